Background: an optimization exercise with open tools, aiming at a short achievable clock period and few clock cycles. Do not read the settings as production practice.
The RTL was checked by simulation tests, not by an equivalence proof against the original design.
The runs stand in the order in which they began. Some may have run side by side, so a run need not build on the results above it, and the first need not be the original design.
Not every run is shown, and edits may drop behaviour that the tests do not exercise.
Power figures rest on the tool's default switching activity, not on a simulated workload.

[run.sh]
#!/bin/bash
# synth_recipe.tcl (not shown) runs the flow's synth.tcl, then flattens the netlist and writes it again
# the make line also repeats each setting of config.mk as NAME=value (left out here)
make -C /OpenROAD-flow-scripts/flow DESIGN_CONFIG=/design/flow/config.mk WORK_HOME=/design/flow/orfs CLKGATE_MAP_FILE= SYNTH_SCRIPT=/design/flow/synth_recipe.tcl finish
[config.mk]
export PLATFORM = sky130hd
export DESIGN_NAME = mips_uniciclo
export DESIGN_NICKNAME = mips_uniciclo
export VERILOG_FILES = /design/flow/design.v
export SDC_FILE = /design/flow/constraint.sdc
export NUM_CORES = 4
export LEC_CHECK = 0
export CAP_MARGIN = 20
export CORE_MARGIN = 2
export CORE_UTILIZATION = 40
export SLEW_MARGIN = 20
[constraint.sdc]
create_clock -name core_clock -period 9.5 [get_ports {clk}]
set_input_delay 1.9000 -clock core_clock [delete_from_list [all_inputs] [get_ports {clk}]]
set_output_delay 1.9000 -clock core_clock [all_outputs]
set_load 0.01 [all_outputs]
[design.v]
`default_nettype none
package isa_pkg;
	localparam logic [5:0] op_rtype = 6'h00;	 
	localparam logic [5:0] op_j     = 6'h02;
	localparam logic [5:0] op_jal   = 6'h03;
	localparam logic [5:0] op_beq   = 6'h04;
	localparam logic [5:0] op_bne   = 6'h05;
	localparam logic [5:0] op_addiu = 6'h09;
	localparam logic [5:0] op_slti  = 6'h0a;
	localparam logic [5:0] op_andi  = 6'h0c;
	localparam logic [5:0] op_ori   = 6'h0d;
	localparam logic [5:0] op_xori  = 6'h0e;
	localparam logic [5:0] op_lui   = 6'h0f;
	localparam logic [5:0] op_lw    = 6'h23;
	localparam logic [5:0] op_sw    = 6'h2b;
	localparam logic [5:0] fn_jr   = 6'h08;
	localparam logic [5:0] fn_addu = 6'h21;
	localparam logic [5:0] fn_subu = 6'h23;
	localparam logic [5:0] fn_and  = 6'h24;
	localparam logic [5:0] fn_or   = 6'h25;
	localparam logic [5:0] fn_xor  = 6'h26;
	localparam logic [5:0] fn_slt  = 6'h2a;
	localparam logic [5:0] fn_sltu = 6'h2b;
	localparam int unsigned op_hi  = 31;
	localparam int unsigned op_lo  = 26;
	localparam int unsigned rs_hi  = 25;
	localparam int unsigned rs_lo  = 21;
	localparam int unsigned rt_hi  = 20;
	localparam int unsigned rt_lo  = 16;
	localparam int unsigned rd_hi  = 15;
	localparam int unsigned rd_lo  = 11;
	localparam int unsigned fn_hi  = 5;
	localparam int unsigned fn_lo  = 0;
	localparam int unsigned imm_hi = 15;
	localparam int unsigned imm_lo = 0;
	localparam int unsigned idx_hi = 25;
	localparam int unsigned idx_lo = 0;
endpackage
`default_nettype wire
`default_nettype none
package core_pkg;
	typedef enum logic [3:0] {
		alu_add  = 4'd0,	 
		alu_sub  = 4'd1,	 
		alu_and  = 4'd2,
		alu_or   = 4'd3,
		alu_xor  = 4'd4,
		alu_slt  = 4'd5,	 
		alu_sltu = 4'd6,	 
		alu_lui  = 4'd7	 
	} alu_op_t;
	typedef enum logic [1:0] {
		wb_alu  = 2'd0,
		wb_mem  = 2'd1,	 
		wb_link = 2'd2	 
	} wb_sel_t;
	typedef enum logic [1:0] {
		pc_seq    = 2'd0,	 
		pc_branch = 2'd1,	 
		pc_jump   = 2'd2,	 
		pc_reg    = 2'd3	 
	} pc_sel_t;
	typedef enum logic [1:0] {
		dst_rt  = 2'd0,	 
		dst_rd  = 2'd1,	 
		dst_r31 = 2'd2	 
	} dst_sel_t;
endpackage
`default_nettype wire
`timescale 1ns/1ps
`default_nettype none
module control_unit (
	input  wire logic [5:0]         opcode,
	input  wire logic [5:0]         funct,
	output core_pkg::alu_op_t       alu_op,
	output core_pkg::wb_sel_t       wb_sel,
	output core_pkg::pc_sel_t       pc_sel,
	output core_pkg::dst_sel_t      dst_sel,
	output logic                    alu_src_imm,	 
	output logic                    sign_ext,	 
	output logic                    reg_we,
	output logic                    mem_we,
	output logic                    branch_ne	 
);
	always_comb begin
		alu_op      = core_pkg::alu_add;	 
		wb_sel      = core_pkg::wb_alu;
		pc_sel      = core_pkg::pc_seq;
		dst_sel     = core_pkg::dst_rt;
		alu_src_imm = 1'b0;
		sign_ext    = 1'b1;
		reg_we      = 1'b0;
		mem_we      = 1'b0;
		branch_ne   = 1'b0;
		case (opcode)
			isa_pkg::op_rtype: begin
				dst_sel = core_pkg::dst_rd;
				reg_we  = 1'b1;	 
				case (funct)
					isa_pkg::fn_addu: alu_op = core_pkg::alu_add;
					isa_pkg::fn_subu: alu_op = core_pkg::alu_sub;
					isa_pkg::fn_and:  alu_op = core_pkg::alu_and;
					isa_pkg::fn_or:   alu_op = core_pkg::alu_or;
					isa_pkg::fn_xor:  alu_op = core_pkg::alu_xor;
					isa_pkg::fn_slt:  alu_op = core_pkg::alu_slt;
					isa_pkg::fn_sltu: alu_op = core_pkg::alu_sltu;
					isa_pkg::fn_jr: begin
						pc_sel = core_pkg::pc_reg;	 
						reg_we = 1'b0;
					end
					default: reg_we = 1'b0;	 
				endcase
			end
			isa_pkg::op_addiu, isa_pkg::op_slti, isa_pkg::op_andi,
			isa_pkg::op_ori, isa_pkg::op_xori, isa_pkg::op_lui: begin
				alu_src_imm = 1'b1;
				reg_we      = 1'b1;
				sign_ext    = (opcode == isa_pkg::op_addiu) || (opcode == isa_pkg::op_slti);
				case (opcode)
					isa_pkg::op_slti: alu_op = core_pkg::alu_slt;
					isa_pkg::op_andi: alu_op = core_pkg::alu_and;
					isa_pkg::op_ori:  alu_op = core_pkg::alu_or;
					isa_pkg::op_xori: alu_op = core_pkg::alu_xor;
					isa_pkg::op_lui:  alu_op = core_pkg::alu_lui;
					default:          alu_op = core_pkg::alu_add;
				endcase
			end
			isa_pkg::op_lw: begin
				alu_src_imm = 1'b1;	 
				wb_sel      = core_pkg::wb_mem;
				reg_we      = 1'b1;
			end
			isa_pkg::op_sw: begin
				alu_src_imm = 1'b1;
				mem_we      = 1'b1;
			end
			isa_pkg::op_beq, isa_pkg::op_bne: begin
				alu_op    = core_pkg::alu_sub;	 
				pc_sel    = core_pkg::pc_branch;
				branch_ne = (opcode == isa_pkg::op_bne);
			end
			isa_pkg::op_j: pc_sel = core_pkg::pc_jump;
			isa_pkg::op_jal: begin
				pc_sel  = core_pkg::pc_jump;
				wb_sel  = core_pkg::wb_link;	 
				dst_sel = core_pkg::dst_r31;
				reg_we  = 1'b1;
			end
			default: ;	 
		endcase
	end
endmodule
`default_nettype wire
`timescale 1ns/1ps
`default_nettype none
module register_bank (
	input  wire logic                    clk,
	input  wire logic                    rst_n,
	input  wire logic [5-1:0] raddr1,	 
	input  wire logic [5-1:0] raddr2,	 
	input  wire logic [5-1:0] waddr,
	input  wire logic                    we,
	input  wire logic [32-1:0]   wdata,
	output logic      [32-1:0]   rdata1,
	output logic      [32-1:0]   rdata2
);
	logic [32-1:0] regs [32];	 
	always_ff @(posedge clk) begin
		if (!rst_n) begin
			for (int i = 0; i < 32; i++) begin
				regs[i] <= '0;	 
			end
		end else if (we && (waddr != '0)) begin
			regs[waddr] <= wdata;	 
		end
	end
	assign rdata1 = (raddr1 == '0) ? '0 : regs[raddr1];
	assign rdata2 = (raddr2 == '0) ? '0 : regs[raddr2];
endmodule
`default_nettype wire
`timescale 1ns/1ps
`default_nettype none
module alu (
	input  wire logic [32-1:0] a,	 
	input  wire logic [32-1:0] b,	 
	input  core_pkg::alu_op_t          op,
	output logic      [32-1:0] result,
	output logic                       zero
);
	localparam int half = 32 / 2;
	logic lt_signed;
	logic lt_unsigned;
	assign lt_signed   = $signed(a) < $signed(b);
	assign lt_unsigned = a < b;
	always_comb begin
		case (op)
			core_pkg::alu_add:  result = a + b;	 
			core_pkg::alu_sub:  result = a - b;
			core_pkg::alu_and:  result = a & b;
			core_pkg::alu_or:   result = a | b;
			core_pkg::alu_xor:  result = a ^ b;
			core_pkg::alu_slt:  result = {{(32-1){1'b0}}, lt_signed};
			core_pkg::alu_sltu: result = {{(32-1){1'b0}}, lt_unsigned};
			core_pkg::alu_lui:  result = {b[half-1:0], {half{1'b0}}};	 
			default:            result = '0;
		endcase
	end
	assign zero = (a == b);
endmodule
`default_nettype wire
`timescale 1ns/1ps
`default_nettype none
module program_counter (
	input  wire logic                      clk,
	input  wire logic                      rst_n,
	input  core_pkg::pc_sel_t              pc_sel,
	input  wire logic                      zero,	 
	input  wire logic                      branch_ne,
	input  wire logic [32-1:0]     imm_ext,	 
	input  wire logic [26-1:0]   jump_index,
	input  wire logic [32-1:0]     reg_target,	 
	output logic      [32-1:0]     pc,
	output logic      [32-1:0]     pc_plus4	 
);
	logic                  taken;
	logic [32-1:0] branch_target;
	logic [32-1:0] jump_target;
	logic [32-1:0] pc_next;
	assign pc_plus4      = pc + 32'd4;
	assign taken         = zero ^ branch_ne;	 
	assign branch_target = pc_plus4 + {imm_ext[32-3:0], 2'b00};
	assign jump_target   = {pc_plus4[32-1:26+2], jump_index, 2'b00};	 
	always_comb begin
		case (pc_sel)
			core_pkg::pc_branch: pc_next = taken ? branch_target : pc_plus4;
			core_pkg::pc_jump:   pc_next = jump_target;
			core_pkg::pc_reg:    pc_next = reg_target;
			default:             pc_next = pc_plus4;
		endcase
	end
	always_ff @(posedge clk) begin
		if (!rst_n) begin
			pc <= '0;	 
		end else begin
			pc <= pc_next;
		end
	end
endmodule
`default_nettype wire
`timescale 1ns/1ps
`default_nettype none
module mips_uniciclo (
	input  wire logic                    clk,
	input  wire logic                    rst_n,
	output logic      [32-1:0]   imem_addr,	 
	input  wire logic [32-1:0]   imem_data,
	output logic      [32-1:0]   dmem_addr,
	output logic      [32-1:0]   dmem_wdata,
	output logic                         dmem_we,	 
	input  wire logic [32-1:0]   dmem_rdata,
	output logic                         rf_we,	 
	output logic      [5-1:0] rf_waddr,
	output logic      [32-1:0]   rf_wdata
);
	logic [5:0]                opcode;
	logic [5:0]                funct;
	logic [5-1:0]   rs;
	logic [5-1:0]   rt;
	logic [5-1:0]   rd;
	logic [16-1:0]    imm;
	logic [26-1:0]   jump_index;
	core_pkg::alu_op_t  alu_op;
	core_pkg::wb_sel_t  wb_sel;
	core_pkg::pc_sel_t  pc_sel;
	core_pkg::dst_sel_t dst_sel;
	logic               alu_src_imm;
	logic               sign_ext;
	logic               reg_we;
	logic               mem_we;
	logic               branch_ne;
	logic [32-1:0] rs_data;
	logic [32-1:0] rt_data;
	logic [32-1:0] imm_ext;
	logic [32-1:0] alu_b;
	logic [32-1:0] alu_result;
	logic                  zero;
	logic [32-1:0] pc;
	logic [32-1:0] pc_plus4;
	assign opcode     = imem_data[isa_pkg::op_hi:isa_pkg::op_lo];
	assign rs         = imem_data[isa_pkg::rs_hi:isa_pkg::rs_lo];
	assign rt         = imem_data[isa_pkg::rt_hi:isa_pkg::rt_lo];
	assign rd         = imem_data[isa_pkg::rd_hi:isa_pkg::rd_lo];
	assign funct      = imem_data[isa_pkg::fn_hi:isa_pkg::fn_lo];
	assign imm        = imem_data[isa_pkg::imm_hi:isa_pkg::imm_lo];
	assign jump_index = imem_data[isa_pkg::idx_hi:isa_pkg::idx_lo];
	assign imm_ext = sign_ext ? {{(32-16){imm[16-1]}}, imm}
	                          : {{(32-16){1'b0}}, imm};
	assign alu_b   = alu_src_imm ? imm_ext : rt_data;
	always_comb begin
		case (dst_sel)
			core_pkg::dst_rd:  rf_waddr = rd;
			core_pkg::dst_r31: rf_waddr = '1;	 
			default:           rf_waddr = rt;
		endcase
		case (wb_sel)
			core_pkg::wb_mem:  rf_wdata = dmem_rdata;
			core_pkg::wb_link: rf_wdata = pc_plus4;
			default:           rf_wdata = alu_result;
		endcase
	end
	assign rf_we      = reg_we & rst_n;	 
	assign dmem_we    = mem_we & rst_n;
	assign dmem_addr  = alu_result;
	assign dmem_wdata = rt_data;	 
	assign imem_addr  = pc;
	control_unit ctrl_i (
		.opcode      (opcode),
		.funct       (funct),
		.alu_op      (alu_op),
		.wb_sel      (wb_sel),
		.pc_sel      (pc_sel),
		.dst_sel     (dst_sel),
		.alu_src_imm (alu_src_imm),
		.sign_ext    (sign_ext),
		.reg_we      (reg_we),
		.mem_we      (mem_we),
		.branch_ne   (branch_ne)
	);
	register_bank regs_i (
		.clk    (clk),
		.rst_n  (rst_n),
		.raddr1 (rs),
		.raddr2 (rt),
		.waddr  (rf_waddr),
		.we     (rf_we),
		.wdata  (rf_wdata),
		.rdata1 (rs_data),
		.rdata2 (rt_data)
	);
	alu alu_i (
		.a      (rs_data),
		.b      (alu_b),
		.op     (alu_op),
		.result (alu_result),
		.zero   (zero)
	);
	program_counter pc_i (
		.clk        (clk),
		.rst_n      (rst_n),
		.pc_sel     (pc_sel),
		.zero       (zero),
		.branch_ne  (branch_ne),
		.imm_ext    (imm_ext),
		.jump_index (jump_index),
		.reg_target (rs_data),	 
		.pc         (pc),
		.pc_plus4   (pc_plus4)
	);
endmodule
`default_nettype wire
==> flow_metrics.py, run 1 <==
metrics = {
    "layout": {
        "n_fill_cell": 13607,
        "fin_util": 0.486,
        "diodes": 0,
        "final_area_um2": 75900,
        "final_nets": 5654,
        "largest_reg_flops": 1024,
        "area_growth_syn_to_layout_pct": 20.6,
        "drive_gt1_frac": 0.298,
    },
    "clock_network": {
        "cts_tree": "built",
        "clkTransAtPathRegs_ps": 60,
        "clk_latency_ps": 770,
        "clock-root-buffer": "clkbuf_16",
        "clock-sinks": 1056,
        "clk_path_buf_depth": 3,
        "cts_buffers": 109,
        "holdBufCountCts": 0,
        "htree_levels": 3,
    },
    "sta": {
        "finalHoldViolCount": 0,
        "tightest_slew_ps": 1230,
        "relSlewSlack": 0.182,
        "maxSlewViolCount": 0,
        "setup_viol": 0,
        "min_period_ps": 9390,
        "fmax_mhz": 107,
        "finClkSkew_ps": 55.0,
        "period_share": 0.988,
    },
    "critical_path": {
        "crit_fanout": 16,
        "critical-path-max-stage-delay_ps": 510,
        "worst_setup_path_start_kind": "input port",
        "path_cells": "buf_12 -> buf_12 -> mux4_2 -> mux4_2 -> mux2_2 -> o21ai_0 -> buf_4 -> buf_4 -> inv_1 -> ha_1 -> fa_2 -> nor2b_1 -> o21ai_2 -> nand4_1 -> a31oi_1 -> buf_4 -> nand2_1 -> buf_4 -> a221o_1 -> a21o_4 -> o21ai_2 -> buf_4 -> inv_1 -> clkdlybuf4s50_1",
        "slowest_stage": "mux4_2",
        "path_common_cell": "buf_4",
        "worstSetupPathType": "in2out",
        "worstSetupEndpointType": "output pin",
        "critical_path.top_delay_family": "buffers and inverters",
        "path_buf_inv": 10,
        "r2r_slack_ps": 3680,
        "worstPathRequired_ps": 7600,
        "cp.arrival_ps": 7490,
    },
    "synth": {
        "synth_cell_types": 100,
        "yosys-top-cells-area": "edfxtp_1 (49%), mux4_2 (22%), nor2_1 (6.2%), ha_1 (2.5%), clkbuf_1 (2.1%)",
        "synth_top_area_frac": 0.489,
        "synth_seq_cells": 1056,
        "netlist_top_cells_count": "nor2_1 (1033), edfxtp_1 (1024), mux4_2 (627), clkbuf_1 (355), nand2_1 (243)",
        "synth_ff_type": "edfxtp_1",
        "synth_area_per_cell_um2": 12.7,
        "yosysWarnings": 5,
        "netlist_area_um2": 62900,
        "synthArstFlopShare": 0,
        "ys_seq_area_frac": 0.499,
        "synth_edf_count": 1024,
        "yosysMostFrequentCell": "nor2_1",
        "yosys.area.top_type": "edfxtp_1",
        "synthCells": 4971,
    },
    "drt": {
        "drt_iter0_markers": 7778,
        "drc_errors": 0,
        "ant_nets": 0,
        "wl_per_cell_um": 34.6,
        "dr.pass1.iters": 7,
        "avgViaCountPerCell": 6.52,
        "dr_total_vias": 49614,
        "wirelength_mm": 263,
    },
    "power": {
        "powerDensity_nw_per_um2": 190,
        "p_leak_nw": 28.4,
        "power_mw": 14.4,
        "vdd_ir_drop_max_mv": 0.155,
    },
    "grt": {
        "grt_pass1_wl_mm": 368,
        "grt_max_degree": 47,
        "grt_pass1_vias": 48345,
        "grt_antenna_before_repair": 8,
        "grt_overflow": 0,
        "grt_use_total": 0.322,
    },
    "place": {
        "placedInstanceArea_um2": 71600,
        "place_hpwl_mm": 171,
        "numPortBuffers": 200,
        "gp_congestion": 1.01,
    },
    "hold_path": {
        "holdCritPathClass": "reg2reg",
    },
    "die": {
        "die_area_um2": 160000,
        "die_h_um": 401,
        "rows": 145,
        "start_util": 0.403,
        "coreArea_um2": 156000,
        "num_io_pins": 201,
        "die_x_um": 401,
    },
    "job": {
        "max_cap_viol_count": 0,
    },
    "outcome": {
        "status": "no timing/DRC/antenna violations",
    },
}
final cells by class:
class,instances,area (µm²),area share
tap,2058,2570,0.0339
clock inverter,74,743,0.00980
clock buffer,126,2860,0.0376
inverter,145,544,0.00717
sequential,1056,31400,0.414
multi-input combinational,3322,30200,0.398
timing repair buffer,825,7570,0.0998
what timing repair did:
| action | 4_1_cts | 5_1_grt |
|---|---|---|
| resized for setup | 23 | 80 |
| setup buffers | 2 | 12 |
| endpoints found under the setup margin | 23 | 34 |
| pin swaps | 5 | 11 |
| gates cloned | 0 | 3 |
metrics by stage:
stage | TNS, ps | hold slack, ps | cells | setup WS [ps]
global route | -9.66 | 617 | 7606 | -6.22
finish | 0 | 569 | 7606 | 111
CTS | -11.1 | 564 | 7591 | -11.1
global placement | -1850 | 562 | 7389 | -342
floorplan | 0 | 546 | 5002 | 71.7
detailed placement | -3310 | 551 | 7389 | -366
placed cells by master, fill, tap and decap left out, types with 35 or more instances in the layout:
cell type	count
a21oi_1	139
buf_12	57
buf_4	559
clkbuf_16	115
clkdlybuf4s50_1	186
edfxtp_1	1024
ha_1	120
inv_1	143
mux2i_1	61
mux4_2	627
nand2_1	181
nand2_2	42
nor2_1	1025
nor3_1	210
o21ai_0	137
xnor2_1	35
final timing paths:
kind | startpoint | end | cells past startpoint
max | imem_data[21] | rf_wdata[18] | 24
max reg2reg | regs_i.regs[19][0] | regs_i.regs[28][18] | 22
min | pc_i.pc[0] | pc_i.pc[0] | 2
min reg2reg | pc_i.pc[0] | pc_i.pc[0] | 2
power by group:
part	internal, mW	switching (mW)	total (mW)
Clock	2.48	1.95	4.43
Sequential	5.27	0.0938	5.37
Combinational	1.84	2.79	4.63
worst min-delay path: cells and delay by family (launching register included):
kind,cells,cell delay (ps)
AOI/OAI and AO/OA,1,140
DFF,1,340
and+or+nand+nor,1,50
routing by layer:
metal,up-vias,routed length [µm],GRT usage
met4,10,17600,0.184
met2,3675,122000,0.508
li1,20001,-,-
met5,-,59,0
met1,25135,93800,0.412
met3,793,30200,0.0687
cell families (layout without fill, tap and decap cells):
| group | Yosys count | in the layout | share of synthesized area |
|---|---|---|---|
| fa+ha+maj | 130 | 130 | 0.0262 |
| mux | 719 | 719 | 0.240 |
| flops | 1056 | 1056 | 0.499 |
| other cells | 1 | 32 | 0.0000596 |
| compound gates | 689 | 689 | 0.0729 |
| buf+inv | 624 | 1170 | 0.0389 |
| simple gates | 1687 | 1687 | 0.114 |
| xor+xnor | 65 | 65 | 0.00935 |
Testbench counts, summed over its fixed seeds: cycles 89,920.
==> run 2: changes to the inputs <==
--- a/design.v
+++ b/design.v
@@ -262,99 +262,342 @@
 	output logic      [5-1:0] rf_waddr,
 	output logic      [32-1:0]   rf_wdata
 );
-	logic [5:0]                opcode;
-	logic [5:0]                funct;
-	logic [5-1:0]   rs;
-	logic [5-1:0]   rt;
-	logic [5-1:0]   rd;
-	logic [16-1:0]    imm;
-	logic [26-1:0]   jump_index;
-	core_pkg::alu_op_t  alu_op;
-	core_pkg::wb_sel_t  wb_sel;
-	core_pkg::pc_sel_t  pc_sel;
-	core_pkg::dst_sel_t dst_sel;
-	logic               alu_src_imm;
-	logic               sign_ext;
-	logic               reg_we;
-	logic               mem_we;
-	logic               branch_ne;
-	logic [32-1:0] rs_data;
-	logic [32-1:0] rt_data;
-	logic [32-1:0] imm_ext;
-	logic [32-1:0] alu_b;
-	logic [32-1:0] alu_result;
-	logic                  zero;
-	logic [32-1:0] pc;
-	logic [32-1:0] pc_plus4;
-	assign opcode     = imem_data[isa_pkg::op_hi:isa_pkg::op_lo];
-	assign rs         = imem_data[isa_pkg::rs_hi:isa_pkg::rs_lo];
-	assign rt         = imem_data[isa_pkg::rt_hi:isa_pkg::rt_lo];
-	assign rd         = imem_data[isa_pkg::rd_hi:isa_pkg::rd_lo];
-	assign funct      = imem_data[isa_pkg::fn_hi:isa_pkg::fn_lo];
-	assign imm        = imem_data[isa_pkg::imm_hi:isa_pkg::imm_lo];
-	assign jump_index = imem_data[isa_pkg::idx_hi:isa_pkg::idx_lo];
-	assign imm_ext = sign_ext ? {{(32-16){imm[16-1]}}, imm}
-	                          : {{(32-16){1'b0}}, imm};
-	assign alu_b   = alu_src_imm ? imm_ext : rt_data;
-	always_comb begin
-		case (dst_sel)
-			core_pkg::dst_rd:  rf_waddr = rd;
-			core_pkg::dst_r31: rf_waddr = '1;	 
-			default:           rf_waddr = rt;
+	localparam logic [2:0] op_add  = 3'd0;
+	localparam logic [2:0] op_sub  = 3'd1;
+	localparam logic [2:0] op_and  = 3'd2;
+	localparam logic [2:0] op_or   = 3'd3;	 
+	localparam logic [2:0] op_xor  = 3'd4;
+	localparam logic [2:0] op_slt  = 3'd5;
+	localparam logic [2:0] op_sltu = 3'd6;
+	logic [31:0] pc;	 
+	logic [31:0] lp;	 
+	logic        d_valid;
+	logic [31:0] d_ir;
+	logic [31:0] d_pc4;
+	logic [31:0] d_tgt;	 
+	logic        d_pred;	 
+	logic        e_wr;	 
+	logic        e_ld;
+	logic        e_st;
+	logic        e_br;	 
+	logic        e_bne;
+	logic        e_jr;
+	logic        e_pred;
+	logic        e_zok;	 
+	logic [4:0]  e_dst;
+	logic [2:0]  e_op;
+	logic [31:0] e_a;
+	logic [31:0] e_b;
+	logic [31:0] e_s;	 
+	logic [31:0] e_tgt;
+	logic [31:0] e_pc4;
+	logic        m_wr;
+	logic        m_ld;
+	logic        m_st;
+	logic        m_z;	 
+	logic        m_o;	 
+	logic [4:0]  m_dst;
+	logic [31:0] m_res;	 
+	logic [31:0] m_sd;
+	logic        w_we;
+	logic [4:0]  w_dst;
+	logic [31:0] w_data;
+	logic [31:0] regs [1:31];
+	logic        zf [1:31];	 
+	logic        of [1:31];	 
+	logic        e_eq;
+	logic        e_taken;
+	logic        e_mis;
+	logic [31:0] e_ntgt;
+	logic [31:0] e_res;
+	logic        e_z;	 
+	assign e_eq    = (e_a == e_b);
+	assign e_taken = e_eq ^ e_bne;
+	assign e_mis   = (e_br && (e_taken != e_pred)) || (e_jr && (e_a != e_tgt));
+	assign e_ntgt  = e_jr ? e_a : (e_taken ? e_tgt : e_pc4);
+	always_comb begin
+		case (e_op)
+			op_add:  e_res = e_a + e_b;
+			op_sub:  e_res = e_a - e_b;
+			op_and:  e_res = e_a & e_b;
+			op_or:   e_res = e_a | e_b;
+			op_xor:  e_res = e_a ^ e_b;
+			op_slt:  e_res = {31'd0, $signed(e_a) < $signed(e_b)};
+			op_sltu: e_res = {31'd0, e_a < e_b};
+			default: e_res = e_a + e_b;
 		endcase
-		case (wb_sel)
-			core_pkg::wb_mem:  rf_wdata = dmem_rdata;
-			core_pkg::wb_link: rf_wdata = pc_plus4;
-			default:           rf_wdata = alu_result;
+	end
+	always_comb begin
+		case (e_op)
+			op_add:  e_z = ((e_a ^ e_b) == {e_a[30:0] | e_b[30:0], 1'b0});
+			op_and:  e_z = ((e_a & e_b) == 32'd0);
+			op_or:   e_z = ((e_a | e_b) == 32'd0);
+			default: e_z = e_eq;	 
 		endcase
 	end
-	assign rf_we      = reg_we & rst_n;	 
-	assign dmem_we    = mem_we & rst_n;
-	assign dmem_addr  = alu_result;
-	assign dmem_wdata = rt_data;	 
-	assign imem_addr  = pc;
-	control_unit ctrl_i (
-		.opcode      (opcode),
-		.funct       (funct),
-		.alu_op      (alu_op),
-		.wb_sel      (wb_sel),
-		.pc_sel      (pc_sel),
-		.dst_sel     (dst_sel),
-		.alu_src_imm (alu_src_imm),
-		.sign_ext    (sign_ext),
-		.reg_we      (reg_we),
-		.mem_we      (mem_we),
-		.branch_ne   (branch_ne)
-	);
-	register_bank regs_i (
-		.clk    (clk),
-		.rst_n  (rst_n),
-		.raddr1 (rs),
-		.raddr2 (rt),
-		.waddr  (rf_waddr),
-		.we     (rf_we),
-		.wdata  (rf_wdata),
-		.rdata1 (rs_data),
-		.rdata2 (rt_data)
-	);
-	alu alu_i (
-		.a      (rs_data),
-		.b      (alu_b),
-		.op     (alu_op),
-		.result (alu_result),
-		.zero   (zero)
-	);
-	program_counter pc_i (
-		.clk        (clk),
-		.rst_n      (rst_n),
-		.pc_sel     (pc_sel),
-		.zero       (zero),
-		.branch_ne  (branch_ne),
-		.imm_ext    (imm_ext),
-		.jump_index (jump_index),
-		.reg_target (rs_data),	 
-		.pc         (pc),
-		.pc_plus4   (pc_plus4)
-	);
+	logic        e_one;
+	logic [31:0] e_cin;	 
+	assign e_cin = {(e_a[30:0] | e_b[30:0]) & ~31'd1 | (e_a[30:0] & e_b[30:0]), 1'b0};
+	assign e_one = (e_op == op_add) && ((e_a ^ e_b ^ 32'd1) == e_cin);
+	logic [31:0] m_val;
+	logic        m_vz;
+	logic        m_vo;
+	assign m_val = m_ld ? dmem_rdata : m_res;
+	assign m_vz  = m_ld ? (dmem_rdata == 32'd0) : m_z;
+	assign m_vo  = m_ld ? (dmem_rdata == 32'd1) : m_o;
+	assign dmem_addr  = m_res;
+	assign dmem_wdata = m_sd;
+	assign dmem_we    = m_st & rst_n;
+	assign rf_we    = w_we & rst_n;
+	assign rf_waddr = w_dst;
+	assign rf_wdata = w_data;
+	logic [5:0]  f_op;
+	logic        f_j;
+	logic        f_jal;
+	logic        f_jr;
+	logic        f_br;
+	logic        f_pred;
+	logic [31:0] f_pc4;
+	logic [31:0] f_tgt;
+	assign imem_addr = pc;
+	assign f_op  = imem_data[31:26];
+	assign f_j   = (f_op == 6'h02) || (f_op == 6'h03);
+	assign f_jal = (f_op == 6'h03);
+	assign f_jr  = (f_op == 6'h00) && (imem_data[5:0] == 6'h08);
+	assign f_br  = (f_op == 6'h04) || (f_op == 6'h05);
+	assign f_pc4 = pc + 32'd4;
+	always_comb begin
+		if (f_j)       f_tgt = {f_pc4[31:28], imem_data[25:0], 2'b00};
+		else if (f_jr) f_tgt = lp;
+		else           f_tgt = f_pc4 + {{14{imem_data[15]}}, imem_data[15:0], 2'b00};
+		if (imem_data[25:21] == imem_data[20:16])
+			f_pred = f_j || f_jr || (f_op == 6'h04);	 
+		else if (f_br && f_zok)
+			f_pred = f_j || f_jr || (f_zval ^ (f_op == 6'h05));
+		else
+			f_pred = f_j || f_jr || (f_br && imem_data[15]);	 
+	end
+	logic [4:0] f_zr;
+	logic       f_zok;
+	logic       f_zval;
+	logic       d_dec;	 
+	logic       d_yone;	 
+	assign f_zr  = (imem_data[20:16] == 5'd0) ? imem_data[25:21] : imem_data[20:16];
+	assign d_dec = d_valid && (d_ir[31:26] == 6'h09) && (d_ir[15:0] == 16'hffff);
+	always_comb begin
+		if (e_wr && e_dst == d_ir[25:21])        d_yone = e_one;
+		else if (m_wr && m_dst == d_ir[25:21])   d_yone = m_vo;
+		else if (d_ir[25:21] == 5'd0)            d_yone = 1'b0;
+		else                                     d_yone = of[d_ir[25:21]];
+	end
+	always_comb begin
+		f_zok = 1'b1;
+		if (d_wr && d_dst == f_zr) begin
+			f_zval = d_yone;
+			f_zok  = d_dec && !(e_ld && e_wr && e_dst == d_ir[25:21]);
+		end else if (e_wr && e_dst == f_zr) begin
+			f_zval = e_z;
+			f_zok  = e_zok && !e_ld;
+		end else if (m_wr && m_dst == f_zr) begin
+			f_zval = m_vz;
+		end else if (f_zr == 5'd0) begin
+			f_zval = 1'b1;
+		end else begin
+			f_zval = zf[f_zr];
+		end
+		if (!((imem_data[25:21] == 5'd0) || (imem_data[20:16] == 5'd0))) f_zok = 1'b0;
+	end
+	logic [5:0]  op;
+	logic [5:0]  fn;
+	logic [4:0]  rs;
+	logic [4:0]  rt;
+	logic [4:0]  rd;
+	logic [15:0] imm;
+	logic [31:0] sx;
+	assign op  = d_ir[31:26];
+	assign rs  = d_ir[25:21];
+	assign rt  = d_ir[20:16];
+	assign rd  = d_ir[15:11];
+	assign fn  = d_ir[5:0];
+	assign imm = d_ir[15:0];
+	assign sx  = {{16{imm[15]}}, imm};
+	logic d_ralu, d_jr, d_ialu, d_lui, d_lw, d_sw, d_beq, d_bne, d_jal;
+	logic d_use_rs, d_use_rt, d_imm, d_zx, d_wr, d_zok;
+	logic [4:0] d_dst;
+	logic [2:0] d_op;
+	always_comb begin
+		d_ralu = 1'b0;
+		d_op   = op_add;
+		if (op == 6'h00) begin
+			d_ralu = 1'b1;
+			case (fn)
+				6'h21: d_op = op_add;
+				6'h23: d_op = op_sub;
+				6'h24: d_op = op_and;
+				6'h25: d_op = op_or;
+				6'h26: d_op = op_xor;
+				6'h2a: d_op = op_slt;
+				6'h2b: d_op = op_sltu;
+				default: d_ralu = 1'b0;
+			endcase
+		end else begin
+			case (op)
+				6'h0a: d_op = op_slt;
+				6'h0c: d_op = op_and;
+				6'h0d: d_op = op_or;
+				6'h0e: d_op = op_xor;
+				6'h0f: d_op = op_or;
+				6'h03: d_op = op_or;
+				default: d_op = op_add;
+			endcase
+		end
+		d_ralu = d_ralu && d_valid;
+		d_jr   = d_valid && (op == 6'h00) && (fn == 6'h08);
+		d_ialu = d_valid && ((op == 6'h09) || (op == 6'h0a) || (op == 6'h0c) || (op == 6'h0d) || (op == 6'h0e));
+		d_zx   = (op == 6'h0c) || (op == 6'h0d) || (op == 6'h0e);
+		d_lui  = d_valid && (op == 6'h0f);
+		d_lw   = d_valid && (op == 6'h23);
+		d_sw   = d_valid && (op == 6'h2b);
+		d_beq  = d_valid && (op == 6'h04);
+		d_bne  = d_valid && (op == 6'h05);
+		d_jal  = d_valid && (op == 6'h03);
+		d_imm  = d_ialu || d_lw || d_sw;
+		d_zok  = (d_op != op_slt) && (d_op != op_sltu);
+		d_use_rs = d_ralu || d_jr || d_ialu || d_lw || d_sw || d_beq || d_bne;
+		d_use_rt = d_ralu || d_sw || d_beq || d_bne;
+		if (d_ralu)      d_dst = rd;
+		else if (d_jal)  d_dst = 5'd31;
+		else             d_dst = rt;
+		d_wr = (d_ralu || d_ialu || d_lui || d_lw || d_jal) && (d_dst != 5'd0);
+	end
+	logic [31:0] rs_val;
+	logic [31:0] rt_val;
+	always_comb begin
+		if (e_wr && e_dst == rs)         rs_val = e_res;
+		else if (m_wr && m_dst == rs)    rs_val = m_val;
+		else if (rs == 5'd0)             rs_val = 32'd0;
+		else                             rs_val = regs[rs];
+		if (e_wr && e_dst == rt)         rt_val = e_res;
+		else if (m_wr && m_dst == rt)    rt_val = m_val;
+		else if (rt == 5'd0)             rt_val = 32'd0;
+		else                             rt_val = regs[rt];
+	end
+	logic stall;
+	assign stall = e_ld && e_wr && ((d_use_rs && rs == e_dst) || (d_use_rt && rt == e_dst));
+	logic [4:0] zr;	 
+	logic       z_ok;
+	logic       z_val;
+	logic       d_taken;
+	logic       d_mis;
+	assign zr = (rt == 5'd0) ? rs : rt;
+	always_comb begin
+		z_ok = 1'b1;
+		if (e_wr && e_dst == zr) begin
+			z_val = e_z;
+			z_ok  = e_zok && !e_ld;
+		end else if (m_wr && m_dst == zr) begin
+			z_val = m_vz;
+		end else if (zr == 5'd0) begin
+			z_val = 1'b1;
+		end else begin
+			z_val = zf[zr];
+		end
+		if (!((rs == 5'd0) || (rt == 5'd0))) z_ok = 1'b0;
+	end
+	assign d_taken = z_val ^ d_bne;
+	assign d_mis   = (d_beq || d_bne) && z_ok && (d_taken != d_pred);
+	always_ff @(posedge clk) begin
+		if (!rst_n) begin
+			pc      <= 32'd0;
+			d_valid <= 1'b0;
+		end else if (e_mis) begin
+			pc      <= e_ntgt;
+			d_valid <= 1'b0;
+		end else if (d_mis && !stall) begin
+			pc      <= d_taken ? d_tgt : d_pc4;
+			d_valid <= 1'b0;
+		end else if (!stall) begin
+			pc      <= f_pred ? f_tgt : f_pc4;
+			d_valid <= 1'b1;
+		end
+	end
+	always_ff @(posedge clk) begin
+		if (!stall || e_mis) begin
+			d_ir   <= imem_data;
+			d_pc4  <= f_pc4;
+			d_tgt  <= f_tgt;
+			d_pred <= f_pred;
+		end
+		if (!rst_n) begin
+			lp <= 32'd0;
+		end else if (f_jal && !e_mis && !(d_mis && !stall)) begin
+			lp <= f_pc4;
+		end
+	end
+	always_ff @(posedge clk) begin
+		if (!rst_n || stall || e_mis) begin
+			e_wr  <= 1'b0;
+			e_ld  <= 1'b0;
+			e_st  <= 1'b0;
+			e_br  <= 1'b0;
+			e_jr  <= 1'b0;
+		end else begin
+			e_wr  <= d_wr;
+			e_ld  <= d_lw;
+			e_st  <= d_sw;
+			e_br  <= d_beq || d_bne;
+			e_jr  <= d_jr;
+		end
+	end
+	always_ff @(posedge clk) begin
+		e_bne  <= d_bne;
+		e_pred <= (d_beq || d_bne) && z_ok ? d_taken : d_pred;
+		e_zok  <= d_zok;
+		e_dst  <= d_dst;
+		e_op   <= d_op;
+		e_a    <= (d_lui || d_jal) ? 32'd0 : rs_val;
+		if (d_lui)      e_b <= {imm, 16'd0};
+		else if (d_jal) e_b <= d_pc4;
+		else if (d_imm) e_b <= d_zx ? {16'd0, imm} : sx;
+		else            e_b <= rt_val;
+		e_s    <= rt_val;
+		e_tgt  <= d_tgt;
+		e_pc4  <= d_pc4;
+	end
+	always_ff @(posedge clk) begin
+		if (!rst_n) begin
+			m_wr <= 1'b0;
+			m_ld <= 1'b0;
+			m_st <= 1'b0;
+			w_we <= 1'b0;
+		end else begin
+			m_wr <= e_wr;
+			m_ld <= e_ld;
+			m_st <= e_st;
+			w_we <= m_wr;
+		end
+	end
+	always_ff @(posedge clk) begin
+		m_dst  <= e_dst;
+		m_res  <= e_res;
+		m_z    <= (e_res == 32'd0);
+		m_o    <= (e_res == 32'd1);
+		m_sd   <= e_s;
+		w_dst  <= m_dst;
+		w_data <= m_val;
+	end
+	always_ff @(posedge clk) begin
+		if (!rst_n) begin
+			for (int i = 1; i < 32; i++) begin
+				regs[i] <= 32'd0;	 
+				zf[i]   <= 1'b1;
+				of[i]   <= 1'b0;
+			end
+		end else if (m_wr) begin
+			regs[m_dst] <= m_val;
+			zf[m_dst]   <= m_vz;
+			of[m_dst]   <= m_vo;
+		end
+	end
 endmodule
 `default_nettype wire
==> flow/run.sh (new file) <==
#!/bin/bash
set -uo pipefail
cd "$(dirname "${BASH_SOURCE[0]}")/.."
export SETUP_SLACK_MARGIN=5.6
bash standard.sh > standard_flow.log 2>&1
status=$?
tail -n 40 standard_flow.log
exit $status
==> standard.sh (new file) <==
#!/bin/bash
# synth_recipe.tcl (not shown) runs the flow's synth.tcl, then flattens the netlist and writes it again
# the make line also repeats each setting of config.mk as NAME=value (left out here)
make -C /OpenROAD-flow-scripts/flow DESIGN_CONFIG=/design/flow/config.mk WORK_HOME=/design/flow/orfs CLKGATE_MAP_FILE= SYNTH_SCRIPT=/design/flow/synth_recipe.tcl "${@:-finish}"
--- a/config.mk
+++ b/config.mk
@@ -5,6 +5,7 @@
 export SDC_FILE = /design/flow/constraint.sdc
 export NUM_CORES = 4
 export LEC_CHECK = 0
+export ABC_CLOCK_PERIOD_IN_PS = 3000
 export CAP_MARGIN = 20
 export CORE_MARGIN = 2
 export CORE_UTILIZATION = 40
removed: run.sh
==> flow_metrics.py, run 2 <==
metrics = {
    "layout": {
        "area_growth_syn_to_layout_pct": 21.1,
        "final_cell_mix": "nor2_1 (1220), edfxtp_1 (1153), mux4_2 (660), dfxtp_1 (314), buf_4 (308)",
        "final_nets": 6928,
        "area.sequential_um2": 42700,
        "drive_gt1_frac": 0.298,
        "multiInputGateArea_um2": 39000,
        "regMostFlops": "regs",
        "largest_reg_flops": 1024,
        "n_fill_cell": 17169,
        "mostFrequentLayoutCell": "nor2_1",
    },
    "critical_path": {
        "timing.rr.start": "e_a[14]",
        "worstPathRequired_ps": 10200,
        "cp.arrival_ps": 5470,
        "r2r_cells": 18,
        "worstSetupPathType": "in2reg",
        "worst_r2r_endpoint": "pc[10]",
        "worst_setup_path_start_kind": "input port",
        "r2r_slack_ps": 4870,
        "crit_fanout": 6,
        "worstSetupEndpointType": "flip-flop",
    },
    "drt": {
        "ant_nets": 0,
        "drc_errors": 0,
        "dr_total_vias": 61529,
        "drt_iter0_markers": 8926,
        "wirelength_mm": 325,
        "wl_per_cell_um": 34.1,
        "dr.pass1.iters": 6,
        "avgViaCountPerCell": 6.46,
    },
    "synth": {
        "netlist_top_cells_count": "nor2_1 (1259), edfxtp_1 (1153), mux4_2 (660), clkbuf_1 (452), dfxtp_1 (394)",
        "synth_seq_cells": 1547,
        "netlist_area_um2": 80600,
        "synth_ff_type": "edfxtp_1",
        "synth_cell_types": 87,
        "synthCells": 6482,
        "synth.area.mux_share": 0.212,
        "synth_comb_area_leader": "multiplexers",
        "synth_adder_area_share": 0.0211,
        "synth_edf_count": 1153,
        "ys_seq_area_frac": 0.528,
        "yosysWarnings": 1,
        "yosysMostFrequentCell": "nor2_1",
        "yosys.area.top_type": "edfxtp_1",
        "synthArstFlopShare": 0,
        "synthXorXnorAreaFrac": 0.0195,
        "synth_top_area_frac": 0.430,
        "synth_area_per_cell_um2": 12.4,
        "synthSimpleGateAreaFrac": 0.106,
        "yosys-top-cells-area": "edfxtp_1 (43%), mux4_2 (18%), dfxtp_1 (9.8%), nor2_1 (5.9%), mux2i_1 (2.5%)",
        "synth-compound-area-share": 0.0762,
    },
    "sta": {
        "maxSlewViolCount": 0,
        "relSlewSlack": 0.265,
        "finalHoldViolCount": 0,
        "finClkSkew_ps": 40.4,
        "setup_viol": 0,
        "fmax_mhz": 210,
        "hold_ws_ps": 326,
        "period_share": 0.502,
        "grt_setup_unrepaired": "yes",
        "setup_tns_ps": 0,
        "min_period_ps": 4770,
        "tightest_slew_ps": 1100,
    },
    "hold_path": {
        "holdPathStages": 0,
        "min_to": "m_sd[12]",
        "holdCritPathClass": "reg2reg",
        "worstHoldStart": "e_s[12]",
    },
    "clock_network": {
        "clk_latency_ps": 840,
        "clkTransAtPathRegs_ps": 60,
        "clock-root-buffer": "clkbuf_16",
        "cts_tree": "built",
        "htree_levels": 4,
        "clk_path_buf_depth": 3,
        "clock-sinks": 1547,
        "cts_buffers": 160,
    },
    "place": {
        "gp_congestion": 0.972,
        "numPortBuffers": 200,
        "place_hpwl_mm": 198,
    },
    "die": {
        "die_h_um": 453,
        "coreArea_um2": 200000,
        "rows": 164,
        "start_util": 0.403,
        "die_area_um2": 205000,
        "num_io_pins": 201,
        "die_x_um": 453,
    },
    "power": {
        "power_mw": 19.5,
        "powerDensity_nw_per_um2": 199,
        "vdd_ir_drop_max_mv": 0.150,
        "p_leak_nw": 36.1,
    },
    "job": {
        "max_cap_viol_count": 0,
    },
    "outcome": {
        "status": "no timing/DRC/antenna violations",
    },
    "grt": {
        "grt_pass1_vias": 60154,
        "grt_pass1_wl_mm": 451,
        "grt_overflow": 0,
        "grt_use_total": 0.309,
        "grt_antenna_before_repair": 10,
        "grt_max_degree": 66,
    },
}
run 2: worst max path at each step:
stage          slack [ps]  cells after the start     end            from
2_1_floorplan        4560                     16   pc[2]   imem_data[18]
3_3_place_gp         2290                     15   lp[2]  dmem_rdata[12]
3_5_place_dp         2300                     15   lp[2]  dmem_rdata[12]
4_1_cts              4850                     20   pc[9]   dmem_rdata[1]
5_1_grt              4740                     20  pc[10]  dmem_rdata[23]
6_report             4730                     20  pc[10]  dmem_rdata[25]
run 2: what timing repair did:
item / 4_1_cts / 5_1_grt
gates cloned: 43 / 4
pin swaps: 119 / 165
setup buffers: 137 / 108
hold buffers: 0 / 0
endpoints found under the setup margin: 998 / 417
resized for setup: 724 / 338
run 2: layout make-up:
class / count / area share
multi-input combinational: 4166 / 0.399
timing repair inverter: 1 / 0.0000769
clock inverter: 70 / 0.00671
sequential: 1547 / 0.437
inverter: 222 / 0.00864
tap: 2656 / 0.0341
antenna: 3 / 0.0000769
timing repair buffer: 630 / 0.0675
clock buffer: 225 / 0.0462
run 2: through the flow:
step	setup WS (ps)	cells	util	instance area (µm²)
floorplan	4560	6482	-	81100
CTS	4850	9405	0.476	95300
global placement	2290	8930	0.430	86000
detailed placement	2300	8930	0.430	86000
global route	4740	9518	0.488	97600
finish	4730	9520	0.488	97600
run 2: power breakdown:
group	total, mW	internal (mW)	leakage [nW]	switching, mW
Clock	6.37	3.54	2.52	2.83
Sequential	8.20	7.72	15.2	0.484
Combinational	4.89	1.78	18.4	3.11
Total	19.5	13.0	36.1	6.42
run 2: critical path, cell delays in order:
cell	delay (ps)
buf_6	110
nor4_4	280
nand4_1	470
nor2_4	290
buf_6	120
a22oi_2	80
buf_12	150
nand3_4	80
o41ai_4	80
mux2i_4	260
xor2_4	210
buf_6	130
buf_6	90
buf_8	90
buf_6	100
buf_8	130
mux2_4	380
and3b_2	280
a21oi_2	150
a21oi_2	70
run 2: per-layer routing:
| layer | global-route usage | share of wire |
|---|---|---|
| met5 | 0 | 0.000040 |
| met4 | 0.177 | 0.066 |
| met3 | 0.0711 | 0.11 |
| met2 | 0.490 | 0.47 |
| met1 | 0.388 | 0.36 |
run 2: cell families after synthesis:
family                   after synthesis
adder cells (fa/ha/maj)              134
flip-flops                          1547
multiplexers                         877
AND/OR/NAND/NOR                     2000
XOR/XNOR                             177
buffers and inverters                786
AO/OA/AOI/OAI                        961
Testbench counts for the RTL of run 2, summed over its fixed seeds: cycles 92,950.
==> run 3: changes to the inputs <==
--- a/design.v
+++ b/design.v
@@ -270,11 +270,19 @@
 	localparam logic [2:0] op_slt  = 3'd5;
 	localparam logic [2:0] op_sltu = 3'd6;
 	logic [31:0] pc;	 
+	logic [31:0] pc4;	 
+	logic        lf;	 
+	logic        lfn;	 
+	logic [31:0] lt;
+	logic [31:0] lt4;	 
 	logic [31:0] lp;	 
+	logic [31:0] lp4;	 
 	logic        d_valid;
 	logic [31:0] d_ir;
 	logic [31:0] d_pc4;
+	logic [31:0] d_pc8;
 	logic [31:0] d_tgt;	 
+	logic [31:0] d_tgt4;	 
 	logic        d_pred;	 
 	logic        e_wr;	 
 	logic        e_ld;
@@ -291,6 +299,8 @@
 	logic [31:0] e_s;	 
 	logic [31:0] e_tgt;
 	logic [31:0] e_pc4;
+	logic [31:0] e_pc8;
+	logic [31:0] e_tgt4;
 	logic        m_wr;
 	logic        m_ld;
 	logic        m_st;
@@ -305,40 +315,85 @@
 	logic [31:0] regs [1:31];
 	logic        zf [1:31];	 
 	logic        of [1:31];	 
+	logic [7:0]  hf [1:31];	 
+	function automatic logic [31:0] ks_add(input logic [31:0] a, input logic [31:0] b, input logic cin);
+		logic [31:0] p;
+		logic [31:0] g;
+		logic [31:0] pp;
+		p  = a ^ b;
+		g  = a & b;
+		g[0] = g[0] | (p[0] & cin);
+		pp = p;
+		for (int d = 1; d < 32; d = d * 2) begin
+			for (int i = 31; i >= d; i--) begin
+				g[i]  = g[i] | (pp[i] & g[i - d]);
+				pp[i] = pp[i] & pp[i - d];
+			end
+		end
+		ks_add = p ^ {g[30:0], cin};
+	endfunction
+	function automatic logic [7:0] fold(input logic [31:0] v);
+		fold = v[7:0] ^ v[15:8] ^ v[23:16] ^ v[31:24];
+	endfunction
 	logic        e_eq;
 	logic        e_taken;
 	logic        e_mis;
 	logic [31:0] e_ntgt;
+	logic [31:0] e_ntgt4;
 	logic [31:0] e_res;
 	logic        e_z;	 
+	logic        e_lt;	 
+	assign e_lt = (e_op == op_slt) ? ($signed(e_a) < $signed(e_b)) : (e_a < e_b);
 	assign e_eq    = (e_a == e_b);
 	assign e_taken = e_eq ^ e_bne;
 	assign e_mis   = (e_br && (e_taken != e_pred)) || (e_jr && (e_a != e_tgt));
 	assign e_ntgt  = e_jr ? e_a : (e_taken ? e_tgt : e_pc4);
+	assign e_ntgt4 = e_jr ? ks_add(e_a, 32'd4, 1'b0) : (e_taken ? e_tgt4 : e_pc8);
 	always_comb begin
 		case (e_op)
-			op_add:  e_res = e_a + e_b;
-			op_sub:  e_res = e_a - e_b;
+			op_add:  e_res = ks_add(e_a, e_b, 1'b0);
+			op_sub:  e_res = ks_add(e_a, ~e_b, 1'b1);
 			op_and:  e_res = e_a & e_b;
 			op_or:   e_res = e_a | e_b;
 			op_xor:  e_res = e_a ^ e_b;
-			op_slt:  e_res = {31'd0, $signed(e_a) < $signed(e_b)};
-			op_sltu: e_res = {31'd0, e_a < e_b};
-			default: e_res = e_a + e_b;
+			op_slt:  e_res = {31'd0, e_lt};
+			op_sltu: e_res = {31'd0, e_lt};
+			default: e_res = ks_add(e_a, e_b, 1'b0);
 		endcase
 	end
+	logic        e_one;
+	logic [31:0] e_nb;
+	logic [31:0] e_cin;	 
+	assign e_nb  = ~e_b;
+	assign e_cin = {(e_a[30:0] | e_b[30:0]) & ~31'd1 | (e_a[30:0] & e_b[30:0]), 1'b0};
 	always_comb begin
 		case (e_op)
-			op_add:  e_z = ((e_a ^ e_b) == {e_a[30:0] | e_b[30:0], 1'b0});
-			op_and:  e_z = ((e_a & e_b) == 32'd0);
-			op_or:   e_z = ((e_a | e_b) == 32'd0);
-			default: e_z = e_eq;	 
+			op_add: begin
+				e_z   = ((e_a ^ e_b) == {e_a[30:0] | e_b[30:0], 1'b0});
+				e_one = ((e_a ^ e_b ^ 32'd1) == e_cin);
+			end
+			op_sub: begin
+				e_z   = e_eq;
+				e_one = ((e_a ^ e_nb) == {e_a[30:0] | e_nb[30:0], 1'b0});
+			end
+			op_and: begin
+				e_z   = ((e_a & e_b) == 32'd0);
+				e_one = ((e_a & e_b) == 32'd1);
+			end
+			op_or: begin
+				e_z   = ((e_a | e_b) == 32'd0);
+				e_one = ((e_a | e_b) == 32'd1);
+			end
+			op_xor: begin
+				e_z   = e_eq;
+				e_one = ((e_a ^ e_b) == 32'd1);
+			end
+			default: begin	 
+				e_z   = !e_lt;
+				e_one = e_lt;
+			end
 		endcase
 	end
-	logic        e_one;
-	logic [31:0] e_cin;	 
-	assign e_cin = {(e_a[30:0] | e_b[30:0]) & ~31'd1 | (e_a[30:0] & e_b[30:0]), 1'b0};
-	assign e_one = (e_op == op_add) && ((e_a ^ e_b ^ 32'd1) == e_cin);
 	logic [31:0] m_val;
 	logic        m_vz;
 	logic        m_vo;
@@ -356,50 +411,101 @@
 	logic        f_jal;
 	logic        f_jr;
 	logic        f_br;
-	logic        f_pred;
+	logic        f_pred;	 
+	logic        f_pe;	 
+	logic        f_xok;
+	logic        f_xt;
+	logic        f_late;
 	logic [31:0] f_pc4;
+	logic [31:0] f_pc8;
+	logic [31:0] f_off;
+	logic [31:0] f_btgt;
+	logic [31:0] f_btgt4;
+	logic [31:0] f_jtgt;
 	logic [31:0] f_tgt;
-	assign imem_addr = pc;
+	logic [31:0] f_tgt4;
+	assign imem_addr = lfn ? pc : lt;
 	assign f_op  = imem_data[31:26];
 	assign f_j   = (f_op == 6'h02) || (f_op == 6'h03);
 	assign f_jal = (f_op == 6'h03);
 	assign f_jr  = (f_op == 6'h00) && (imem_data[5:0] == 6'h08);
 	assign f_br  = (f_op == 6'h04) || (f_op == 6'h05);
-	assign f_pc4 = pc + 32'd4;
+	logic [31:0] pc8;
+	logic [31:0] lt8;
+	assign pc8     = ks_add(pc4, 32'd4, 1'b0);
+	assign lt8     = ks_add(lt4, 32'd4, 1'b0);
+	assign f_pc4   = lf ? lt4 : pc4;
+	assign f_pc8   = lf ? lt8 : pc8;
+	assign f_off   = {{14{imem_data[15]}}, imem_data[15:0], 2'b00};
+	assign f_btgt  = lf ? ks_add(lt4, f_off, 1'b0) : ks_add(pc4, f_off, 1'b0);
+	assign f_btgt4 = lf ? ks_add(lt8, f_off, 1'b0) : ks_add(pc8, f_off, 1'b0);
+	assign f_jtgt  = {f_pc4[31:28], imem_data[25:0], 2'b00};
 	always_comb begin
-		if (f_j)       f_tgt = {f_pc4[31:28], imem_data[25:0], 2'b00};
-		else if (f_jr) f_tgt = lp;
-		else           f_tgt = f_pc4 + {{14{imem_data[15]}}, imem_data[15:0], 2'b00};
+		if (f_j) begin
+			f_tgt  = f_jtgt;
+			f_tgt4 = ks_add(f_jtgt, 32'd4, 1'b0);
+		end else if (f_jr) begin
+			f_tgt  = lp;
+			f_tgt4 = lp4;
+		end else begin
+			f_tgt  = f_btgt;
+			f_tgt4 = f_btgt4;
+		end
 		if (imem_data[25:21] == imem_data[20:16])
-			f_pred = f_j || f_jr || (f_op == 6'h04);	 
-		else if (f_br && f_zok)
-			f_pred = f_j || f_jr || (f_zval ^ (f_op == 6'h05));
+			f_pe = f_j || f_jr || (f_op == 6'h04);	 
 		else
-			f_pred = f_j || f_jr || (f_br && imem_data[15]);	 
+			f_pe = f_j || f_jr || (f_br && imem_data[15]);	 
 	end
+	logic [4:0] f_rs;
+	logic [4:0] f_rt;
+	logic       f_gok;
+	assign f_rs  = imem_data[25:21];
+	assign f_rt  = imem_data[20:16];
+	assign f_gok = (f_rs != 5'd0) && (f_rt != 5'd0)
+	               && !(d_wr && (d_dst == f_rs || d_dst == f_rt))
+	               && !(e_wr && (e_dst == f_rs || e_dst == f_rt))
+	               && !(m_wr && (m_dst == f_rs || m_dst == f_rt));
+	assign f_xok  = f_br && (f_rs != f_rt) && (f_zok || f_gok);
+	logic [7:0] f_hs;
+	logic [7:0] f_ht;
+	assign f_hs   = (f_rs == 5'd0) ? 8'd0 : hf[f_rs];
+	assign f_ht   = (f_rt == 5'd0) ? 8'd0 : hf[f_rt];
+	assign f_xt   = (f_zok ? f_zval : (f_hs == f_ht)) ^ (f_op == 6'h05);
+	assign f_pred = f_xok ? f_xt : f_pe;
+	assign f_late = f_xok && (f_xt != f_pe);
 	logic [4:0] f_zr;
 	logic       f_zok;
 	logic       f_zval;
 	logic       d_dec;	 
 	logic       d_yone;	 
+	logic       d_yok;	 
 	assign f_zr  = (imem_data[20:16] == 5'd0) ? imem_data[25:21] : imem_data[20:16];
 	assign d_dec = d_valid && (d_ir[31:26] == 6'h09) && (d_ir[15:0] == 16'hffff);
 	always_comb begin
-		if (e_wr && e_dst == d_ir[25:21])        d_yone = e_one;
-		else if (m_wr && m_dst == d_ir[25:21])   d_yone = m_vo;
-		else if (d_ir[25:21] == 5'd0)            d_yone = 1'b0;
-		else                                     d_yone = of[d_ir[25:21]];
+		d_yok = 1'b1;
+		if (e_wr && e_dst == d_ir[25:21]) begin
+			d_yone = e_one;
+			d_yok  = !e_ld;
+		end else if (m_wr && m_dst == d_ir[25:21]) begin
+			d_yone = m_o;
+			d_yok  = !m_ld;	 
+		end else if (d_ir[25:21] == 5'd0) begin
+			d_yone = 1'b0;
+		end else begin
+			d_yone = of[d_ir[25:21]];
+		end
 	end
 	always_comb begin
 		f_zok = 1'b1;
 		if (d_wr && d_dst == f_zr) begin
 			f_zval = d_yone;
-			f_zok  = d_dec && !(e_ld && e_wr && e_dst == d_ir[25:21]);
+			f_zok  = d_dec && d_yok;
 		end else if (e_wr && e_dst == f_zr) begin
 			f_zval = e_z;
 			f_zok  = e_zok && !e_ld;
 		end else if (m_wr && m_dst == f_zr) begin
-			f_zval = m_vz;
+			f_zval = m_z;
+			f_zok  = !m_ld;	 
 		end else if (f_zr == 5'd0) begin
 			f_zval = 1'b1;
 		end else begin
@@ -462,7 +568,7 @@
 		d_bne  = d_valid && (op == 6'h05);
 		d_jal  = d_valid && (op == 6'h03);
 		d_imm  = d_ialu || d_lw || d_sw;
-		d_zok  = (d_op != op_slt) && (d_op != op_sltu);
+		d_zok  = 1'b1;
 		d_use_rs = d_ralu || d_jr || d_ialu || d_lw || d_sw || d_beq || d_bne;
 		d_use_rt = d_ralu || d_sw || d_beq || d_bne;
 		if (d_ralu)      d_dst = rd;
@@ -484,54 +590,50 @@
 	end
 	logic stall;
 	assign stall = e_ld && e_wr && ((d_use_rs && rs == e_dst) || (d_use_rt && rt == e_dst));
-	logic [4:0] zr;	 
-	logic       z_ok;
-	logic       z_val;
-	logic       d_taken;
-	logic       d_mis;
-	assign zr = (rt == 5'd0) ? rs : rt;
-	always_comb begin
-		z_ok = 1'b1;
-		if (e_wr && e_dst == zr) begin
-			z_val = e_z;
-			z_ok  = e_zok && !e_ld;
-		end else if (m_wr && m_dst == zr) begin
-			z_val = m_vz;
-		end else if (zr == 5'd0) begin
-			z_val = 1'b1;
-		end else begin
-			z_val = zf[zr];
-		end
-		if (!((rs == 5'd0) || (rt == 5'd0))) z_ok = 1'b0;
-	end
-	assign d_taken = z_val ^ d_bne;
-	assign d_mis   = (d_beq || d_bne) && z_ok && (d_taken != d_pred);
 	always_ff @(posedge clk) begin
 		if (!rst_n) begin
 			pc      <= 32'd0;
+			pc4     <= 32'd4;
 			d_valid <= 1'b0;
 		end else if (e_mis) begin
 			pc      <= e_ntgt;
-			d_valid <= 1'b0;
-		end else if (d_mis && !stall) begin
-			pc      <= d_taken ? d_tgt : d_pc4;
+			pc4     <= e_ntgt4;
 			d_valid <= 1'b0;
 		end else if (!stall) begin
-			pc      <= f_pred ? f_tgt : f_pc4;
+			pc      <= f_pe ? f_tgt : f_pc4;
+			pc4     <= f_pe ? f_tgt4 : f_pc8;
 			d_valid <= 1'b1;
+		end else begin
+			pc      <= imem_addr;	 
+			pc4     <= f_pc4;
+		end
+	end
+	always_ff @(posedge clk) begin
+		if (!rst_n || e_mis || stall) begin
+			lf  <= 1'b0;
+			lfn <= 1'b1;
+		end else begin
+			lf  <= f_late;
+			lfn <= !f_late;
 		end
+		lt  <= f_pe ? f_pc4 : f_btgt;	 
+		lt4 <= f_pe ? f_pc8 : f_btgt4;
 	end
 	always_ff @(posedge clk) begin
 		if (!stall || e_mis) begin
 			d_ir   <= imem_data;
 			d_pc4  <= f_pc4;
+			d_pc8  <= f_pc8;
 			d_tgt  <= f_tgt;
+			d_tgt4 <= f_tgt4;
 			d_pred <= f_pred;
 		end
 		if (!rst_n) begin
-			lp <= 32'd0;
-		end else if (f_jal && !e_mis && !(d_mis && !stall)) begin
-			lp <= f_pc4;
+			lp  <= 32'd0;
+			lp4 <= 32'd4;
+		end else if (f_jal) begin	 
+			lp  <= f_pc4;
+			lp4 <= f_pc8;
 		end
 	end
 	always_ff @(posedge clk) begin
@@ -551,7 +653,7 @@
 	end
 	always_ff @(posedge clk) begin
 		e_bne  <= d_bne;
-		e_pred <= (d_beq || d_bne) && z_ok ? d_taken : d_pred;
+		e_pred <= d_pred;
 		e_zok  <= d_zok;
 		e_dst  <= d_dst;
 		e_op   <= d_op;
@@ -563,6 +665,8 @@
 		e_s    <= rt_val;
 		e_tgt  <= d_tgt;
 		e_pc4  <= d_pc4;
+		e_pc8  <= d_pc8;
+		e_tgt4 <= d_tgt4;
 	end
 	always_ff @(posedge clk) begin
 		if (!rst_n) begin
@@ -580,8 +684,8 @@
 	always_ff @(posedge clk) begin
 		m_dst  <= e_dst;
 		m_res  <= e_res;
-		m_z    <= (e_res == 32'd0);
-		m_o    <= (e_res == 32'd1);
+		m_z    <= e_z;
+		m_o    <= e_one;
 		m_sd   <= e_s;
 		w_dst  <= m_dst;
 		w_data <= m_val;
@@ -592,11 +696,13 @@
 				regs[i] <= 32'd0;	 
 				zf[i]   <= 1'b1;
 				of[i]   <= 1'b0;
+				hf[i]   <= 8'd0;
 			end
 		end else if (m_wr) begin
 			regs[m_dst] <= m_val;
 			zf[m_dst]   <= m_vz;
 			of[m_dst]   <= m_vo;
+			hf[m_dst]   <= fold(m_val);
 		end
 	end
 endmodule
==> flow/run.sh (replaced) <==
#!/bin/bash
set -uo pipefail
cd "$(dirname "${BASH_SOURCE[0]}")/.."
export SETUP_SLACK_MARGIN=6.0
bash standard.sh > standard_flow.log 2>&1
status=$?
tail -n 40 standard_flow.log
exit $status
==> flow_metrics.py, run 3 <==
metrics = {
    "clock_network": {
        "cts_buffers": 215,
        "cts_tree": "built",
        "clkTransAtPathRegs_ps": 60,
        "clk_path_buf_depth": 3,
        "htree_levels": 4,
        "holdBufCountCts": 0,
        "clock-sinks": 2048,
        "clk_latency_ps": 920,
        "clock-root-buffer": "clkbuf_16",
    },
    "outcome": {
        "status": "no timing/DRC/antenna violations",
    },
    "synth": {
        "synth_area_per_cell_um2": 11.6,
        "synth_edf_count": 1469,
        "synthArstFlopShare": 0,
        "ys_seq_area_frac": 0.502,
        "netlist_area_um2": 111000,
        "synth_ff_type": "edfxtp_1",
        "synthCells": 9558,
        "synth_top_area_frac": 0.397,
        "yosysWarnings": 1,
        "yosys.area.top_type": "edfxtp_1",
        "netlist_top_cells_count": "nor2_1 (1709), edfxtp_1 (1469), mux4_2 (769), clkbuf_1 (648), dfxtp_1 (579)",
        "yosys-top-cells-area": "edfxtp_1 (40%), mux4_2 (16%), dfxtp_1 (10%), nor2_1 (5.8%), ha_1 (3.0%)",
        "synth_cell_types": 91,
        "yosysMostFrequentCell": "nor2_1",
        "synth_seq_cells": 2048,
    },
    "hold_path": {
        "min_to": "m_sd[25]",
        "worstHoldStart": "e_s[25]",
        "holdPathStages": 0,
        "holdCritPathClass": "reg2reg",
    },
    "critical_path": {
        "r2r_slack_ps": 5300,
        "cp.arrival_ps": 2360,
        "worst_setup_path_start_kind": "input port",
        "worstSetupPathType": "in2out",
        "timing.rr.start": "pc4[9]",
        "worstPathRequired_ps": 7600,
        "critical_path.top_delay_family": "buffers and inverters",
        "path_cells": "clkbuf_16 -> and2_4 -> buf_6",
        "path_buf_inv": 2,
        "worst_r2r_endpoint": "pc4[27]",
        "r2r_cells": 19,
        "critical-path-max-stage-delay_ps": 170,
        "crit_fanout": 3,
        "slowest_stage": "and2_4",
        "worstSetupEndpointType": "output pin",
    },
    "drt": {
        "dr_total_vias": 92851,
        "dr.pass1.iters": 9,
        "wl_per_cell_um": 36.1,
        "ant_nets": 0,
        "avgViaCountPerCell": 6.64,
        "drt_iter0_markers": 15411,
        "drc_errors": 0,
        "wirelength_mm": 505,
    },
    "layout": {
        "final_nets": 10410,
        "final_area_um2": 140000,
        "largest_reg_flops": 1024,
        "area_growth_syn_to_layout_pct": 25.8,
        "regMostFlops": "regs",
        "area.sequential_um2": 56000,
        "multiInputGateArea_um2": 58500,
        "final_cell_mix": "nor2_1 (1670), edfxtp_1 (1469), mux4_2 (769), buf_4 (519), dfxtp_1 (458)",
        "drive_gt1_frac": 0.313,
        "top_regs": "regs x1024, hf x256",
        "mostFrequentLayoutCell": "nor2_1",
        "n_fill_cell": 23751,
        "fin_cells": 13983,
    },
    "grt": {
        "grt_overflow": 0,
        "grt_pass1_vias": 88613,
        "grtUsageMet1": 0.415,
        "use_met2": 0.528,
        "grt_pass1_wl_mm": 687,
        "grt_max_degree": 103,
        "grt_use_met3": 0.101,
        "grt_antenna_before_repair": 26,
        "grt.busiest_layer": "met2",
        "grt_use_total": 0.346,
    },
    "die": {
        "start_util": 0.402,
        "die_area_um2": 282000,
        "die_x_um": 531,
        "rows": 193,
        "die_h_um": 531,
        "num_io_pins": 201,
        "coreArea_um2": 276000,
    },
    "power": {
        "p_leak_nw": 53.1,
        "vdd_ir_drop_max_mv": 0.221,
        "powerDensity_nw_per_um2": 203,
    },
    "sta": {
        "setup_viol": 0,
        "finalHoldViolCount": 0,
        "period_share": 0.448,
        "maxSlewViolCount": 0,
        "min_period_ps": 4260,
        "setup_tns_ps": 0,
        "relSlewSlack": 0.226,
        "fmax_mhz": 235,
        "grt_setup_unrepaired": "yes",
        "finClkSkew_ps": 73.7,
        "tightest_slew_ps": 1160,
        "layout_setup_ws_ps": 5240,
    },
    "place": {
        "numPortBuffers": 200,
        "placed_cells_incl_taps": 12868,
        "place_hpwl_mm": 286,
        "place_ws_ps": 3090,
        "placedInstanceArea_um2": 119000,
        "gp_congestion": 0.994,
    },
    "job": {
        "max_cap_viol_count": 0,
    },
}
[run 3: cell count changes in the layout (fill, tap and decap cells not counted), sizes merged, moves of 151 or more]
cell / delta
edfxtp: +316
xnor2: +151
a21oi: +192
buf: +442
o21ai: +162
nor2: +450
nand2: +261
dfxtp: +185
[run 3: worst max path at each step]
stage               cells after the start  slack, ps           from  endpoint
floorplan                              15       4480         e_a[5]   pc4[26]
global placement                       14       3110  imem_data[16]       lfn
detailed placement                     11       3090   imem_data[1]    pc4[7]
CTS                                     3       5230          rst_n   dmem_we
global route                           19       5190         pc4[9]   pc4[27]
finish                                  3       5240          rst_n   dmem_we
[run 3: cell families after synthesis]
group           count (synthesis)  synth area share
flops                        2048             0.502
xor+xnor                      411            0.0325
simple gates                 2968             0.115
fa+ha+maj                     269            0.0307
buf+inv                      1103            0.0377
compound gates               1638            0.0941
mux                          1121             0.189
[run 3: power breakdown]
group	internal, mW	switching [mW]	total [mW]
logic	3.06	5.60	8.66
registers	10.2	0.540	10.8
clock network	4.97	3.90	8.87
[run 3: repair_timing]
action                                   CTS  global route
gates cloned                              91            14
pin swaps                                362           311
setup buffers                            427           163
gates resized for setup                 1474           437
endpoints found under the setup margin  2240           769
[run 3: per-stage QoR]
stage | utilization | hold WS (ps) | total power [mW]
detailed placement | 0.430 | 312 | 17.8
finish | 0.506 | 294 | 28.3
floorplan | - | 310 | 14.7
global route | 0.506 | 297 | 28.9
CTS | 0.493 | 305 | 27.5
global placement | 0.430 | 310 | 17.7
[run 3: area by class of cell]
cell class | instances | share of cell area
flip-flops and latches | 2048 | 0.401
multi-input cells | 6438 | 0.419
inverters | 319 | 0.00908
clock buffers | 282 | 0.0424
clock inverters | 127 | 0.00996
well taps | 3705 | 0.0332
repair buffers | 1052 | 0.0856
repair inverters | 1 | 0.0000537
diodes | 11 | 0.000197
[run 3: routing by layer]
layer / vias to the layer above / wire, µm
li1: 36697 / -
met5: - / 126
met1: 46235 / 169000
met2: 7741 / 222000
met3: 2160 / 66900
met4: 18 / 48000
[run 3: worst register-to-register path, cell delays in order (launching register included)]
cell and delay (ps):
dfxtp_4 380, and4_4 230, buf_4 130, and2_1 210, nand3_1 160, xnor2_2 330, ha_4 290, o21ai_2 160
a21oi_2 80, a221o_1 380, a22o_1 240, a31oi_4 240, nand2_2 110, a21o_1 180, a21oi_2 150, xnor2_1 150
mux2i_2 90, buf_4 190, a2111o_1 360, o21ai_1 70
Testbench counts for the RTL of run 3, summed over its fixed seeds: cycles 90,546.
==> run 4: changes to the inputs <==
--- a/config.mk
+++ b/config.mk
@@ -8,5 +8,6 @@
 export ABC_CLOCK_PERIOD_IN_PS = 3000
 export CAP_MARGIN = 20
 export CORE_MARGIN = 2
-export CORE_UTILIZATION = 40
+export CORE_UTILIZATION = 55
+export PLACE_DENSITY = 0.7
 export SLEW_MARGIN = 20
==> flow_metrics.py, run 4 <==
metrics = {
    "outcome": {
        "status": "finished with violations",
        "so_faults": "max-capacitance violations, max-slew violations",
    },
    "drt": {
        "dr.pass1.iters": 9,
        "avgViaCountPerCell": 7.27,
        "drt_iter0_markers": 16563,
        "drc_errors": 0,
        "wl_per_cell_um": 37.7,
        "ant_nets": 0,
        "dr_total_vias": 94246,
        "wirelength_mm": 488,
    },
    "synth": {
        "synthArstFlopShare": 0,
        "netlist_area_um2": 111000,
        "netlist_top_cells_count": "nor2_1 (1709), edfxtp_1 (1469), mux4_2 (769), clkbuf_1 (648), dfxtp_1 (579)",
        "yosysWarnings": 1,
        "synth_area_per_cell_um2": 11.6,
        "synth_seq_cells": 2048,
        "synth_ff_type": "edfxtp_1",
        "synth_cell_types": 91,
        "yosysMostFrequentCell": "nor2_1",
        "yosys-top-cells-area": "edfxtp_1 (40%), mux4_2 (16%), dfxtp_1 (10%), nor2_1 (5.8%), ha_1 (3.0%)",
        "synth_edf_count": 1469,
        "synthCells": 9558,
        "ys_seq_area_frac": 0.502,
        "yosys.area.top_type": "edfxtp_1",
        "synth_top_area_frac": 0.397,
    },
    "die": {
        "die_x_um": 453,
        "coreArea_um2": 200000,
        "rows": 164,
        "die_area_um2": 206000,
        "start_util": 0.555,
        "num_io_pins": 201,
        "die_h_um": 453,
    },
    "power": {
        "pwr-share-seq": 0.381,
        "combinationalPowerShare": 0.314,
        "power.internal_mw": 18.1,
        "p_sw_mw": 10.0,
        "p_clk_frac": 0.305,
        "power_mw": 28.1,
        "vdd_ir_drop_max_mv": 0.289,
        "powerDensity_nw_per_um2": 203,
        "p_leak_nw": 53.2,
        "swShare": 0.357,
    },
    "sta": {
        "setup_viol": 0,
        "setup_tns_ps": 0,
        "period_share": 0.451,
        "finClkSkew_ps": 85.3,
        "maxSlewViolCount": 9,
        "hold_ws_ps": 309,
        "finalHoldViolCount": 0,
        "min_period_ps": 4290,
        "layout_setup_ws_ps": 5210,
        "tightest_slew_ps": 1900,
        "fmax_mhz": 233,
        "relSlewSlack": -0.279,
        "grt_setup_unrepaired": "yes",
    },
    "critical_path": {
        "crit_fanout": 6,
        "cp.arrival_ps": 5080,
        "worstSetupPathType": "in2reg",
        "worstSetupEndpointType": "flip-flop",
        "worstPathRequired_ps": 10290,
        "worst_setup_path_start_kind": "input port",
    },
    "layout": {
        "mostFrequentLayoutCell": "nor2_1",
        "fin_cells": 12968,
        "drive_gt1_frac": 0.323,
        "area_growth_syn_to_layout_pct": 25.0,
        "n_fill_cell": 13690,
        "final_cell_mix": "nor2_1 (1650), edfxtp_1 (1469), mux4_2 (769), buf_4 (553), dfxtp_1 (466)",
        "final_nets": 10446,
        "regMostFlops": "regs",
        "final_area_um2": 139000,
        "fin_util": 0.693,
        "top_regs": "regs x1024, hf x256",
        "largest_reg_flops": 1024,
    },
    "clock_network": {
        "holdBufCountCts": 0,
        "clock-root-buffer": "clkbuf_16",
        "clk_latency_ps": 940,
        "clk_path_buf_depth": 3,
        "htree_levels": 4,
        "cts_buffers": 211,
        "cts_tree": "built",
        "clock-sinks": 2048,
        "clkTransAtPathRegs_ps": 70,
    },
    "place": {
        "place_hpwl_mm": 276,
        "placedInstanceArea_um2": 117000,
        "gp_congestion": 1.01,
        "placed_cells_incl_taps": 11811,
        "numPortBuffers": 200,
        "place_ws_ps": 3080,
    },
    "hold_path": {
        "holdCritPathClass": "reg2reg",
    },
    "grt": {
        "use_met2": 0.681,
        "grt_overflow": 0,
        "grt_use_met3": 0.154,
        "grtUsageMet1": 0.537,
        "grt_pass1_wl_mm": 661,
        "grt_max_degree": 129,
        "grt_antenna_before_repair": 29,
        "grt_use_total": 0.457,
        "grt_pass1_vias": 89207,
        "grt.busiest_layer": "met2",
    },
    "job": {
        "max_cap_viol_count": 2,
    },
}
==> run 4: cell counts after synthesis <==
No cell type changed its count.
==> run 4: area by class of cell <==
| cell class | instances | area (µm²) | area share |
|---|---|---|---|
| Antenna cell | 16 | 40.0 | 0.000289 |
| Sequential cell | 2048 | 56000 | 0.404 |
| Timing Repair Buffer | 1096 | 12100 | 0.0874 |
| Clock inverter | 121 | 1250 | 0.00898 |
| Tap cell | 2656 | 3320 | 0.0239 |
| Inverter | 319 | 1270 | 0.00919 |
| Clock buffer | 277 | 5840 | 0.0421 |
| Multi-Input combinational cell | 6435 | 58900 | 0.424 |
==> run 4: worst max-delay path: stages <==
cell and delay (ps):
buf_16 130, buf_6 170, nor4_4 70, buf_4 140, nor2_1 700, a21oi_1 190
xor2_1 210, nor4_2 300, nand3_2 270, a211oi_2 270, a41oi_2 80, xnor2_2 180
xnor2_1 140, or3_1 320
==> run 4: final timing paths <==
path	cells after the start	startpoint	slack, ps	endpoint
worst min register to register	0	d_tgt[25]	310	e_tgt[25]
worst max register to register	17	e_a[0]	5290	lfn
worst min-delay path	0	d_tgt[25]	310	e_tgt[25]
worst max-delay path	14	imem_data[16]	5210	lfn
==> run 4: cell families (layout without fill, tap and decap cells) <==
kind of cell               Yosys count  in the layout  share of synthesized area
AOI/OAI and AO/OA                 1638           1638                     0.0941
xor gates and xnor gates           411            412                     0.0325
adders and majority gates          269            269                     0.0307
buffers and inverters             1103           1813                     0.0377
DFF                               2048           2048                      0.502
muxes                             1121           1121                      0.189
other                                0             16                          0
and+or+nand+nor                   2968           2995                      0.115
==> run 4: per-layer routing <==
metal  vias to the layer above  wire length, µm
met1                     45915           149000
met3                      2656            75100
met5                         -              212
met2                      8921           211000
li1                      36732                -
met4                        22            53000
==> run 4: timing repair <==
action / 4_1_cts / 5_1_grt
resized for setup: 1441 / 608
setup buffers: 369 / 276
pin swaps: 336 / 362
endpoints found under the setup margin: 2317 / 953
cloned: 69 / 29
==> run 4: power groups by stage <==
stage | clock network (mW) | registers (mW) | logic [mW]
2_1_floorplan | 0 | 10.7 | 4.05
3_3_place_gp | 0 | 10.9 | 6.75
3_5_place_dp | 0 | 10.9 | 6.82
4_1_cts | 8.49 | 10.7 | 7.72
5_1_grt | 8.86 | 10.7 | 8.99
6_report | 8.57 | 10.7 | 8.83
==> run 5: changes to the inputs <==
--- a/config.mk
+++ b/config.mk
@@ -8,6 +8,5 @@
 export ABC_CLOCK_PERIOD_IN_PS = 3000
 export CAP_MARGIN = 20
 export CORE_MARGIN = 2
-export CORE_UTILIZATION = 55
-export PLACE_DENSITY = 0.7
+export CORE_UTILIZATION = 47
 export SLEW_MARGIN = 20
==> flow_metrics.py, run 5 <==
metrics = {
    "clock_network": {
        "cts_buffers": 217,
        "clkTransAtPathRegs_ps": 60,
        "clock-root-buffer": "clkbuf_16",
        "clk_path_buf_depth": 3,
        "cts_tree": "built",
        "htree_levels": 4,
        "clock-sinks": 2048,
        "clk_latency_ps": 940,
    },
    "synth": {
        "netlist_top_cells_count": "nor2_1 (1709), edfxtp_1 (1469), mux4_2 (769), clkbuf_1 (648), dfxtp_1 (579)",
        "synth_adder_area_share": 0.0307,
        "synth-compound-area-share": 0.0941,
        "synthCells": 9558,
        "synth_cell_types": 91,
        "synthSimpleGateAreaFrac": 0.115,
        "synth_edf_count": 1469,
        "synth_top_area_frac": 0.397,
        "yosys.area.top_type": "edfxtp_1",
        "synth_seq_cells": 2048,
        "synth_ff_type": "edfxtp_1",
        "yosys-top-cells-area": "edfxtp_1 (40%), mux4_2 (16%), dfxtp_1 (10%), nor2_1 (5.8%), ha_1 (3.0%)",
        "ys_seq_area_frac": 0.502,
        "synth.area.mux_share": 0.189,
        "synth_area_per_cell_um2": 11.6,
        "yosysWarnings": 1,
        "netlist_area_um2": 111000,
        "yosysMostFrequentCell": "nor2_1",
        "synth_comb_area_leader": "multiplexers",
        "synthXorXnorAreaFrac": 0.0325,
        "synthArstFlopShare": 0,
    },
    "critical_path": {
        "path_cells": "buf_12 -> buf_12 -> nor2b_1 -> buf_6 -> buf_6 -> a22oi_1 -> a31oi_1 -> o221ai_2 -> xor2_1 -> nor4_2 -> nand3_2 -> a211oi_4 -> a41oi_4 -> xnor2_2 -> xnor2_1 -> or3_1",
        "worst_setup_path_start_kind": "input port",
        "worstPathRequired_ps": 10280,
        "critical_path.top_delay_family": "simple AND/OR/NAND/NOR gates",
        "worstSetupPathType": "in2reg",
        "path_buf_inv": 4,
        "worstSetupEndpointType": "flip-flop",
        "crit_fanout": 18,
        "cp.arrival_ps": 5070,
        "critical-path-max-stage-delay_ps": 350,
        "slowest_stage": "a211oi_4",
    },
    "power": {
        "powerDensity_nw_per_um2": 201,
        "vdd_ir_drop_max_mv": 0.285,
        "p_leak_nw": 53.9,
    },
    "drt": {
        "avgViaCountPerCell": 6.89,
        "dr_total_vias": 93230,
        "wirelength_mm": 508,
        "drt_iter0_markers": 15217,
        "wl_per_cell_um": 37.5,
        "dr.pass1.iters": 8,
        "drc_errors": 0,
        "ant_nets": 0,
    },
    "die": {
        "start_util": 0.472,
        "rows": 178,
        "num_io_pins": 201,
        "die_h_um": 490,
        "die_area_um2": 240000,
        "die_x_um": 490,
        "coreArea_um2": 235000,
    },
    "sta": {
        "setup_viol": 0,
        "relSlewSlack": -0.180,
        "min_period_ps": 4290,
        "period_share": 0.452,
        "tightest_slew_ps": 1720,
        "fmax_mhz": 233,
        "grt_setup_unrepaired": "yes",
        "finalHoldViolCount": 0,
        "setup_tns_ps": 0,
        "maxSlewViolCount": 6,
        "finClkSkew_ps": 80.5,
    },
    "layout": {
        "final_nets": 10512,
        "fin_util": 0.600,
        "regMostFlops": "regs",
        "area_growth_syn_to_layout_pct": 27.0,
        "largest_reg_flops": 1024,
        "mostFrequentLayoutCell": "nor2_1",
        "drive_gt1_frac": 0.327,
        "n_fill_cell": 18532,
        "top_regs": "regs x1024, hf x256",
        "final_cell_mix": "nor2_1 (1638), edfxtp_1 (1469), mux4_2 (769), buf_4 (567), dfxtp_1 (464)",
    },
    "place": {
        "gp_congestion": 0.979,
        "numPortBuffers": 200,
        "place_hpwl_mm": 283,
    },
    "grt": {
        "grt_overflow": 0,
        "grt_antenna_before_repair": 31,
        "grt_pass1_vias": 88482,
        "grt_use_total": 0.402,
        "grt_pass1_wl_mm": 682,
        "grt_max_degree": 83,
    },
    "hold_path": {
        "holdCritPathClass": "reg2reg",
    },
    "outcome": {
        "so_faults": "max-capacitance violations, max-slew violations",
        "status": "finished with violations",
    },
    "job": {
        "max_cap_viol_count": 1,
    },
}
-- run 5: cell counts after synthesis --
Identical to the previous run, type by type.
-- run 5: area by class of cell --
class / count / area, µm² / share of cell area
well taps: 3150 / 3940 / 0.0279
inverters: 319 / 1280 / 0.00909
clock buffers: 286 / 5940 / 0.0421
clock inverters: 126 / 1450 / 0.0103
repair inverters: 1 / 7.51 / 0.0000532
repair buffers: 1152 / 13200 / 0.0934
diodes: 17 / 42.5 / 0.000302
multi-input cells: 6438 / 59200 / 0.420
flip-flops and latches: 2048 / 56000 / 0.397
-- run 5: kinds of logic after synthesis --
family,count (synthesis)
and+or+nand+nor,2968
DFF,2048
AOI/OAI and AO/OA,1638
muxes,1121
buffers and inverters,1103
xor gates and xnor gates,411
adders and majority gates,269
-- run 5: repair_timing --
action                      CTS  global route
setup buffers               430           227
cloned                       91            33
hold buffers                  0             0
hold endpoints to repair      0             0
pin swaps                   380           330
resized for setup          1552           551
setup endpoints to repair  1909          1328
-- run 5: per-stage QoR --
stage	hold slack, ps	instances	power, mW	worst slack (ps)	instance area, µm²
floorplan	310	9558	14.7	4480	113000
global placement	312	12326	17.7	3020	118000
detailed placement	314	12327	17.7	3010	118000
CTS	310	13260	27.5	5220	136000
global route	308	13526	28.9	5190	141000
finish	290	13537	28.3	5210	141000
-- run 5: metal layers --
layer | global-route usage | share of wire | vias to the layer above
met4 | 0.306 | 0.097 | 20
met5 | 0.000198 | 0.00031 | -
met2 | 0.611 | 0.44 | 7830
li1 | - | - | 36873
met3 | 0.108 | 0.13 | 2120
met1 | 0.489 | 0.33 | 46387
-- run 5: report_power, final --
part,switching [mW],internal (mW)
Clock,3.96,4.96
Combinational,5.51,3.13
Sequential,0.537,10.2
Total,10.0,18.3
-- run 5: worst paths after layout --
path              slack, ps     startpoint  cells past startpoint   endpoint
setup / recovery       5210  imem_data[22]                     16        lfn
hold / removal          290      d_tgt4[3]                      0  e_tgt4[3]
setup reg to reg       5310        e_a[22]                     17        lfn
hold reg to reg         290      d_tgt4[3]                      0  e_tgt4[3]

[port drivers added, routing unchanged]
How much do the figures lean on ideal ports? The routed layouts below were timed once more, with nothing changed but the port constraints.
Step 1, drivers: a clkbuf_16 drives clk and a buf_2 each remaining input, both assumed.
Step 2, shift: input delay + t, output delay - t, t = (earliest + latest rising clock arrival at the registers) / 2. This alone moves slack from input paths to output paths.
Slacks: ideal / step 1 / step 2; pairs: ideal / step 1.
| run | t, ns | setup slack, ns | hold WS [ns] | worst setup path at the end | slew at the worst register clock pin (ns) |
|---|---|---|---|---|---|
| run 1 | 0.831 | 0.111 / 0.024 / 0.024 | 0.569 / 0.569 / 0.569 | input to output | 0.07 / 0.07 |
| run 2 | 0.909 | 4.728 / 4.770 / 3.860 | 0.326 / 0.326 / 0.326 | input to register | 0.08 / 0.08 |
| run 3 | 0.973 | 5.240 / 4.974 / 4.113 | 0.294 / 0.294 / 0.294 | input to register | 0.08 / 0.08 |
| run 4 | 0.986 | 5.212 / 4.973 / 3.987 | 0.309 / 0.309 / 0.309 | input to register | 0.07 / 0.07 |
| run 5 | 0.994 | 5.207 / 4.956 / 4.081 | 0.290 / 0.290 / 0.290 | input to register | 0.07 / 0.07 |
For run 4, which loses most, drivers alone change the setup slack by -0.239 ns; drivers and shift together by -1.225 ns.
